Context: an optimization exercise on an open-source flow, tuned for small area and few clock cycles per item. The choices shown serve that exercise and are no tape-out recipe.
Only simulation tests tie the RTL to the original design; equivalence was not proved.
Order is by start time. A run may have started before the one above it ended, and the first run may already hold edits.
The series may have gaps, and a smaller design here may also do less where the tests do not look.
Power figures rest on the tool's default switching activity, not on a simulated workload. The flow treats the clock pin as an ideal source, which a real chip does not have.

**design/flow/run.sh**
```bash
#!/bin/bash
# synth_recipe.tcl (not shown) runs the flow's synth.tcl, then flattens the netlist and writes it again
# the make line also repeats each setting of config.mk as NAME=value (left out here)
make -C /OpenROAD-flow-scripts/flow DESIGN_CONFIG=/design/flow/config.mk WORK_HOME=/design/flow/orfs CLKGATE_MAP_FILE= SYNTH_SCRIPT=/design/flow/synth_recipe.tcl finish
```
**design/flow/config.mk**
```make
export PLATFORM = sky130hd
export DESIGN_NAME = i2c_slave_buffer_engine
export DESIGN_NICKNAME = i2c_slave_buffer_engine
export VERILOG_FILES = /design/flow/design.v
export SDC_FILE = /design/flow/constraint.sdc
export NUM_CORES = 4
export LEC_CHECK = 0
export CAP_MARGIN = 20
export CORE_MARGIN = 2
export CORE_UTILIZATION = 40
export PLACE_DENSITY = 0.6
export SLEW_MARGIN = 20
```
**design/flow/constraint.sdc**
```tcl
create_clock -name core_clock -period 5.0 [get_ports {clk}]
set_input_delay 1.0000 -clock core_clock [delete_from_list [all_inputs] [get_ports {clk}]]
set_output_delay 1.0000 -clock core_clock [all_outputs]
set_load 0.01 [all_outputs]
```
**design/flow/design.v**
```verilog
package i2csb_pkg;
  localparam int BUF_DEPTH_DEFAULT = 32;
  localparam int IDX_EXT_W = 9;
  typedef enum logic [3:0] {
    FUNC_ADDR        = 4'd0,
    FUNC_RXDATA      = 4'd1,
    FUNC_STOP        = 4'd2,
    FUNC_TXDONE      = 4'd3,
    FUNC_ERRSTOP     = 4'd4,
    FUNC_ARBLOST     = 4'd5,
    FUNC_UNKNOWN     = 4'd6,
    FUNC_LOADREPLY   = 4'd7,
    FUNC_STARTREPLY  = 4'd8,
    FUNC_READRX      = 4'd9
  } func_t;
  typedef enum logic [2:0] {
    MODE_IDLE         = 3'd0,
    MODE_RECEIVING    = 3'd1,
    MODE_RECEIVED     = 3'd2,
    MODE_READ_PENDING = 3'd3,
    MODE_SENDING      = 3'd4
  } mode_t;
  typedef enum logic [1:0] {
    CFG_OWN_ADDRESS     = 2'd0,
    CFG_RX_LIMIT        = 2'd1,
    CFG_REPLY_PRELOADED = 2'd2
  } cfg_reg_t;
  typedef struct packed {
    logic [3:0] func;
    logic [7:0] bus_byte;
    logic [4:0] buf_index;
    logic [7:0] reply_byte;
    logic [5:0] reply_length;
  } req_t;
  typedef struct packed {
    logic       ack;
    logic       tx_valid;
    logic [7:0] tx_byte;
    logic       hold_clock;
    logic       bus_reset;
    logic       fault;
    logic [2:0] mode;
    logic       message_ready;
    logic [5:0] rx_count;
    logic [7:0] rx_byte;
  } rsp_t;
  typedef struct packed {
    logic [1:0] index;
    logic [6:0] value;
  } cfg_t;
  typedef struct packed {
    logic       ack;
    logic       tx_valid;
    logic       tx_sel;
    logic       hold_clock;
    logic       bus_reset;
    logic       fault;
    logic [2:0] mode;
    logic       message_ready;
    logic [5:0] rx_count;
    logic       rx_sel;
  } stage_t;
endpackage
module i2csb_mem #(
  parameter int DEPTH = 32,
  parameter int AW    = 5
) (
  input  logic          clk,
  input  logic          we,
  input  logic [AW-1:0] waddr,
  input  logic [7:0]    wdata,
  input  logic          re,
  input  logic [AW-1:0] raddr,
  output logic [7:0]    rdata
);
  logic [7:0] mem [DEPTH];
  always_ff @(posedge clk) begin
    if (we) begin
      mem[waddr] <= wdata;
    end
  end
  always_ff @(posedge clk) begin
    if (re) begin
      rdata <= mem[raddr];
    end
  end
endmodule
import i2csb_pkg::*;
module i2c_slave_buffer_engine #(
  parameter int BUF_DEPTH = BUF_DEPTH_DEFAULT
) (
  input  logic       clk,
  input  logic       rst,
  input  logic       req_valid,
  output logic       req_ready,
  input  logic [3:0] req_func,
  input  logic [7:0] req_bus_byte,
  input  logic [4:0] req_buf_index,
  input  logic [7:0] req_reply_byte,
  input  logic [5:0] req_reply_length,
  output logic       rsp_valid,
  input  logic       rsp_ready,
  output logic       rsp_ack,
  output logic       rsp_tx_valid,
  output logic [7:0] rsp_tx_byte,
  output logic       rsp_hold_clock,
  output logic       rsp_bus_reset,
  output logic       rsp_fault,
  output logic [2:0] rsp_mode,
  output logic       rsp_message_ready,
  output logic [5:0] rsp_rx_count,
  output logic [7:0] rsp_rx_byte,
  input  logic       cfg_valid,
  output logic       cfg_ready,
  input  logic [1:0] cfg_index,
  input  logic [6:0] cfg_value
);
  i2csb_pkg::req_t req_data;
  i2csb_pkg::cfg_t cfg_data;
  assign req_data = {req_func, req_bus_byte, req_buf_index, req_reply_byte, req_reply_length};
  assign cfg_data = {cfg_index, cfg_value};
  localparam int AW = (BUF_DEPTH > 1) ? $clog2(BUF_DEPTH) : 1;
  localparam logic [IDX_EXT_W-1:0] DEPTH_X = IDX_EXT_W'(BUF_DEPTH);
  logic [6:0] own_address;
  logic [5:0] rx_limit;
  logic       reply_preloaded;
  i2csb_pkg::mode_t      mode;
  i2csb_pkg::mode_t      mode_next;
  logic [5:0] rx_cursor;
  logic [5:0] rx_cursor_next;
  logic [5:0] reply_count;
  logic [5:0] reply_count_next;
  logic [5:0] tx_cursor;
  logic [5:0] tx_cursor_next;
  logic   a_valid;
  i2csb_pkg::stage_t a;
  i2csb_pkg::stage_t a_next;
  logic   b_valid;
  i2csb_pkg::rsp_t   b;
  logic   accept;
  logic   a_move;
  logic          rx_we;
  logic          reply_we;
  logic [AW-1:0] rx_waddr;
  logic [AW-1:0] reply_waddr;
  logic [AW-1:0] rx_raddr;
  logic [AW-1:0] reply_raddr;
  logic [7:0]    rx_rd;
  logic [7:0]    reply_rd;
  logic [IDX_EXT_W-1:0] idx_x;
  logic [IDX_EXT_W-1:0] rx_cursor_x;
  logic [IDX_EXT_W-1:0] tx_cursor_x;
  logic [IDX_EXT_W-1:0] limit_x;
  logic [IDX_EXT_W-1:0] rx_cap_x;
  logic [IDX_EXT_W-1:0] rlen_x;
  logic [IDX_EXT_W-1:0] rlen_cap_x;
  assign cfg_ready = 1'b1;
  always_ff @(posedge clk) begin
    if (rst) begin
      own_address     <= '0;
      rx_limit        <= 6'd32;
      reply_preloaded <= 1'b0;
    end else if (cfg_valid) begin
      case (cfg_data.index)
        CFG_OWN_ADDRESS:     own_address     <= cfg_data.value;
        CFG_RX_LIMIT:        rx_limit        <= cfg_data.value[5:0];
        CFG_REPLY_PRELOADED: reply_preloaded <= cfg_data.value[0];
        default: ;
      endcase
    end
  end
  assign a_move    = a_valid && (!b_valid || rsp_ready);
  assign req_ready = !a_valid || a_move;
  assign accept    = req_valid && req_ready;
  assign idx_x       = IDX_EXT_W'(req_data.buf_index);
  assign rx_cursor_x = IDX_EXT_W'(rx_cursor);
  assign tx_cursor_x = IDX_EXT_W'(tx_cursor);
  assign limit_x     = IDX_EXT_W'(rx_limit);
  assign rx_cap_x    = (limit_x > DEPTH_X) ? DEPTH_X : limit_x;
  assign rlen_x      = IDX_EXT_W'(req_data.reply_length);
  assign rlen_cap_x  = (rlen_x > DEPTH_X) ? DEPTH_X : rlen_x;
  assign rx_waddr    = rx_cursor_x[AW-1:0];
  assign reply_waddr = idx_x[AW-1:0];
  assign rx_raddr    = idx_x[AW-1:0];
  always_comb begin
    mode_next        = mode;
    rx_cursor_next   = rx_cursor;
    reply_count_next = reply_count;
    tx_cursor_next   = tx_cursor;
    rx_we            = 1'b0;
    reply_we         = 1'b0;
    reply_raddr      = '0;
    a_next           = '0;
    case (req_data.func)
      FUNC_ADDR: begin
        if (req_data.bus_byte[7:1] == own_address) begin
          a_next.ack = 1'b1;
          if (req_data.bus_byte[0]) begin
            if (mode == MODE_RECEIVED) begin
              if (reply_preloaded) begin
                if (reply_count != '0) begin
                  tx_cursor_next  = 6'd1;
                  a_next.tx_valid = 1'b1;
                  a_next.tx_sel   = 1'b1;
                  mode_next       = MODE_SENDING;
                end else begin
                  a_next.fault = 1'b1;
                end
              end else begin
                mode_next = MODE_READ_PENDING;
              end
            end else begin
              a_next.fault = 1'b1;
            end
          end else begin
            rx_cursor_next = '0;
            mode_next      = MODE_RECEIVING;
          end
        end
      end
      FUNC_RXDATA: begin
        if (rx_cursor_x < rx_cap_x) begin
          rx_we          = 1'b1;
          rx_cursor_next = rx_cursor + 6'd1;
        end
        a_next.ack = 1'b1;
      end
      FUNC_STOP: mode_next = MODE_RECEIVED;
      FUNC_TXDONE: begin
        a_next.tx_valid = 1'b1;
        reply_raddr     = tx_cursor_x[AW-1:0];
        if (tx_cursor < reply_count) begin
          a_next.tx_sel  = 1'b1;
          tx_cursor_next = tx_cursor + 6'd1;
          if (tx_cursor_next >= reply_count) begin
            mode_next = MODE_IDLE;
          end
        end
      end
      FUNC_ERRSTOP: ;
      FUNC_ARBLOST: mode_next = MODE_IDLE;
      FUNC_LOADREPLY: reply_we = (idx_x < DEPTH_X);
      FUNC_STARTREPLY: begin
        if (mode != MODE_RECEIVED && mode != MODE_READ_PENDING) begin
          a_next.fault = 1'b1;
        end
        reply_count_next = rlen_cap_x[5:0];
        tx_cursor_next   = 6'd1;
        mode_next        = MODE_SENDING;
        a_next.ack       = 1'b1;
        a_next.tx_valid  = 1'b1;
        if (rlen_cap_x != '0) begin
          a_next.tx_sel = 1'b1;
        end else begin
          a_next.fault = 1'b1;
        end
      end
      FUNC_READRX: a_next.rx_sel = (idx_x < DEPTH_X);
      FUNC_UNKNOWN: a_next.bus_reset = 1'b1;
      default: a_next.bus_reset = 1'b1;
    endcase
    a_next.mode          = mode_next;
    a_next.hold_clock    = (mode_next == MODE_READ_PENDING);
    a_next.message_ready = (mode_next == MODE_RECEIVED);
    a_next.rx_count      = rx_cursor_next;
  end
  always_ff @(posedge clk) begin
    if (rst) begin
      mode        <= MODE_IDLE;
      rx_cursor   <= '0;
      reply_count <= '0;
      tx_cursor   <= '0;
    end else if (accept) begin
      mode        <= mode_next;
      rx_cursor   <= rx_cursor_next;
      reply_count <= reply_count_next;
      tx_cursor   <= tx_cursor_next;
    end
  end
  i2csb_mem #(
    .DEPTH (BUF_DEPTH),
    .AW    (AW)
  ) u_rx_mem (
    .clk   (clk),
    .we    (accept && rx_we),
    .waddr (rx_waddr),
    .wdata (req_data.bus_byte),
    .re    (accept),
    .raddr (rx_raddr),
    .rdata (rx_rd)
  );
  i2csb_mem #(
    .DEPTH (BUF_DEPTH),
    .AW    (AW)
  ) u_reply_mem (
    .clk   (clk),
    .we    (accept && reply_we),
    .waddr (reply_waddr),
    .wdata (req_data.reply_byte),
    .re    (accept),
    .raddr (reply_raddr),
    .rdata (reply_rd)
  );
  always_ff @(posedge clk) begin
    if (rst) begin
      a_valid <= 1'b0;
    end else if (accept) begin
      a_valid <= 1'b1;
    end else if (a_move) begin
      a_valid <= 1'b0;
    end
  end
  always_ff @(posedge clk) begin
    if (accept) begin
      a <= a_next;
    end
  end
  always_ff @(posedge clk) begin
    if (rst) begin
      b_valid <= 1'b0;
    end else if (a_move) begin
      b_valid <= 1'b1;
    end else if (rsp_ready) begin
      b_valid <= 1'b0;
    end
  end
  always_ff @(posedge clk) begin
    if (a_move) begin
      b.ack           <= a.ack;
      b.tx_valid      <= a.tx_valid;
      b.tx_byte       <= a.tx_sel ? reply_rd : 8'd0;
      b.hold_clock    <= a.hold_clock;
      b.bus_reset     <= a.bus_reset;
      b.fault         <= a.fault;
      b.mode          <= a.mode;
      b.message_ready <= a.message_ready;
      b.rx_count      <= a.rx_count;
      b.rx_byte       <= a.rx_sel ? rx_rd : 8'd0;
    end
  end
  assign rsp_valid         = b_valid;
  assign rsp_ack           = b.ack;
  assign rsp_tx_valid      = b.tx_valid;
  assign rsp_tx_byte       = b.tx_byte;
  assign rsp_hold_clock    = b.hold_clock;
  assign rsp_bus_reset     = b.bus_reset;
  assign rsp_fault         = b.fault;
  assign rsp_mode          = b.mode;
  assign rsp_message_ready = b.message_ready;
  assign rsp_rx_count      = b.rx_count;
  assign rsp_rx_byte       = b.rx_byte;
endmodule
```
==> results of run 1 <==
-- cells in the final DEF, fill, tap and decap left out, types with 22 or more instances in the layout --
master,netlist,final
sky130_fd_sc_hd__a22oi_1,33,33
sky130_fd_sc_hd__nand3_1,24,24
sky130_fd_sc_hd__nand2_1,42,42
sky130_fd_sc_hd__inv_1,22,22
sky130_fd_sc_hd__dfxtp_1,37,36
sky130_fd_sc_hd__a21oi_1,44,44
sky130_fd_sc_hd__edfxtp_1,576,576
sky130_fd_sc_hd__clkdlybuf4s50_1,0,75
sky130_fd_sc_hd__mux4_2,81,81
sky130_fd_sc_hd__o21ai_0,26,25
sky130_fd_sc_hd__mux2i_1,67,67
sky130_fd_sc_hd__ha_1,22,22
sky130_fd_sc_hd__clkbuf_16,0,68
sky130_fd_sc_hd__nor2_1,121,121
sky130_fd_sc_hd__buf_4,6,88
-- report_power, final --
group | leakage, nW | switching (mW) | total, mW | internal (mW)
clock network | 1.02 | 1.97 | 4.72 | 2.75
registers | 5.53 | 0.0177 | 5.67 | 5.65
logic | 3.12 | 0.264 | 0.419 | 0.155
total | 9.67 | 2.25 | 10.8 | 8.56
-- sequential cells by signal, summed over array words and instances (netlist names) --
register / flops
own_address: 7
reply_preloaded: 1
b: 31
u_rx_mem.mem: 256
reply_count: 6
a_valid: 1
u_rx_mem.rdata: 8
u_reply_mem.mem: 256
tx_cursor: 6
rx_limit: 6
u_reply_mem.rdata: 8
mode: 3
b_valid: 1
rx_cursor: 6
a: 17
-- critical path, delay by kind of cell, from the launching register on --
family          cells  cell delay [ns]
fa+ha+maj           1             0.36
flops               1             0.78
compound gates      3             0.83
simple gates        3             1.39
buf+inv             1             0.25
-- final cells by class --
| class | instances | area share |
|---|---|---|
| multi-input cells | 733 | 0.2134 |
| repair buffers | 165 | 0.04944 |
| inverters | 24 | 0.003134 |
| clock inverters | 36 | 0.01171 |
| clock buffers | 80 | 0.06076 |
| flip-flops and latches | 613 | 0.6275 |
| well taps | 782 | 0.03404 |
-- final timing paths --
| check | start | endpoint | depth (start not counted) |
|---|---|---|---|
| min | a[15] | b[29] | 0 |
| max | rx_cursor[3] | u_rx_mem.mem[7][7] | 8 |
| max reg2reg | rx_cursor[3] | u_rx_mem.mem[7][7] | 8 |
| min reg2reg | a[15] | b[29] | 0 |
-- cells by family (layout without fill, tap and decap cells) --
logic type | Yosys count | after routing | synth area share
other | 1 | 1 | 0.0001525
AND/OR/NAND/NOR | 318 | 318 | 0.06532
adder cells (fa/ha/maj) | 22 | 22 | 0.01119
multiplexers | 157 | 157 | 0.1056
flip-flops | 613 | 613 | 0.7334
AO/OA/AOI/OAI | 224 | 224 | 0.06324
buffers and inverters | 98 | 305 | 0.01720
XOR/XNOR | 11 | 11 | 0.003918
-- routing by layer --
layer / track usage / routed length [um]
met5: 0 / 0
met1: 0.2654 / 25410
met4: 0.06019 / 1584
met2: 0.2909 / 27830
met3: 0.04684 / 4782
==> results.json, run 1 <==
{
  "timing_max_transition_violations_final": 0,
  "final.hold.worst_slack_ns": 0.4159,
  "buffer_ports.inserted": 77,
  "power.ir.vdd_worst_v": 0.0002338,
  "worstSetupEndpointType": "register",
  "primary_ff_master_synth": "sky130_fd_sc_hd__edfxtp_1",
  "clock-root-buffer": "sky130_fd_sc_hd__clkbuf_16",
  "boundaryPins": 79,
  "netlist.area_leader.share": 0.7033,
  "vias_in_the_first_global_route": 13622,
  "std_cell_rows": 90,
  "standard_cell_with_the_maximum_stage_delay_on_the_critical_path": "sky130_fd_sc_hd__dfxtp_1",
  "grt_start_max_net_pins": 49,
  "crit_path_cell_trace": "ha_1, a21o_1, a21o_1, a221oi_4, and3_1, nand2_1, nor2_1, buf_4",
  "initial_standard_cell_utilization_of_the_core": 0.4059,
  "drt.antenna.violating_nets": 0,
  "synthesized_cell_area_um2": 24590,
  "critical_path.max_fanout": 12,
  "grt_overflow_total": 0,
  "synth-edff-count": 576,
  "yosysMostFrequentCell": "sky130_fd_sc_hd__edfxtp_1",
  "syn_avg_cell_area_um2": 17.03,
  "postCtsSetupRepairBufs": 0,
  "ys_types": 67,
  "routed_wire_length_per_instance_um": 24.50,
  "cts_tree": "done",
  "cts_hold_buffers_added": 0,
  "final_cell_area_um2": 28750,
  "fmax_mhz": 255.1,
  "place_hpwl_um": 38910,
  "timing.final.hold_violations": 0,
  "floorplan.die.height_um": 252.0,
  "synth_seq_area_share": 0.7334,
  "postLayoutSetupSlackWorst_ns": 1.080,
  "drt-initial-drc-count": 1407,
  "critPathRequiredTime_ns": 5.30,
  "post-route-util": 0.4745,
  "level_count_of_the_clock_h_tree": 3,
  "final_layout_size_suffix_gt1_frac": 0.1763,
  "power_leakage_nw": 9.670,
  "die_x_um": 252.0,
  "placer_congestion": 0.8663,
  "clk_pin_slew_ns": 0.06,
  "run_status": "finished clean",
  "cts_sinks": 613,
  "period_minus_slack_ns": 3.920,
  "layoutNonFillerInstCount": 2433,
  "holdCritPathClass": "register to register",
  "timing.slew.headroom": 0.2630,
  "synth_nets": 1511,
  "routed-via-count": 13753,
  "tritoncts.num_buffers": 66,
  "dpl.cell_count": 2317,
  "regArea_um2": 18040,
  "worstSetupStartpointType": "register",
  "post_synth_most_frequent_cells": "576 x sky130_fd_sc_hd__edfxtp_1, 121 x sky130_fd_sc_hd__nor2_1, 81 x sky130_fd_sc_hd__mux4_2",
  "crit_path_frequent_cell": "sky130_fd_sc_hd__a21o_1",
  "n_fill_cell": 5075,
  "synthCells": 1444,
  "ctsLongestPathBuffers": 3,
  "synth_top_cell_by_area": "sky130_fd_sc_hd__edfxtp_1",
  "synthesis.yosys.warnings": 2,
  "design.core.area_um2": 60580,
  "dr.pass1.iters": 6,
  "power-per-cell-area_nw_per_um2": 376.0,
  "total_of_endpoints_with_negative_setup_slack_in_the_final_report": 0,
  "area_of_the_multi_input_gates_um2": 6136,
  "post_cts_resized": 0,
  "via_per_inst": 5.653,
  "drv_cap": 0,
  "syn_to_final_growth_pct": 16.89,
  "route.final.wire_length_um": 59600,
  "track_usage": 0.1891,
  "ff_latch_count_synth": 613,
  "clk-insertion-delay-late_ns": 0.60,
  "nets": 1670,
  "clock_skew_ns": 0.01820,
  "final.setup.tns_ns": 0,
  "insertedDiodeCount": 0,
  "setup.reg_to_reg.worst_slack_ns": 1.08,
  "place_worst_setup_slack_ns": 0.7005,
  "antenna_found_initial": 2,
  "dpl-instance-area_um2": 26660,
  "worst-slew-pin-transition_ns": 1.097,
  "post_route_fraction_of_the_period_consumed_by_the_critical_path": 0.7840,
  "floorplan.die_area_um2": 63480,
  "report.power.total_mw": 10.81,
  "worstSetupPathType": "register to register",
  "async_reset_ff_frac": 0,
  "cp_data_arrival_time_ns": 4.22,
  "rsz_0062_raised_after_global_routing": "false",
  "drc_errors": 0,
  "slowest_delay_ns": 0.78,
  "grt_first_pass_wirelength_um": 88550,
  "ys_top_cells_by_area": "sky130_fd_sc_hd__edfxtp_1 70%, sky130_fd_sc_hd__mux4_2 7.4%, sky130_fd_sc_hd__dfxtp_1 3.0%"
}
Testbench counts, summed over its fixed seeds: cycles 36,985, items 32,308.
==> run 2, diff against run 1 <==
==> design/flow/design.v (replaced) <==
package i2csb_pkg;
  localparam int BUF_DEPTH_DEFAULT = 32;
  localparam int IDX_EXT_W = 9;
  typedef enum logic [3:0] {
    FUNC_ADDR        = 4'd0,
    FUNC_RXDATA      = 4'd1,
    FUNC_STOP        = 4'd2,
    FUNC_TXDONE      = 4'd3,
    FUNC_ERRSTOP     = 4'd4,
    FUNC_ARBLOST     = 4'd5,
    FUNC_UNKNOWN     = 4'd6,
    FUNC_LOADREPLY   = 4'd7,
    FUNC_STARTREPLY  = 4'd8,
    FUNC_READRX      = 4'd9
  } func_t;
  typedef enum logic [2:0] {
    MODE_IDLE         = 3'd0,
    MODE_RECEIVING    = 3'd1,
    MODE_RECEIVED     = 3'd2,
    MODE_READ_PENDING = 3'd3,
    MODE_SENDING      = 3'd4
  } mode_t;
  typedef enum logic [1:0] {
    CFG_OWN_ADDRESS     = 2'd0,
    CFG_RX_LIMIT        = 2'd1,
    CFG_REPLY_PRELOADED = 2'd2
  } cfg_reg_t;
  typedef struct packed {
    logic [3:0] func;
    logic [7:0] bus_byte;
    logic [4:0] buf_index;
    logic [7:0] reply_byte;
    logic [5:0] reply_length;
  } req_t;
  typedef struct packed {
    logic       ack;
    logic       tx_valid;
    logic [7:0] tx_byte;
    logic       hold_clock;
    logic       bus_reset;
    logic       fault;
    logic [2:0] mode;
    logic       message_ready;
    logic [5:0] rx_count;
    logic [7:0] rx_byte;
  } rsp_t;
  typedef struct packed {
    logic [1:0] index;
    logic [6:0] value;
  } cfg_t;
  typedef struct packed {
    logic       ack;
    logic       tx_valid;
    logic       tx_sel;
    logic       hold_clock;
    logic       bus_reset;
    logic       fault;
    logic [2:0] mode;
    logic       message_ready;
    logic [5:0] rx_count;
    logic       rx_sel;
  } stage_t;
endpackage
module i2csb_dec5 (
  input  logic        en,
  input  logic [4:0]  a,
  output logic [31:0] y
);
  logic [4:0] an;
  logic [3:0] lo_n;
  logic [7:0] hi_n;
  for (genvar i = 0; i < 5; i++) begin : g_inv
    i2csb_inv u_inv (.a (a[i]), .y (an[i]));
  end
  for (genvar j = 0; j < 4; j++) begin : g_lo
    i2csb_nand2 u_nand (
      .a (j[0] ? a[0] : an[0]),
      .b (j[1] ? a[1] : an[1]),
      .y (lo_n[j])
    );
  end
  for (genvar k = 0; k < 8; k++) begin : g_hi
    i2csb_nand4 u_nand (
      .a (en),
      .b (k[0] ? a[2] : an[2]),
      .c (k[1] ? a[3] : an[3]),
      .d (k[2] ? a[4] : an[4]),
      .y (hi_n[k])
    );
  end
  for (genvar i = 0; i < 32; i++) begin : g_out
    i2csb_nor2 u_nor (.a (lo_n[i % 4]), .b (hi_n[i / 4]), .y (y[i]));
  end
endmodule
module i2csb_inv (
  input  logic a,
  output logic y
);
  assign y = !a;
endmodule
module i2csb_nand2 (
  input  logic a, b,
  output logic y
);
  assign y = !(a & b);
endmodule
module i2csb_nand4 (
  input  logic a, b, c, d,
  output logic y
);
  assign y = !(a & b & c & d);
endmodule
module i2csb_nor2 (
  input  logic a, b,
  output logic y
);
  assign y = !(a | b);
endmodule
module i2csb_aoi222 (
  input  logic a1, a2, b1, b2, c1, c2,
  output logic y
);
  assign y = !((a1 & a2) | (b1 & b2) | (c1 & c2));
endmodule
module i2csb_aoi22 (
  input  logic a1, a2, b1, b2,
  output logic y
);
  assign y = !((a1 & a2) | (b1 & b2));
endmodule
module i2csb_nand11 (
  input  logic [10:0] a,
  output logic        y
);
  assign y = !(&a);
endmodule
module i2csb_mem (
  input  logic [31:0] sel,
  input  logic [31:0] data,
  output logic        rdata
);
  logic [10:0] t;
  for (genvar g = 0; g < 10; g++) begin : g_aoi
    i2csb_aoi222 u_aoi (
      .a1 (sel[3*g]),   .a2 (data[3*g]),
      .b1 (sel[3*g+1]), .b2 (data[3*g+1]),
      .c1 (sel[3*g+2]), .c2 (data[3*g+2]),
      .y  (t[g])
    );
  end
  i2csb_aoi22 u_aoi_last (
    .a1 (sel[30]), .a2 (data[30]),
    .b1 (sel[31]), .b2 (data[31]),
    .y  (t[10])
  );
  i2csb_nand11 u_or (
    .a (t),
    .y (rdata)
  );
endmodule
import i2csb_pkg::*;
module i2c_slave_buffer_engine #(
  parameter int BUF_DEPTH = BUF_DEPTH_DEFAULT
) (
  input  logic       clk,
  input  logic       rst,
  input  logic       req_valid,
  output logic       req_ready,
  input  logic [3:0] req_func,
  input  logic [7:0] req_bus_byte,
  input  logic [4:0] req_buf_index,
  input  logic [7:0] req_reply_byte,
  input  logic [5:0] req_reply_length,
  output logic       rsp_valid,
  input  logic       rsp_ready,
  output logic       rsp_ack,
  output logic       rsp_tx_valid,
  output logic [7:0] rsp_tx_byte,
  output logic       rsp_hold_clock,
  output logic       rsp_bus_reset,
  output logic       rsp_fault,
  output logic [2:0] rsp_mode,
  output logic       rsp_message_ready,
  output logic [5:0] rsp_rx_count,
  output logic [7:0] rsp_rx_byte,
  input  logic       cfg_valid,
  output logic       cfg_ready,
  input  logic [1:0] cfg_index,
  input  logic [6:0] cfg_value
);
  logic [6:0] own_address;
  logic [5:0] rx_limit;
  logic       reply_preloaded;
  logic [2:0] mode;
  logic [2:0] mode_next;
  logic [5:0] rx_cursor;
  logic [5:0] rx_cursor_next;
  logic [5:0] reply_count;
  logic [5:0] reply_count_next;
  logic [4:0] tx_last;           
  logic [4:0] tx_last_next;
  logic [5:0] tx_cursor;
  logic       b_valid;
  logic       b_ack, b_tx_valid, b_bus_reset, b_fault, b_tx_sel, b_rx_sel;
  logic [4:0] b_rx_index;
  logic       n_ack, n_tx_valid, n_bus_reset, n_fault, n_tx_sel, n_rx_sel;
  logic       accept;
  logic       rx_we;
  logic       reply_we;
  logic [5:0] rx_cap;
  logic [5:0] rlen_cap;
  logic [7:0] rx_rd;
  logic [7:0] reply_rd;
  assign cfg_ready = 1'b1;
  always_ff @(posedge clk) begin
    if (rst) begin
      own_address     <= '0;
      rx_limit        <= 6'd32;
      reply_preloaded <= 1'b0;
    end else if (cfg_valid) begin
      case (cfg_index)
        CFG_OWN_ADDRESS:     own_address     <= cfg_value;
        CFG_RX_LIMIT:        rx_limit        <= cfg_value[5:0];
        CFG_REPLY_PRELOADED: reply_preloaded <= cfg_value[0];
        default: ;
      endcase
    end
  end
  assign req_ready = !b_valid || rsp_ready;
  assign accept    = req_valid && req_ready;
  assign rx_cap    = (rx_limit > 6'd32) ? 6'd32 : rx_limit;
  assign rlen_cap  = (req_reply_length > 6'd32) ? 6'd32 : req_reply_length;
  assign tx_cursor = {1'b0, tx_last} + 6'd1;
  always_comb begin
    mode_next        = mode;
    rx_cursor_next   = rx_cursor;
    reply_count_next = reply_count;
    tx_last_next     = tx_last;
    rx_we            = 1'b0;
    reply_we         = 1'b0;
    n_ack            = 1'b0;
    n_tx_valid       = 1'b0;
    n_bus_reset      = 1'b0;
    n_fault          = 1'b0;
    n_tx_sel         = 1'b0;
    n_rx_sel         = 1'b0;
    case (req_func)
      FUNC_ADDR: begin
        if (req_bus_byte[7:1] == own_address) begin
          n_ack = 1'b1;
          if (req_bus_byte[0]) begin
            if (mode == MODE_RECEIVED) begin
              if (reply_preloaded) begin
                if (reply_count != '0) begin
                  tx_last_next = '0;
                  n_tx_valid   = 1'b1;
                  n_tx_sel     = 1'b1;
                  mode_next    = MODE_SENDING;
                end else begin
                  n_fault = 1'b1;
                end
              end else begin
                mode_next = MODE_READ_PENDING;
              end
            end else begin
              n_fault = 1'b1;
            end
          end else begin
            rx_cursor_next = '0;
            mode_next      = MODE_RECEIVING;
          end
        end
      end
      FUNC_RXDATA: begin
        if (rx_cursor < rx_cap) begin
          rx_we          = 1'b1;
          rx_cursor_next = rx_cursor + 6'd1;
        end
        n_ack = 1'b1;
      end
      FUNC_STOP: mode_next = MODE_RECEIVED;
      FUNC_TXDONE: begin
        n_tx_valid = 1'b1;
        if (tx_cursor < reply_count) begin
          n_tx_sel     = 1'b1;
          tx_last_next = tx_cursor[4:0];
          if (tx_cursor + 6'd1 >= reply_count) begin
            mode_next = MODE_IDLE;
          end
        end
      end
      FUNC_ERRSTOP: ;
      FUNC_ARBLOST: mode_next = MODE_IDLE;
      FUNC_LOADREPLY: reply_we = 1'b1;
      FUNC_STARTREPLY: begin
        if (mode != MODE_RECEIVED && mode != MODE_READ_PENDING) begin
          n_fault = 1'b1;
        end
        reply_count_next = rlen_cap;
        tx_last_next     = '0;
        mode_next        = MODE_SENDING;
        n_ack            = 1'b1;
        n_tx_valid       = 1'b1;
        if (rlen_cap != '0) begin
          n_tx_sel = 1'b1;
        end else begin
          n_fault = 1'b1;
        end
      end
      FUNC_READRX: n_rx_sel = 1'b1;
      default: n_bus_reset = 1'b1;
    endcase
  end
  always_ff @(posedge clk) begin
    if (rst) begin
      mode        <= MODE_IDLE;
      rx_cursor   <= '0;
      reply_count <= '0;
      tx_last     <= '0;
    end else if (accept) begin
      mode        <= mode_next;
      rx_cursor   <= rx_cursor_next;
      reply_count <= reply_count_next;
      tx_last     <= tx_last_next;
    end
  end
  always_ff @(posedge clk) begin
    if (rst) begin
      b_valid <= 1'b0;
    end else if (req_ready) begin
      b_valid <= req_valid;
    end
  end
  always_ff @(posedge clk) begin
    if (accept) begin
      b_ack       <= n_ack;
      b_tx_valid  <= n_tx_valid;
      b_bus_reset <= n_bus_reset;
      b_fault     <= n_fault;
      b_tx_sel    <= n_tx_sel;
      b_rx_sel    <= n_rx_sel;
      b_rx_index  <= req_buf_index;
    end
  end
  logic [7:0]  rx_mem [32];
  logic [7:0]  reply_mem [32];
  logic [31:0] rx_wsel;
  logic [31:0] reply_wsel;
  logic [31:0] rx_rsel;
  logic [31:0] reply_rsel;
  i2csb_dec5 u_rx_wdec    (.en (accept && rx_we),    .a (rx_cursor[4:0]), .y (rx_wsel));
  i2csb_dec5 u_reply_wdec (.en (accept && reply_we), .a (req_buf_index),  .y (reply_wsel));
  i2csb_dec5 u_rx_rdec    (.en (b_rx_sel),           .a (b_rx_index),     .y (rx_rsel));
  i2csb_dec5 u_reply_rdec (.en (b_tx_sel),           .a (tx_last),        .y (reply_rsel));
  for (genvar r = 0; r < 32; r++) begin : g_row
    always_ff @(posedge clk) begin
      if (rx_wsel[r]) rx_mem[r] <= req_bus_byte;
    end
    always_ff @(posedge clk) begin
      if (reply_wsel[r]) reply_mem[r] <= req_reply_byte;
    end
  end
  for (genvar c = 0; c < 8; c++) begin : g_col
    logic [31:0] rx_col;
    logic [31:0] reply_col;
    for (genvar r = 0; r < 32; r++) begin : g_bit
      assign rx_col[r]    = rx_mem[r][c];
      assign reply_col[r] = reply_mem[r][c];
    end
    i2csb_mem u_rx_rd    (.sel (rx_rsel),    .data (rx_col),    .rdata (rx_rd[c]));
    i2csb_mem u_reply_rd (.sel (reply_rsel), .data (reply_col), .rdata (reply_rd[c]));
  end
  assign rsp_valid         = b_valid;
  assign rsp_ack           = b_ack;
  assign rsp_tx_valid      = b_tx_valid;
  assign rsp_tx_byte       = reply_rd;
  assign rsp_hold_clock    = (mode == MODE_READ_PENDING);
  assign rsp_bus_reset     = b_bus_reset;
  assign rsp_fault         = b_fault;
  assign rsp_mode          = mode;
  assign rsp_message_ready = (mode == MODE_RECEIVED);
  assign rsp_rx_count      = rx_cursor;
  assign rsp_rx_byte       = rx_rd;
endmodule
--- a/design/flow/config.mk
+++ b/design/flow/config.mk
@@ -10,3 +10,4 @@
 export CORE_UTILIZATION = 40
 export PLACE_DENSITY = 0.6
 export SLEW_MARGIN = 20
+export SYNTH_HIERARCHICAL = 1
==> run 2 against run 1 <==
Still clean; count of clock-buffer cells in the layout shrank 5; combinational power shrank 28%; non-clock buffer count fell by 73; clock skew increased by 0.0014 ns; worst hold slack improved by 0.070 ns; die area shrank 13%; total power down 12%; flip-flop and latch count decreased by 55; routed wire length down 9.1%; critical path type is now register to output port.
==> results.json, run 2 <==
{
  "run_status": "finished clean",
  "min_delay_path_depth": 2,
  "worstSetupStartpointType": "register",
  "power_leakage_nw": 7.728,
  "antenna_found_initial": 2,
  "n_fill_cell": 4501,
  "grt_first_pass_wirelength_um": 80380,
  "yosysMostFrequentCell": "sky130_fd_sc_hd__edfxtp_1",
  "rsz_0062_raised_after_global_routing": "false",
  "vias_in_the_first_global_route": 12508,
  "fmax_mhz": 212.8,
  "ys_top_cells_by_area": "sky130_fd_sc_hd__edfxtp_1 74%, sky130_fd_sc_hd__a222oi_1 7.5%, sky130_fd_sc_hd__dfxtp_1 3.3%",
  "clk-insertion-delay-late_ns": 0.61,
  "synth_top_cell_by_area": "sky130_fd_sc_hd__edfxtp_1",
  "layoutNonFillerInstCount": 2134,
  "synthesized_cell_area_um2": 21220,
  "critPathRequiredTime_ns": 4.00,
  "syn_avg_cell_area_um2": 16.80,
  "std_cell_rows": 84,
  "dpl.cell_count": 2031,
  "place_hpwl_um": 34940,
  "cts_sinks": 558,
  "clock-root-buffer": "sky130_fd_sc_hd__clkbuf_16",
  "critical_path.max_fanout": 12,
  "design.core.area_um2": 52550,
  "async_reset_ff_frac": 0,
  "post_cts_resized": 0,
  "timing.final.hold_violations": 0,
  "timing.slew.headroom": 0.3743,
  "drc_errors": 0,
  "met2_usage": 0.3158,
  "drt-initial-drc-count": 2320,
  "rr_startpoint": "rx_cursor[4]",
  "routed_wire_length_per_instance_um": 25.39,
  "holdCritPathClass": "register to register",
  "placer_congestion": 0.8915,
  "final_cell_mix": "523 x sky130_fd_sc_hd__edfxtp_1, 167 x sky130_fd_sc_hd__nor2_1, 160 x sky130_fd_sc_hd__a222oi_1",
  "holdPathEnd": "mode[0]",
  "tritoncts.num_buffers": 55,
  "worstSetupEndpointType": "output port",
  "timing_max_transition_violations_final": 0,
  "floorplan.die_area_um2": 54920,
  "layout_commonest_cell": "sky130_fd_sc_hd__edfxtp_1",
  "boundaryPins": 79,
  "power-per-cell-area_nw_per_um2": 386.8,
  "final.setup.tns_ns": 0,
  "track_usage": 0.1972,
  "floorplan.die.height_um": 234.3,
  "ff_latch_count_synth": 558,
  "total_of_endpoints_with_negative_setup_slack_in_the_final_report": 0,
  "clock_skew_ns": 0.01956,
  "buffer_ports.inserted": 77,
  "synthesis.yosys.warnings": 9,
  "dr.pass1.iters": 8,
  "via_per_inst": 6.071,
  "syn_to_final_growth_pct": 16.24,
  "ctsLongestPathBuffers": 3,
  "grtUsageMet3": 0.03502,
  "power.ir.vdd_worst_v": 0.0003118,
  "post_route_fraction_of_the_period_consumed_by_the_critical_path": 0.9399,
  "worst-slew-pin-transition_ns": 0.9350,
  "regArea_um2": 16410,
  "period_minus_slack_ns": 4.699,
  "area_of_the_multi_input_gates_um2": 4577,
  "routed-via-count": 12956,
  "grt_overflow_total": 0,
  "postCtsSetupRepairBufs": 0,
  "cts_tree": "done",
  "hold_sp": "mode[0]",
  "clk_pin_slew_ns": 0.06,
  "grt_start_max_net_pins": 39,
  "synth_seq_area_share": 0.7730,
  "setup.reg_to_reg.worst_slack_ns": 1.55,
  "synthCells": 1263,
  "initial_standard_cell_utilization_of_the_core": 0.4039,
  "largest_registers": "reply_mem (256), rx_mem (256), own_address (7)",
  "post_synth_most_frequent_cells": "523 x sky130_fd_sc_hd__edfxtp_1, 167 x sky130_fd_sc_hd__nor2_1, 160 x sky130_fd_sc_hd__a222oi_1",
  "primary_ff_master_synth": "sky130_fd_sc_hd__edfxtp_1",
  "synth_nets": 1328,
  "synth-edff-count": 523,
  "final_layout_size_suffix_gt1_frac": 0.09405,
  "route.final.wire_length_um": 54180,
  "worstSetupPathType": "register to output port",
  "r2r_cell_count": 7,
  "netlist.area_leader.share": 0.7400,
  "cp_data_arrival_time_ns": 3.70,
  "insertedDiodeCount": 0,
  "die_x_um": 234.3,
  "nets": 1465,
  "grt-busiest-layer": "met2",
  "drv_cap": 0,
  "level_count_of_the_clock_h_tree": 2,
  "ys_types": 65,
  "cts_hold_buffers_added": 0,
  "grt_util_met1": 0.2745,
  "rr_endpoint": "rx_mem[31][6]",
  "drt.antenna.violating_nets": 0
}
[run 2: cell types whose count changed after synthesis, sizes merged, moves of 15 or more]
cell,previous run,this run
a22oi,33,17
nand4,14,66
and2,20,2
a21oi,44,15
a31oi,16,1
edfxtp,576,523
a222oi,0,160
inv,23,42
buf,36,8
nor2,121,167
clkbuf,38,3
mux4,81,0
mux2i,67,18
[run 2: stage by stage]
| stage | instance area [um2] | setup WS [ns] | power, mW | hold WS (ns) | util |
|---|---|---|---|---|---|
| 2_1_floorplan | 21220 | 1.958 | 5.330 | 0.4638 | - |
| 3_3_place_gp | 22860 | 0.9551 | 5.529 | 0.4809 | 0.4350 |
| 3_5_place_dp | 22860 | 0.9581 | 5.532 | 0.4812 | 0.4350 |
| 4_1_cts | 24670 | 0.3906 | 9.621 | 0.4893 | 0.4695 |
| 5_1_grt | 24670 | 0.1910 | 9.834 | 0.5221 | 0.4695 |
| 6_report | 24670 | 0.3007 | 9.542 | 0.4857 | 0.4695 |
[run 2: per-module statistics from Yosys, one instance, submodules excluded, excerpt]
module,copies in the design,cells,cell area (um2)
i2csb_nor2,128,1,3.754
i2c_slave_buffer_engine,1,827,18220
i2csb_inv,20,1,3.754
i2csb_aoi22,16,1,12.51
i2csb_nand11,16,4,23.77
i2csb_aoi222,160,1,10.01
i2csb_nand4,32,1,6.256
i2csb_nand2,16,1,3.754
[run 2: worst max-delay path by stage]
stage                     start              to  slack (ns)  depth (start not counted)
floorplan           req_func[3]   rx_mem[10][0]        1.96                          6
global placement    req_func[2]   rx_mem[24][2]        0.96                          7
detailed placement  req_func[2]   rx_mem[31][1]        0.96                          7
finish               tx_last[0]  rsp_tx_byte[5]        0.30                          7
CTS                  tx_last[0]  rsp_tx_byte[5]        0.39                          7
global route         tx_last[3]  rsp_tx_byte[3]        0.19                          7
[run 2: power by group]
group          switching, mW  total (mW)  internal (mW)
logic                  0.199       0.300          0.101
registers             0.0139        5.13           5.12
clock network           1.73        4.11           2.38
[run 2: cell type report]
| class | instances | share of cell area |
|---|---|---|
| Inverter | 42 | 0.006390 |
| Timing Repair Buffer | 92 | 0.03479 |
| Multi-Input combinational cell | 651 | 0.1855 |
| Clock inverter | 28 | 0.01248 |
| Clock buffer | 75 | 0.06091 |
| Sequential cell | 558 | 0.6650 |
| Tap cell | 688 | 0.03489 |
[run 2: routing by layer]
metal  wire (um)  part of all wire
met5          11           0.00020
met4        1445             0.027
met3        4989             0.092
met2       25700              0.47
met1       22040              0.41
[run 2: logic make-up (layout without fill, tap and decap cells)]
family,Yosys count,after routing,share of synthesized area
AOI/OAI and AO/OA,239,239,0.1056
adders and majority gates,20,20,0.01179
xor gates and xnor gates,15,15,0.006190
muxes,18,18,0.008489
DFF,558,558,0.7730
and+or+nand+nor,358,358,0.08336
other,1,1,0.0001767
buffers and inverters,54,237,0.01132
[run 2: worst max-delay path, stage by stage, from the launching register on]
cell and delay, ns:
sky130_fd_sc_hd__dfxtp_1 0.58, sky130_fd_sc_hd__inv_1 0.10, sky130_fd_sc_hd__nand2_1 0.29, sky130_fd_sc_hd__nor2_1 0.25, sky130_fd_sc_hd__a222oi_1 0.57, sky130_fd_sc_hd__nand4_1 0.25, sky130_fd_sc_hd__or3_1 0.51, sky130_fd_sc_hd__clkdlybuf4s50_1 0.52
Testbench counts for the RTL of run 2, summed over its fixed seeds: cycles 37,060, items 32,308.
==> run 3, diff against run 2 <==
--- a/design/flow/design.v
+++ b/design/flow/design.v
@@ -201,13 +201,15 @@
   logic [4:0] tx_last_next;
   logic [5:0] tx_cursor;
   logic       b_valid;
-  logic       b_ack, b_tx_valid, b_bus_reset, b_fault, b_tx_sel, b_rx_sel;
+  logic       b_ack, b_tx_valid;
+  logic       b_f;               
+  logic       b_t;               
+  logic       b_tx_sel, b_rx_sel;
   logic [4:0] b_rx_index;
   logic       n_ack, n_tx_valid, n_bus_reset, n_fault, n_tx_sel, n_rx_sel;
   logic       accept;
   logic       rx_we;
   logic       reply_we;
-  logic [5:0] rx_cap;
   logic [5:0] rlen_cap;
   logic [7:0] rx_rd;
   logic [7:0] reply_rd;
@@ -228,8 +230,7 @@
   end
   assign req_ready = !b_valid || rsp_ready;
   assign accept    = req_valid && req_ready;
-  assign rx_cap    = (rx_limit > 6'd32) ? 6'd32 : rx_limit;
-  assign rlen_cap  = (req_reply_length > 6'd32) ? 6'd32 : req_reply_length;
+  assign rlen_cap  = req_reply_length[5] ? 6'd32 : req_reply_length;
   assign tx_cursor = {1'b0, tx_last} + 6'd1;
   always_comb begin
     mode_next        = mode;
@@ -272,7 +273,7 @@
         end
       end
       FUNC_RXDATA: begin
-        if (rx_cursor < rx_cap) begin
+        if (!rx_cursor[5] && rx_cursor < rx_limit) begin
           rx_we          = 1'b1;
           rx_cursor_next = rx_cursor + 6'd1;
         end
@@ -301,7 +302,7 @@
         mode_next        = MODE_SENDING;
         n_ack            = 1'b1;
         n_tx_valid       = 1'b1;
-        if (rlen_cap != '0) begin
+        if (req_reply_length != '0) begin
           n_tx_sel = 1'b1;
         end else begin
           n_fault = 1'b1;
@@ -335,10 +336,8 @@
     if (accept) begin
       b_ack       <= n_ack;
       b_tx_valid  <= n_tx_valid;
-      b_bus_reset <= n_bus_reset;
-      b_fault     <= n_fault;
-      b_tx_sel    <= n_tx_sel;
-      b_rx_sel    <= n_rx_sel;
+      b_f         <= n_fault || n_rx_sel;
+      b_t         <= n_tx_sel || n_bus_reset;
       b_rx_index  <= req_buf_index;
     end
   end
@@ -370,13 +369,15 @@
     i2csb_mem u_rx_rd    (.sel (rx_rsel),    .data (rx_col),    .rdata (rx_rd[c]));
     i2csb_mem u_reply_rd (.sel (reply_rsel), .data (reply_col), .rdata (reply_rd[c]));
   end
+  assign b_tx_sel = b_t && b_tx_valid;
+  assign b_rx_sel = b_f && !b_ack;
   assign rsp_valid         = b_valid;
   assign rsp_ack           = b_ack;
   assign rsp_tx_valid      = b_tx_valid;
   assign rsp_tx_byte       = reply_rd;
   assign rsp_hold_clock    = (mode == MODE_READ_PENDING);
-  assign rsp_bus_reset     = b_bus_reset;
-  assign rsp_fault         = b_fault;
+  assign rsp_bus_reset     = b_t && !b_tx_valid;
+  assign rsp_fault         = b_f && b_ack;
   assign rsp_mode          = mode;
   assign rsp_message_ready = (mode == MODE_RECEIVED);
   assign rsp_rx_count      = rx_cursor;
--- a/design/flow/config.mk
+++ b/design/flow/config.mk
@@ -7,7 +7,10 @@
 export LEC_CHECK = 0
 export CAP_MARGIN = 20
 export CORE_MARGIN = 2
-export CORE_UTILIZATION = 40
-export PLACE_DENSITY = 0.6
+export CORE_UTILIZATION = 65
+export CTS_BUF_LIST = sky130_fd_sc_hd__clkbuf_16
+export CTS_CLUSTER_DIAMETER = 100
+export CTS_CLUSTER_SIZE = 30
+export PLACE_DENSITY = 0.75
 export SLEW_MARGIN = 20
 export SYNTH_HIERARCHICAL = 1
==> run 3 against run 2 <==
Fmax decreased by 4.4%; cell count shrank 15%; largest cell class unchanged; highest routed layer is now met4; routed wire length fell by 9.3%; clock skew rose by 0.0064 ns; first-iteration DRC count increased by 8.2%; worst setup slack worse by 0.22 ns; sequential share of layout area rose by 4.3 points; non-clock buffer count grew 2; synthesized cell count increased by 0.16%; via count barely moved; critical endpoint is now rsp_tx_byte[4].
==> results.json, run 3 <==
{
  "run_status": "finished clean",
  "post_route_fraction_of_the_period_consumed_by_the_critical_path": 0.9830,
  "critPathRequiredTime_ns": 4.00,
  "ys_types": 60,
  "r2r_cell_count": 11,
  "yosysMostFrequentCell": "sky130_fd_sc_hd__edfxtp_1",
  "cts_tree": "done",
  "drv_cap": 0,
  "die_x_um": 184.2,
  "via_per_inst": 7.165,
  "standard_cell_with_the_maximum_stage_delay_on_the_critical_path": "sky130_fd_sc_hd__dfxtp_1",
  "total_of_endpoints_with_negative_setup_slack_in_the_final_report": 0,
  "synthCells": 1265,
  "place_hpwl_um": 32420,
  "regArea_um2": 16350,
  "drt-initial-drc-count": 2511,
  "boundaryPins": 79,
  "worstSetupPathType": "register to output port",
  "final_cell_mix": "521 x sky130_fd_sc_hd__edfxtp_1, 160 x sky130_fd_sc_hd__a222oi_1, 159 x sky130_fd_sc_hd__nor2_1",
  "power.ir.vdd_worst_v": 0.0002698,
  "primary_ff_master_synth": "sky130_fd_sc_hd__edfxtp_1",
  "worst-slew-pin-transition_ns": 0.9547,
  "std_cell_rows": 65,
  "grt_overflow_total": 0,
  "largest_registers": "reply_mem (256), rx_mem (256), own_address (7)",
  "clock-root-buffer": "sky130_fd_sc_hd__clkbuf_16",
  "syn_avg_cell_area_um2": 16.69,
  "post_cts_resized": 0,
  "timing.slew.headroom": 0.3612,
  "netlist.area_leader.share": 0.7411,
  "grt_start_max_net_pins": 38,
  "track_usage": 0.2921,
  "buffer_ports.inserted": 77,
  "synth_top_cell_by_area": "sky130_fd_sc_hd__edfxtp_1",
  "clk_pin_slew_ns": 0.11,
  "area_of_the_multi_input_gates_um2": 4543,
  "grt_first_pass_wirelength_um": 73710,
  "ys_top_cells_by_area": "sky130_fd_sc_hd__edfxtp_1 74%, sky130_fd_sc_hd__a222oi_1 7.6%, sky130_fd_sc_hd__dfxtp_1 3.3%",
  "async_reset_ff_frac": 0,
  "holdCritPathClass": "register to register",
  "timing.final.hold_violations": 0,
  "routed-via-count": 12962,
  "initial_standard_cell_utilization_of_the_core": 0.6639,
  "period_minus_slack_ns": 4.915,
  "cts_sinks": 556,
  "rsz_0062_raised_after_global_routing": "false",
  "pwr-share-seq": 0.678,
  "dr.pass1.iters": 8,
  "final_layout_size_suffix_gt1_frac": 0.05167,
  "insertedDiodeCount": 0,
  "rr_startpoint": "tx_last[0]",
  "n_fill_cell": 2011,
  "final.hold.worst_slack_ns": 0.5160,
  "power-per-cell-area_nw_per_um2": 325.7,
  "power.net_switching_mw": 1.489,
  "fmax_mhz": 203.5,
  "synth-edff-count": 521,
  "drc_errors": 0,
  "worstSetupStartpointType": "register",
  "pwr-share-clk": 0.284,
  "cp_data_arrival_time_ns": 3.92,
  "nets": 1432,
  "routed_wire_length_per_instance_um": 27.16,
  "internal-power_mw": 6.034,
  "route.final.wire_length_um": 49140,
  "ff_latch_count_synth": 556,
  "slowest_delay_ns": 0.67,
  "p_sw_frac": 0.1979,
  "postCtsSetupRepairBufs": 0,
  "floorplan.die.height_um": 184.2,
  "tritoncts.num_buffers": 22,
  "design.core.area_um2": 31800,
  "clock_skew_ns": 0.02601,
  "critical_path.endpoint": "rsp_tx_byte[4]",
  "layout_commonest_cell": "sky130_fd_sc_hd__edfxtp_1",
  "critical_path.startpoint": "tx_last[3]",
  "synthesis.yosys.warnings": 9,
  "timing_max_transition_violations_final": 0,
  "level_count_of_the_clock_h_tree": 1,
  "synth_nets": 1331,
  "syn_to_final_growth_pct": 9.412,
  "post_synth_most_frequent_cells": "521 x sky130_fd_sc_hd__edfxtp_1, 160 x sky130_fd_sc_hd__a222oi_1, 159 x sky130_fd_sc_hd__nor2_1",
  "antenna_found_initial": 1,
  "drt.antenna.violating_nets": 0,
  "ctsLongestPathBuffers": 3,
  "setup.reg_to_reg.worst_slack_ns": 1.76,
  "synthesized_cell_area_um2": 21110,
  "synth_seq_area_share": 0.7743,
  "cts_hold_buffers_added": 0,
  "floorplan.die_area_um2": 33940,
  "rr_endpoint": "tx_last[2]",
  "power_leakage_nw": 7.151,
  "comb_power_share": 0.038,
  "crit_path_cell_trace": "inv_1, nand4_1, nor2_1, a222oi_1, nand4_1, or3_1, clkdlybuf4s50_1",
  "clk-insertion-delay-late_ns": 0.57,
  "critical_path.max_fanout": 11,
  "worstSetupEndpointType": "output port",
  "placer_congestion": 0.9286,
  "vias_in_the_first_global_route": 12224,
  "crit_path_frequent_cell": "sky130_fd_sc_hd__nand4_1",
  "final.setup.tns_ns": 0
}
run 3: cell families (layout without fill, tap and decap cells):
kind of cell	after synthesis	in the layout	synth area share
other cells	1	1	0.0001776
compound gates	246	246	0.1082
fa+ha+maj	21	21	0.01245
flops	556	556	0.7743
simple gates	354	354	0.08144
xor+xnor	14	14	0.005809
buf+inv	58	167	0.01049
mux	15	15	0.007112
run 3: power by group through the flow:
| stage | clock network [mW] | registers, mW | logic [mW] |
|---|---|---|---|
| after global placement | 0 | 5.21 | 0.274 |
| final | 2.14 | 5.10 | 0.287 |
| after floorplan | 0 | 5.21 | 0.0992 |
| after CTS | 2.16 | 5.10 | 0.283 |
| after detailed placement | 0 | 5.21 | 0.282 |
| after global routing | 2.30 | 5.10 | 0.307 |
run 3: metrics by stage:
step	cell area, um2	utilization	power, mW	worst slack, ns	instances
floorplan	21110	-	5.305	1.615	1265
CTS	23100	0.7265	7.545	0.2060	1809
global placement	22480	0.7069	5.481	0.9541	1776
finish	23100	0.7263	7.522	0.08494	1809
detailed placement	22480	0.7069	5.488	0.8569	1777
global route	23100	0.7263	7.707	0.002150	1809
run 3: worst min path at each step:
| stage | from | end | cells past startpoint |
|---|---|---|---|
| after floorplan | rx_limit[1] | rx_limit[1] | 2 |
| after global placement | rx_limit[4] | rx_limit[4] | 2 |
| after detailed placement | rx_limit[2] | rx_limit[2] | 2 |
| after CTS | mode[0] | mode[0] | 2 |
| after global routing | rx_limit[2] | rx_limit[2] | 2 |
| final | mode[0] | mode[0] | 2 |
run 3: final cells by class:
| cell class | count | area share |
|---|---|---|
| clock inverter | 9 | 0.002004 |
| multi-input combinational | 651 | 0.1967 |
| clock buffer | 23 | 0.02492 |
| inverter | 41 | 0.006663 |
| tap | 435 | 0.02356 |
| timing repair buffer | 94 | 0.03846 |
| sequential | 556 | 0.7077 |
run 3: worst max-delay path: cells and delay by family (launching register included):
family,cells,cell delay (ns)
simple gates,4,1.35
flops,1,0.67
compound gates,1,0.63
buf+inv,2,0.68
run 3: modules after synthesis, one instance, submodules excluded, a selection:
module,flops+latches,cells,area [um2]
i2csb_inv,0,1,3.754
i2csb_nor2,0,1,3.754
i2csb_nand4,0,1,6.256
i2csb_aoi222,0,1,10.01
i2c_slave_buffer_engine,556,829,18110
i2csb_nand11,0,4,23.77
i2csb_aoi22,0,1,12.51
i2csb_nand2,0,1,3.754
run 3: metal layers:
layer / GRT usage / wire [um]
met1: 0.4360 / 19220
met5: 0 / 0
met3: 0.05434 / 6162
met4: 0.08192 / 1352
met2: 0.4497 / 22400
Testbench counts for the RTL of run 3, summed over its fixed seeds: cycles 37,060, items 32,308.
==> run 4, diff against run 3 <==
--- a/design/flow/design.v
+++ b/design/flow/design.v
@@ -195,11 +195,13 @@
   logic [2:0] mode_next;
   logic [5:0] rx_cursor;
   logic [5:0] rx_cursor_next;
-  logic [5:0] reply_count;
-  logic [5:0] reply_count_next;
+  logic       rc_zero;           
+  logic       rc_zero_next;
+  logic [4:0] rc_last;           
+  logic [4:0] rc_last_next;
   logic [4:0] tx_last;           
   logic [4:0] tx_last_next;
-  logic [5:0] tx_cursor;
+  logic [4:0] tx_inc;
   logic       b_valid;
   logic       b_ack, b_tx_valid;
   logic       b_f;               
@@ -210,7 +212,6 @@
   logic       accept;
   logic       rx_we;
   logic       reply_we;
-  logic [5:0] rlen_cap;
   logic [7:0] rx_rd;
   logic [7:0] reply_rd;
   assign cfg_ready = 1'b1;
@@ -230,12 +231,12 @@
   end
   assign req_ready = !b_valid || rsp_ready;
   assign accept    = req_valid && req_ready;
-  assign rlen_cap  = req_reply_length[5] ? 6'd32 : req_reply_length;
-  assign tx_cursor = {1'b0, tx_last} + 6'd1;
+  assign tx_inc    = tx_last + 5'd1;
   always_comb begin
     mode_next        = mode;
     rx_cursor_next   = rx_cursor;
-    reply_count_next = reply_count;
+    rc_zero_next     = rc_zero;
+    rc_last_next     = rc_last;
     tx_last_next     = tx_last;
     rx_we            = 1'b0;
     reply_we         = 1'b0;
@@ -252,7 +253,7 @@
           if (req_bus_byte[0]) begin
             if (mode == MODE_RECEIVED) begin
               if (reply_preloaded) begin
-                if (reply_count != '0) begin
+                if (!rc_zero) begin
                   tx_last_next = '0;
                   n_tx_valid   = 1'b1;
                   n_tx_sel     = 1'b1;
@@ -282,10 +283,10 @@
       FUNC_STOP: mode_next = MODE_RECEIVED;
       FUNC_TXDONE: begin
         n_tx_valid = 1'b1;
-        if (tx_cursor < reply_count) begin
+        if (!rc_zero && tx_last < rc_last) begin
           n_tx_sel     = 1'b1;
-          tx_last_next = tx_cursor[4:0];
-          if (tx_cursor + 6'd1 >= reply_count) begin
+          tx_last_next = tx_inc;
+          if (tx_inc == rc_last) begin
             mode_next = MODE_IDLE;
           end
         end
@@ -297,7 +298,8 @@
         if (mode != MODE_RECEIVED && mode != MODE_READ_PENDING) begin
           n_fault = 1'b1;
         end
-        reply_count_next = rlen_cap;
+        rc_zero_next     = (req_reply_length == '0);
+        rc_last_next     = req_reply_length[5] ? 5'd31 : req_reply_length[4:0] - 5'd1;
         tx_last_next     = '0;
         mode_next        = MODE_SENDING;
         n_ack            = 1'b1;
@@ -316,12 +318,14 @@
     if (rst) begin
       mode        <= MODE_IDLE;
       rx_cursor   <= '0;
-      reply_count <= '0;
+      rc_zero     <= 1'b1;
+      rc_last     <= '0;
       tx_last     <= '0;
     end else if (accept) begin
       mode        <= mode_next;
       rx_cursor   <= rx_cursor_next;
-      reply_count <= reply_count_next;
+      rc_zero     <= rc_zero_next;
+      rc_last     <= rc_last_next;
       tx_last     <= tx_last_next;
     end
   end
==> design/flow/flow/run.sh (new file) <==
#!/bin/bash
# The standard layout (standard.sh, all ORFS steps unchanged) with two
# settings changed: the port buffers use the smallest buffer cell, and clock
# tree synthesis inserts no dummy loads and uses clkbuf_8 with small clusters.
set -euo pipefail
bash standard.sh \
  "BUFFER_PORTS_ARGS=-buffer_cell sky130_fd_sc_hd__buf_1" \
  "CTS_ARGS=-sink_clustering_enable -repair_clock_nets -dont_use_dummy_load -buf_list sky130_fd_sc_hd__clkbuf_8 -sink_clustering_size 20 -sink_clustering_max_diameter 60" \
  finish > standard_flow.log 2>&1
==> design/flow/standard.sh (new file) <==
#!/bin/bash
# synth_recipe.tcl (not shown) runs the flow's synth.tcl, then flattens the netlist and writes it again
# the make line also repeats each setting of config.mk as NAME=value (left out here)
make -C /OpenROAD-flow-scripts/flow DESIGN_CONFIG=/design/flow/config.mk WORK_HOME=/design/flow/orfs CLKGATE_MAP_FILE= SYNTH_SCRIPT=/design/flow/synth_recipe.tcl "${@:-finish}"
--- a/design/flow/config.mk
+++ b/design/flow/config.mk
@@ -8,9 +8,6 @@
 export CAP_MARGIN = 20
 export CORE_MARGIN = 2
 export CORE_UTILIZATION = 65
-export CTS_BUF_LIST = sky130_fd_sc_hd__clkbuf_16
-export CTS_CLUSTER_DIAMETER = 100
-export CTS_CLUSTER_SIZE = 30
 export PLACE_DENSITY = 0.75
 export SLEW_MARGIN = 20
 export SYNTH_HIERARCHICAL = 1
removed: design/flow/run.sh
==> run 4 against run 3 <==
Count of clock-buffer cells in the layout is 13 higher; first-iteration DRC count is 1.2% higher; fmax is 11% higher; still clean on timing, DRC and antenna; clock power is about 10% lower; total power is 3.3% lower; clock skew is 0.0060 ns higher; critical path type unchanged; cell count is 2.4% lower; synthesized cell count is 1.6% lower; final area is 3.2% lower; area after synthesis is 0.60% lower.
==> results.json, run 4 <==
{
  "run_status": "finished clean",
  "nets": 1423,
  "yosys.area_share.simple": 0.08038,
  "ys_top_cells_by_area": "sky130_fd_sc_hd__edfxtp_1 75%, sky130_fd_sc_hd__a222oi_1 7.6%, sky130_fd_sc_hd__dfxtp_1 3.3%",
  "primary_ff_master_synth": "sky130_fd_sc_hd__edfxtp_1",
  "final.hold.worst_slack_ns": 0.4840,
  "cts_sinks": 556,
  "ff_latch_count_synth": 556,
  "grt_first_pass_wirelength_um": 71240,
  "route.final.wire_length_um": 47360,
  "final_cell_mix": "521 x sky130_fd_sc_hd__edfxtp_1, 164 x sky130_fd_sc_hd__nor2_1, 160 x sky130_fd_sc_hd__a222oi_1",
  "syn_to_final_growth_pct": 6.535,
  "synthesis.yosys.warnings": 9,
  "post_route_fraction_of_the_period_consumed_by_the_critical_path": 0.8835,
  "total_of_endpoints_with_negative_setup_slack_in_the_final_report": 0,
  "critical_path.max_fanout": 8,
  "timing_max_transition_violations_final": 0,
  "drt.antenna.violating_nets": 0,
  "boundaryPins": 79,
  "synth-edff-count": 521,
  "final_layout_size_suffix_gt1_frac": 0.05943,
  "adder_cell_share_of_the_synthesized_area": 0.007752,
  "holdCritPathClass": "register to register",
  "area_share_of_xor_xnor_cells_in_the_synthesized_design": 0.007096,
  "synth_nets": 1303,
  "timing.slew.headroom": 0.4076,
  "final.setup.tns_ns": 0,
  "rsz_0062_raised_after_global_routing": "false",
  "clock-root-buffer": "sky130_fd_sc_hd__clkbuf_8",
  "synthesized_cell_area_um2": 20980,
  "synth_seq_area_share": 0.7790,
  "fmax_mhz": 226.4,
  "drc_errors": 0,
  "worstSetupPathType": "register to output port",
  "synthCells": 1245,
  "cts_hold_buffers_added": 0,
  "async_reset_ff_frac": 0,
  "post_synth_most_frequent_cells": "521 x sky130_fd_sc_hd__edfxtp_1, 164 x sky130_fd_sc_hd__nor2_1, 160 x sky130_fd_sc_hd__a222oi_1",
  "power_leakage_nw": 6.820,
  "met3RoutedLength_um": 6169,
  "layout_commonest_cell": "sky130_fd_sc_hd__edfxtp_1",
  "power-per-cell-area_nw_per_um2": 325.2,
  "worst-slew-pin-transition_ns": 0.8853,
  "critPathRequiredTime_ns": 4.00,
  "dr.pass1.iters": 6,
  "drt-initial-drc-count": 2541,
  "clock_skew_ns": 0.03203,
  "routed_wire_length_per_instance_um": 26.83,
  "worstSetupStartpointType": "register",
  "track_usage": 0.2838,
  "power.ir.vdd_worst_v": 0.0002718,
  "floorplan.die_area_um2": 33730,
  "timing.final.hold_violations": 0,
  "wl_met1_um": 18780,
  "syn_avg_cell_area_um2": 16.85,
  "worstSetupEndpointType": "output port",
  "ys_types": 63,
  "layoutNonFillerInstCount": 1765,
  "clk-insertion-delay-late_ns": 0.58,
  "placer_congestion": 0.9020,
  "period_minus_slack_ns": 4.417,
  "initial_standard_cell_utilization_of_the_core": 0.6632,
  "place_hpwl_um": 31260,
  "post_cts_resized": 0,
  "cp_data_arrival_time_ns": 3.42,
  "yosysMostFrequentCell": "sky130_fd_sc_hd__edfxtp_1",
  "cts_tree": "done",
  "antenna_found_initial": 0,
  "largest_registers": "reply_mem (256), rx_mem (256), own_address (7)",
  "compound_gate_portion_of_the_synthesized_area": 0.1082,
  "routed-via-count": 12655,
  "synth.area.mux_share": 0.007156,
  "postCtsSetupRepairBufs": 0,
  "vias_in_the_first_global_route": 11920,
  "design.core.area_um2": 31640,
  "tritoncts.num_buffers": 36,
  "grt_overflow_total": 0,
  "buffer_ports.inserted": 77,
  "n_fill_cell": 1960,
  "dpl.cell_count": 1729,
  "grt_start_max_net_pins": 40,
  "synth_top_cell_by_area": "sky130_fd_sc_hd__edfxtp_1",
  "clk_pin_slew_ns": 0.07,
  "drv_cap": 0,
  "die_x_um": 183.7,
  "highest-signal-layer": "met4",
  "via_per_inst": 7.170,
  "main_combinational_cell_family_by_area_after_synthesis": "compound AO/OA/AOI/OAI gates",
  "insertedDiodeCount": 0,
  "report.power.total_mw": 7.271,
  "routed-wl-met2_um": 21480,
  "level_count_of_the_clock_h_tree": 2,
  "std_cell_rows": 65,
  "floorplan.die.height_um": 183.7,
  "ctsLongestPathBuffers": 3,
  "netlist.area_leader.share": 0.7456
}
-- run 4: cell types whose count changed after synthesis, sizes merged, moves of 4 or more --
cell,change
buf,+5
nor2,+5
nor3,+9
xnor2,+4
a21oi,-8
clkbuf,-9
nand3,-5
nand4,+4
nand2,-6
ha,-8
nor3b,-9
-- run 4: final cells by class --
class / instances / area, um2 / share of cell area
inverters: 42 / 157.7 / 0.007053
multi-input cells: 634 / 4427 / 0.1980
well taps: 402 / 503.0 / 0.02250
clock buffers: 36 / 495.5 / 0.02217
flip-flops and latches: 556 / 16350 / 0.7312
repair buffers: 95 / 425.4 / 0.01903
-- run 4: report_power, final --
group	leakage [nW]	total, mW	internal [mW]	switching, mW
Clock	0.259	1.92	0.654	1.27
Combinational	1.59	0.251	0.0643	0.187
Sequential	4.97	5.10	5.09	0.0101
Total	6.82	7.27	5.81	1.46
-- run 4: worst paths after layout --
path                 from        endpoint  slack [ns]  cells after the start
max                 b_ack  rsp_rx_byte[7]        0.58                      7
min            rc_last[0]      rc_last[0]        0.48                      2
max reg2reg  rx_cursor[4]    rx_mem[1][2]        1.68                      6
min reg2reg    rc_last[0]      rc_last[0]        0.48                      2
-- run 4: per-layer routing --
layer,global-route usage,up-vias
met5,0,-
met4,0.06208,0
met3,0.07231,79
met2,0.4272,879
met1,0.4272,6226
li1,-,5471
-- run 4: kinds of logic after synthesis --
kind of cell / Yosys count
flops: 556
simple gates: 351
compound gates: 237
buf+inv: 55
xor+xnor: 17
mux: 15
fa+ha+maj: 13
other cells: 1
-- run 4: worst max-delay path: stages, from the launching register on --
cell and delay, ns:
sky130_fd_sc_hd__edfxtp_1 0.43, sky130_fd_sc_hd__nor2b_1 0.54, sky130_fd_sc_hd__nand4_1 0.46, sky130_fd_sc_hd__nor2_1 0.64, sky130_fd_sc_hd__a222oi_1 0.29, sky130_fd_sc_hd__nand4_1 0.18, sky130_fd_sc_hd__or3_1 0.16, sky130_fd_sc_hd__buf_1 0.16
-- run 4: Yosys stat by module, one instance, submodules excluded, excerpt --
| module | cells inside | copies in the design | flops+latches | cell area (um2) |
|---|---|---|---|---|
| i2csb_nand11 | 4 | 16 | 0 | 23.77 |
| i2csb_nand2 | 1 | 16 | 0 | 3.754 |
| i2csb_nor2 | 1 | 128 | 0 | 3.754 |
| i2c_slave_buffer_engine | 809 | 1 | 556 | 17980 |
| i2csb_nand4 | 1 | 32 | 0 | 6.256 |
| i2csb_inv | 1 | 20 | 0 | 3.754 |
| i2csb_aoi222 | 1 | 160 | 0 | 10.01 |
| i2csb_aoi22 | 1 | 16 | 0 | 12.51 |
-- run 4: stage by stage --
step | util | setup slack (ns) | instance area [um2]
finish | 0.7066 | 0.5827 | 22350
floorplan | - | 2.073 | 20980
detailed placement | 0.6908 | 1.303 | 21850
global route | 0.7066 | 0.4205 | 22350
global placement | 0.6908 | 1.371 | 21850
CTS | 0.7064 | 0.7345 | 22350
Testbench counts for the RTL of run 4, summed over its fixed seeds: cycles 37,060, items 32,308.
==> run 5, diff against run 4 <==
--- a/design/flow/design.v
+++ b/design/flow/design.v
@@ -122,24 +122,37 @@
 );
   assign y = !((a1 & a2) | (b1 & b2) | (c1 & c2));
 endmodule
-module i2csb_aoi22 (
-  input  logic a1, a2, b1, b2,
+module i2csb_or_tail (
+  input  logic [9:0] a,
+  input  logic       a1, a2, b1, b2,
+  output logic       y
+);
+  logic [2:0] u;
+  logic       v;
+  i2csb_nand4 u_n0 (.a (a[0]), .b (a[1]), .c (a[2]), .d (a[3]), .y (u[0]));
+  i2csb_nand4 u_n1 (.a (a[4]), .b (a[5]), .c (a[6]), .d (a[7]), .y (u[1]));
+  i2csb_nand2 u_n2 (.a (a[8]), .b (a[9]), .y (u[2]));
+  i2csb_or3   u_o  (.a (u[0]), .b (u[1]), .c (u[2]), .y (v));
+  i2csb_a221o u_ao (.a1 (a1), .a2 (a2), .b1 (b1), .b2 (b2), .c (v), .y (y));
+endmodule
+module i2csb_or3 (
+  input  logic a, b, c,
   output logic y
 );
-  assign y = !((a1 & a2) | (b1 & b2));
+  assign y = a | b | c;
 endmodule
-module i2csb_nand11 (
-  input  logic [10:0] a,
-  output logic        y
+module i2csb_a221o (
+  input  logic a1, a2, b1, b2, c,
+  output logic y
 );
-  assign y = !(&a);
+  assign y = (a1 & a2) | (b1 & b2) | c;
 endmodule
 module i2csb_mem (
   input  logic [31:0] sel,
   input  logic [31:0] data,
   output logic        rdata
 );
-  logic [10:0] t;
+  logic [9:0] t;
   for (genvar g = 0; g < 10; g++) begin : g_aoi
     i2csb_aoi222 u_aoi (
       .a1 (sel[3*g]),   .a2 (data[3*g]),
@@ -148,14 +161,11 @@
       .y  (t[g])
     );
   end
-  i2csb_aoi22 u_aoi_last (
+  i2csb_or_tail u_or (
+    .a  (t),
     .a1 (sel[30]), .a2 (data[30]),
     .b1 (sel[31]), .b2 (data[31]),
-    .y  (t[10])
-  );
-  i2csb_nand11 u_or (
-    .a (t),
-    .y (rdata)
+    .y  (rdata)
   );
 endmodule
 import i2csb_pkg::*;
==> run 5 against run 4 <==
Still clean; worst hold slack lost 0.0018 ns; routed wire length rose by 1.1%; final area is 0.36% lower; global-route usage is 0.42 points higher; critical endpoint is now rsp_tx_byte[4]; highest routed layer unchanged.
==> results.json, run 5 <==
{
  "floorplan.die.height_um": 183.4,
  "worstSetupStartpointType": "register",
  "period_minus_slack_ns": 4.479,
  "postLayoutSetupSlackWorst_ns": 0.5209,
  "cp.buffers_inverters": 2,
  "fmax_mhz": 223.3,
  "grt_overflow_total": 0,
  "cts_hold_buffers_added": 0,
  "worst-slew-pin-transition_ns": 0.9590,
  "place_hpwl_um": 31460,
  "grt_first_pass_wirelength_um": 72220,
  "routed-via-count": 12667,
  "syn_to_final_growth_pct": 6.453,
  "drc_errors": 0,
  "met2_usage": 0.4812,
  "synthCells": 1245,
  "yosysMostFrequentCell": "sky130_fd_sc_hd__edfxtp_1",
  "slowest_delay_ns": 0.69,
  "dr.pass1.iters": 9,
  "timing.slew.headroom": 0.3583,
  "level_count_of_the_clock_h_tree": 2,
  "clk_pin_slew_ns": 0.12,
  "syn_avg_cell_area_um2": 16.81,
  "cts_tree": "done",
  "n_fill_cell": 2005,
  "ys_types": 63,
  "report.power.total_mw": 7.274,
  "post-route-util": 0.7040,
  "total_of_endpoints_with_negative_setup_slack_in_the_final_report": 0,
  "rsz_0062_raised_after_global_routing": "false",
  "grtUsageMet3": 0.03625,
  "boundaryPins": 79,
  "power.ir.vdd_worst_v": 0.0002997,
  "floorplan.die_area_um2": 33640,
  "final_layout_size_suffix_gt1_frac": 0.04783,
  "grt-busiest-layer": "met2",
  "critPathRequiredTime_ns": 4.00,
  "postCtsSetupRepairBufs": 0,
  "std_cell_rows": 65,
  "post_synth_most_frequent_cells": "521 x sky130_fd_sc_hd__edfxtp_1, 164 x sky130_fd_sc_hd__nor2_1, 160 x sky130_fd_sc_hd__a222oi_1",
  "ys_top_cells_by_area": "sky130_fd_sc_hd__edfxtp_1 75%, sky130_fd_sc_hd__a222oi_1 7.7%, sky130_fd_sc_hd__dfxtp_1 3.3%",
  "post_route_fraction_of_the_period_consumed_by_the_critical_path": 0.8958,
  "synth_seq_area_share": 0.7812,
  "synth_top_cell_by_area": "sky130_fd_sc_hd__edfxtp_1",
  "vias_in_the_first_global_route": 12159,
  "post_cts_resized": 0,
  "route.final.wire_length_um": 47870,
  "power-per-cell-area_nw_per_um2": 326.6,
  "drt.antenna.violating_nets": 0,
  "tritoncts.num_buffers": 36,
  "routed_wire_length_per_instance_um": 27.18,
  "track_usage": 0.2880,
  "dpl-instance-area_um2": 21770,
  "design.core.area_um2": 31640,
  "place_worst_setup_slack_ns": 1.219,
  "timing.final.hold_violations": 0,
  "die_x_um": 183.4,
  "clk-insertion-delay-late_ns": 0.58,
  "initial_standard_cell_utilization_of_the_core": 0.6613,
  "final_cell_area_um2": 22270,
  "clock-root-buffer": "sky130_fd_sc_hd__clkbuf_8",
  "standard_cell_with_the_maximum_stage_delay_on_the_critical_path": "sky130_fd_sc_hd__dfxtp_1",
  "timing_max_transition_violations_final": 0,
  "synth-edff-count": 521,
  "antenna_found_initial": 0,
  "via_per_inst": 7.193,
  "worstSetupPathType": "register to output port",
  "largest_registers": "reply_mem (256), rx_mem (256), own_address (7)",
  "cp_top_family": "simple AND/OR/NAND/NOR gates",
  "run_status": "finished clean",
  "layout_commonest_cell": "sky130_fd_sc_hd__edfxtp_1",
  "worstSetupEndpointType": "output port",
  "buffer_ports.inserted": 77,
  "power_leakage_nw": 6.867,
  "regArea_um2": 16350,
  "critical_path.max_fanout": 15,
  "ff_latch_count_synth": 556,
  "area_of_the_multi_input_gates_um2": 4372,
  "drv_cap": 0,
  "final.setup.tns_ns": 0,
  "placer_congestion": 0.9046,
  "synth_nets": 1303,
  "nets": 1419,
  "clock_skew_ns": 0.05640,
  "holdCritPathClass": "register to register",
  "async_reset_ff_frac": 0,
  "primary_ff_master_synth": "sky130_fd_sc_hd__edfxtp_1",
  "synthesized_cell_area_um2": 20920,
  "crit_path_cell_trace": "inv_1, nand4_1, nor2_1, a222oi_1, nand4_1, or3_1, a221o_1, buf_1",
  "netlist.area_leader.share": 0.7478,
  "cts_sinks": 556,
  "grt_start_max_net_pins": 40,
  "cp_data_arrival_time_ns": 3.48,
  "synthesis.yosys.warnings": 9,
  "insertedDiodeCount": 0,
  "drt-initial-drc-count": 2332,
  "grt_util_met1": 0.4003,
  "crit_path_frequent_cell": "sky130_fd_sc_hd__nand4_1",
  "final_cell_mix": "521 x sky130_fd_sc_hd__edfxtp_1, 164 x sky130_fd_sc_hd__nor2_1, 160 x sky130_fd_sc_hd__a222oi_1",
  "ctsLongestPathBuffers": 3
}
==> run 5: modules after synthesis, one instance, submodules excluded, excerpt <==
module,copies in the design,cells inside
i2c_slave_buffer_engine,1,809
i2csb_nand4,64,1
i2csb_a221o,16,1
i2csb_nand2,32,1
i2csb_or3,16,1
i2csb_nor2,128,1
i2csb_inv,20,1
i2csb_aoi222,160,1
==> run 5: through the flow <==
step / std cells / hold WS, ns
4_1_cts: 1761 / 0.4808
5_1_grt: 1761 / 0.5002
6_report: 1761 / 0.4822
3_5_place_dp: 1725 / 0.4667
2_1_floorplan: 1245 / 0.4505
3_3_place_gp: 1725 / 0.4681
==> run 5: per-layer routing <==
| layer | share of wire | routed length (um) | vias up |
|---|---|---|---|
| met4 | 0.035 | 1657 | 0 |
| met3 | 0.11 | 5072 | 123 |
| met2 | 0.48 | 23190 | 913 |
| met5 | 0 | 0 | - |
| met1 | 0.38 | 17960 | 6151 |
| li1 | - | - | 5480 |
==> run 5: tightest hold or removal path: stages, from the launching register on <==
cell and delay [ns]:
sky130_fd_sc_hd__dfxtp_1 0.32, sky130_fd_sc_hd__nand2b_1 0.07, sky130_fd_sc_hd__a21oi_1 0.05
==> run 5: cell type report <==
cell class                 instances  area share
tap                              402     0.02258
clock buffer                      36     0.02225
inverter                          42    0.007078
timing repair buffer              91     0.01792
multi-input combinational        634      0.1963
sequential                       556      0.7339
==> run 5: cell families after synthesis <==
| kind of cell | Yosys count | synth area share |
|---|---|---|
| compound gates | 237 | 0.1066 |
| xor+xnor | 17 | 0.007116 |
| fa+ha+maj | 13 | 0.007774 |
| buf+inv | 55 | 0.01029 |
| flops | 556 | 0.7812 |
| mux | 15 | 0.007176 |
| other cells | 1 | 0.0001792 |
| simple gates | 351 | 0.07966 |
==> run 5: power breakdown <==
group          switching, mW  internal [mW]  total, mW
clock network           1.26          0.654       1.92
registers             0.0108           5.09       5.10
logic                  0.190         0.0671      0.257
total                   1.46           5.81       7.27
==> run 5: path summary, 6_finish.rpt <==
| path | end | cells past startpoint | slack, ns | from |
|---|---|---|---|---|
| max reg2reg | rx_mem[4][6] | 6 | 1.74 | rx_cursor[4] |
| max | rsp_tx_byte[4] | 8 | 0.52 | tx_last[2] |
| min | rc_last[0] | 2 | 0.48 | rc_last[0] |
| min reg2reg | rc_last[0] | 2 | 0.48 | rc_last[0] |
Testbench counts for the RTL of run 5, summed over its fixed seeds: cycles 37,060, items 32,308.
==> run 6, diff against run 5 <==
==> design/flow/flow/run.sh (replaced) <==
#!/bin/bash
# The standard layout (standard.sh, all ORFS steps unchanged) with two
# settings changed: the port buffers use the smallest buffer cell, and clock
# tree synthesis inserts no dummy loads and uses clkbuf_16 with clusters of 30.
set -euo pipefail
bash standard.sh \
  "BUFFER_PORTS_ARGS=-buffer_cell sky130_fd_sc_hd__buf_1" \
  "CTS_ARGS=-sink_clustering_enable -repair_clock_nets -dont_use_dummy_load -buf_list sky130_fd_sc_hd__clkbuf_16 -sink_clustering_size 30 -sink_clustering_max_diameter 100" \
  finish > standard_flow.log 2>&1
==> run 6 against run 5 <==
Worst setup slack better by 0.010 ns; routed wire length is 0.37% lower; sequential share of layout area is 0.18 points lower; largest power group unchanged; critical endpoint is now rsp_tx_byte[0].
==> results.json, run 6 <==
{
  "cts_tree": "done",
  "timing.slew.headroom": 0.3967,
  "grt_overflow_total": 0,
  "async_reset_ff_frac": 0,
  "post_cts_resized": 0,
  "grt_start_max_net_pins": 40,
  "postCtsSetupRepairBufs": 0,
  "worst-slew-pin-transition_ns": 0.9017,
  "worstSetupEndpointType": "output port",
  "insertedDiodeCount": 0,
  "cts_sinks": 556,
  "place_hpwl_um": 31460,
  "synth-edff-count": 521,
  "power.ir.vdd_worst_v": 0.0003902,
  "boundaryPins": 79,
  "synth_top_cell_by_area": "sky130_fd_sc_hd__edfxtp_1",
  "clock-root-buffer": "sky130_fd_sc_hd__clkbuf_16",
  "floorplan.die.height_um": 183.4,
  "pwr-share-clk": 0.274,
  "largest_registers": "reply_mem (256), rx_mem (256), own_address (7)",
  "ctsLongestPathBuffers": 3,
  "nets": 1405,
  "level_count_of_the_clock_h_tree": 1,
  "final_cell_area_um2": 22330,
  "timing_max_transition_violations_final": 0,
  "power_leakage_nw": 6.879,
  "synth_nets": 1303,
  "critPathRequiredTime_ns": 4.00,
  "buffer_ports.inserted": 77,
  "primary_ff_master_synth": "sky130_fd_sc_hd__edfxtp_1",
  "final_cell_mix": "521 x sky130_fd_sc_hd__edfxtp_1, 164 x sky130_fd_sc_hd__nor2_1, 160 x sky130_fd_sc_hd__a222oi_1",
  "placer_congestion": 0.9046,
  "fmax_mhz": 223.8,
  "drt-initial-drc-count": 2340,
  "cp_data_arrival_time_ns": 3.47,
  "post-route-util": 0.7058,
  "ys_types": 63,
  "vias_in_the_first_global_route": 12022,
  "floorplan.die_area_um2": 33640,
  "route.final.wire_length_um": 47700,
  "place_worst_setup_slack_ns": 1.219,
  "yosysMostFrequentCell": "sky130_fd_sc_hd__edfxtp_1",
  "routed_wire_length_per_instance_um": 27.30,
  "run_status": "finished clean",
  "drt.antenna.violating_nets": 0,
  "antenna_found_initial": 0,
  "clk-insertion-delay-late_ns": 0.55,
  "timing.final.hold_violations": 0,
  "final_layout_size_suffix_gt1_frac": 0.03792,
  "ff_latch_count_synth": 556,
  "synth_seq_area_share": 0.7812,
  "post_route_fraction_of_the_period_consumed_by_the_critical_path": 0.8937,
  "std_cell_rows": 65,
  "internal-power_mw": 5.952,
  "dpl.cell_count": 1725,
  "rsz_0062_raised_after_global_routing": "false",
  "clock_skew_ns": 0.04405,
  "cts_hold_buffers_added": 0,
  "syn_to_final_growth_pct": 6.716,
  "postLayoutSetupSlackWorst_ns": 0.5313,
  "drc_errors": 0,
  "p_sw_frac": 0.1939,
  "netlist.area_leader.share": 0.7478,
  "critical_path.max_fanout": 15,
  "dpl-instance-area_um2": 21770,
  "via_per_inst": 7.276,
  "design.core.area_um2": 31640,
  "initial_standard_cell_utilization_of_the_core": 0.6613,
  "tritoncts.num_buffers": 22,
  "holdCritPathClass": "register to register",
  "clk_pin_slew_ns": 0.11,
  "total_of_endpoints_with_negative_setup_slack_in_the_final_report": 0,
  "worstSetupStartpointType": "register",
  "worstSetupPathType": "register to output port",
  "layoutNonFillerInstCount": 1747,
  "die_x_um": 183.4,
  "final.setup.tns_ns": 0,
  "routed-via-count": 12711,
  "comb_power_share": 0.035,
  "post_synth_most_frequent_cells": "521 x sky130_fd_sc_hd__edfxtp_1, 164 x sky130_fd_sc_hd__nor2_1, 160 x sky130_fd_sc_hd__a222oi_1",
  "power-per-cell-area_nw_per_um2": 330.7,
  "ys_top_cells_by_area": "sky130_fd_sc_hd__edfxtp_1 75%, sky130_fd_sc_hd__a222oi_1 7.7%, sky130_fd_sc_hd__dfxtp_1 3.3%",
  "power.net_switching_mw": 1.432,
  "layout_commonest_cell": "sky130_fd_sc_hd__edfxtp_1",
  "grt_first_pass_wirelength_um": 71740,
  "pwr-share-seq": 0.691,
  "dr.pass1.iters": 8,
  "synthesized_cell_area_um2": 20920,
  "synthesis.yosys.warnings": 9,
  "drv_cap": 0,
  "track_usage": 0.2860,
  "period_minus_slack_ns": 4.469,
  "syn_avg_cell_area_um2": 16.81,
  "synthCells": 1245
}
-- run 6: cell counts after synthesis --
Identical to the previous run, type by type.
-- run 6: layer usage --
layer	global-route usage	vias up	share of wire
met2	0.4755	957	0.48
met3	0.03249	135	0.10
met5	0	-	0
li1	-	5457	-
met4	0.09984	0	0.041
met1	0.4009	6162	0.37
-- run 6: modules after synthesis (local to each module, per instance), a selection --
module | copies in the design | flip-flops and latches | cells | cell area [um2]
i2c_slave_buffer_engine | 1 | 556 | 809 | 17980
i2csb_a221o | 16 | 0 | 1 | 10.01
i2csb_aoi222 | 160 | 0 | 1 | 10.01
i2csb_inv | 20 | 0 | 1 | 3.754
i2csb_nand2 | 32 | 0 | 1 | 3.754
i2csb_nand4 | 64 | 0 | 1 | 6.256
i2csb_nor2 | 128 | 0 | 1 | 3.754
i2csb_or3 | 16 | 0 | 1 | 6.256
-- run 6: critical path: stages (launching register included) --
cell and delay, ns:
sky130_fd_sc_hd__dfxtp_1 0.69, sky130_fd_sc_hd__inv_1 0.20, sky130_fd_sc_hd__nand4_1 0.21, sky130_fd_sc_hd__nor2_1 0.20
sky130_fd_sc_hd__a222oi_1 0.59, sky130_fd_sc_hd__nand4_1 0.19, sky130_fd_sc_hd__or3_1 0.42, sky130_fd_sc_hd__a221o_1 0.27
sky130_fd_sc_hd__buf_1 0.13
-- run 6: path summary, 6_finish.rpt --
check	startpoint	to	slack, ns	cells past startpoint
worst max-delay path	tx_last[2]	rsp_tx_byte[0]	0.53	8
worst min-delay path	rc_last[0]	rc_last[0]	0.49	2
worst max register to register	rx_cursor[4]	rx_mem[0][0]	1.85	6
worst min register to register	rc_last[0]	rc_last[0]	0.49	2
-- run 6: cells by family after synthesis --
family                     Yosys count  synth area share
DFF                                556            0.7812
and+or+nand+nor                    351           0.07966
AOI/OAI and AO/OA                  237            0.1066
buffers and inverters               55           0.01029
xor gates and xnor gates            17          0.007116
muxes                               15          0.007176
adders and majority gates           13          0.007774
other                                1         0.0001792
-- run 6: power groups by stage --
stage	registers (mW)	clock network (mW)	logic [mW]
floorplan	5.21	0	0.108
global placement	5.21	0	0.249
detailed placement	5.21	0	0.255
CTS	5.10	2.05	0.255
global route	5.10	2.20	0.278
finish	5.10	2.03	0.257
-- run 6: final cells by class --
cell class | count | area, um2
sequential | 556 | 16350
fill | 1983 | 9309
multi-input combinational | 634 | 4372
clock buffer | 22 | 550.5
tap | 402 | 503.0
timing repair buffer | 91 | 399.1
inverter | 42 | 157.7
-- run 6: stage by stage --
step           hold slack, ns  total power [mW]
6_report               0.4865             7.385
3_3_place_gp           0.4681             5.455
3_5_place_dp           0.4667             5.462
5_1_grt                0.5046             7.585
2_1_floorplan          0.4505             5.314
4_1_cts                0.4857             7.407
==> run 7, diff against run 6 <==
==> design/flow/flow/run.sh (replaced) <==
#!/bin/bash
# The standard layout (standard.sh, all ORFS steps unchanged) with two
# settings changed: the port buffers use the smallest buffer cell, and clock
# tree synthesis inserts no dummy loads and uses clkbuf_8 with small clusters.
set -euo pipefail
bash standard.sh \
  "BUFFER_PORTS_ARGS=-buffer_cell sky130_fd_sc_hd__buf_1" \
  "CTS_ARGS=-sink_clustering_enable -repair_clock_nets -dont_use_dummy_load -buf_list sky130_fd_sc_hd__clkbuf_8 -sink_clustering_size 18 -sink_clustering_max_diameter 60" \
  finish > standard_flow.log 2>&1
==> run 7 against run 6 <==
Still clean on timing, DRC and antenna; non-clock buffer count did not move; first-iteration DRC count rose by 11%; combinational power about the same; worst hold slack got worse by 0.0081 ns; total power decreased by 0.95%; clock power shrank 3%; worst setup slack lost 0.026 ns; area after synthesis unchanged; synthesized cell count unchanged; count of clock-buffer cells in the layout up 16; largest cell class unchanged.
==> results.json, run 7 <==
{
  "run_status": "finished clean",
  "power_leakage_nw": 6.881,
  "grt_first_pass_wirelength_um": 72350,
  "worst-slew-pin-transition_ns": 0.9016,
  "hold_sp": "rc_last[0]",
  "final.setup.tns_ns": 0,
  "critical_path.max_fanout": 15,
  "comb_power_share": 0.035,
  "dr.pass1.iters": 10,
  "rr_startpoint": "rx_cursor[4]",
  "post_cts_resized": 0,
  "cts_sinks": 556,
  "floorplan.die_area_um2": 33640,
  "buffer_ports.inserted": 77,
  "layout_commonest_cell": "sky130_fd_sc_hd__edfxtp_1",
  "async_reset_ff_frac": 0,
  "p_sw_frac": 0.2010,
  "grtUsageMet3": 0.03942,
  "cp_data_arrival_time_ns": 3.49,
  "grt_util_met1": 0.4010,
  "synth-edff-count": 521,
  "synth_top_cell_by_area": "sky130_fd_sc_hd__edfxtp_1",
  "clock_skew_ns": 0.04540,
  "std_cell_rows": 65,
  "worstSetupPathType": "register to output port",
  "grt_start_max_net_pins": 40,
  "fmax_mhz": 222.5,
  "nets": 1421,
  "ff_latch_count_synth": 556,
  "crit_path_cell_trace": "inv_1, nand4_1, nor2_1, a222oi_1, nand4_1, or3_1, a221o_1, buf_1",
  "cts_hold_buffers_added": 0,
  "total_of_endpoints_with_negative_setup_slack_in_the_final_report": 0,
  "drc_errors": 0,
  "pwr-share-seq": 0.697,
  "crit_path_frequent_cell": "sky130_fd_sc_hd__nand4_1",
  "postCtsSetupRepairBufs": 0,
  "holdCritPathClass": "register to register",
  "holdPathEnd": "rc_last[0]",
  "timing_max_transition_violations_final": 0,
  "placer_congestion": 0.9046,
  "clk-insertion-delay-late_ns": 0.58,
  "standard_cell_with_the_maximum_stage_delay_on_the_critical_path": "sky130_fd_sc_hd__dfxtp_1",
  "met2_usage": 0.4815,
  "ys_top_cells_by_area": "sky130_fd_sc_hd__edfxtp_1 75%, sky130_fd_sc_hd__a222oi_1 7.7%, sky130_fd_sc_hd__dfxtp_1 3.3%",
  "design.core.area_um2": 31640,
  "ctsLongestPathBuffers": 3,
  "internal-power_mw": 5.844,
  "via_per_inst": 7.213,
  "r2r_cell_count": 6,
  "floorplan.die.height_um": 183.4,
  "syn_to_final_growth_pct": 6.584,
  "netlist.area_leader.share": 0.7478,
  "power-per-cell-area_nw_per_um2": 328.0,
  "timing.slew.headroom": 0.3967,
  "post_synth_most_frequent_cells": "521 x sky130_fd_sc_hd__edfxtp_1, 164 x sky130_fd_sc_hd__nor2_1, 160 x sky130_fd_sc_hd__a222oi_1",
  "track_usage": 0.2888,
  "routed-via-count": 12716,
  "cp.buffers_inverters": 2,
  "cp_top_family": "simple AND/OR/NAND/NOR gates",
  "report.power.total_mw": 7.314,
  "die_x_um": 183.4,
  "synth_seq_area_share": 0.7812,
  "worstSetupStartpointType": "register",
  "synthesis.yosys.warnings": 9,
  "cts_tree": "done",
  "antenna_found_initial": 0,
  "worstSetupEndpointType": "output port",
  "synthCells": 1245,
  "power.net_switching_mw": 1.470,
  "tritoncts.num_buffers": 38,
  "grt_overflow_total": 0,
  "post_route_fraction_of_the_period_consumed_by_the_critical_path": 0.8989,
  "clk_pin_slew_ns": 0.11,
  "vias_in_the_first_global_route": 12179,
  "timing.final.hold_violations": 0,
  "syn_avg_cell_area_um2": 16.81,
  "drt.antenna.violating_nets": 0,
  "critPathRequiredTime_ns": 4.00,
  "boundaryPins": 79,
  "final_cell_mix": "521 x sky130_fd_sc_hd__edfxtp_1, 164 x sky130_fd_sc_hd__nor2_1, 160 x sky130_fd_sc_hd__a222oi_1",
  "largest_registers": "reply_mem (256), rx_mem (256), own_address (7)",
  "rr_endpoint": "rx_mem[4][5]",
  "routed_wire_length_per_instance_um": 27.16,
  "place_hpwl_um": 31460,
  "min_delay_path_depth": 2,
  "drt-initial-drc-count": 2592,
  "level_count_of_the_clock_h_tree": 2,
  "period_minus_slack_ns": 4.494,
  "slowest_delay_ns": 0.68,
  "drv_cap": 0,
  "setup.reg_to_reg.worst_slack_ns": 1.81,
  "ys_types": 63,
  "grt-busiest-layer": "met2",
  "primary_ff_master_synth": "sky130_fd_sc_hd__edfxtp_1",
  "final_layout_size_suffix_gt1_frac": 0.04923,
  "yosysMostFrequentCell": "sky130_fd_sc_hd__edfxtp_1",
  "insertedDiodeCount": 0,
  "rsz_0062_raised_after_global_routing": "false",
  "pwr-share-clk": 0.267,
  "synthesized_cell_area_um2": 20920,
  "initial_standard_cell_utilization_of_the_core": 0.6613,
  "clock-root-buffer": "sky130_fd_sc_hd__clkbuf_8",
  "power.ir.vdd_worst_v": 0.0003251,
  "route.final.wire_length_um": 47890,
  "synth_nets": 1303
}
[run 7: cell counts after synthesis]
No cell type changed its count.
[run 7: through the flow]
step | utilization | hold slack [ns] | setup slack, ns | instances | area (um2)
finish | 0.7049 | 0.4784 | 0.5056 | 1763 | 22300
global route | 0.7049 | 0.4963 | 0.3600 | 1763 | 22300
global placement | 0.6882 | 0.4681 | 1.254 | 1725 | 21770
CTS | 0.7047 | 0.4776 | 0.5784 | 1763 | 22300
detailed placement | 0.6882 | 0.4667 | 1.219 | 1725 | 21770
floorplan | - | 0.4505 | 1.959 | 1245 | 20920
[run 7: how the worst max path moves through the flow]
stage / startpoint / to / slack [ns] / cells after the start
2_1_floorplan: b_tx_valid / rsp_tx_byte[0] / 1.96 / 7
3_3_place_gp: b_ack / rsp_rx_byte[0] / 1.25 / 8
3_5_place_dp: tx_last[2] / rsp_tx_byte[0] / 1.22 / 8
4_1_cts: tx_last[2] / rsp_tx_byte[0] / 0.58 / 8
5_1_grt: b_ack / rsp_rx_byte[6] / 0.36 / 8
6_report: tx_last[2] / rsp_tx_byte[0] / 0.51 / 8
[run 7: worst min-delay path, stage by stage (launching register included)]
cell and delay (ns):
sky130_fd_sc_hd__dfxtp_1 0.31, sky130_fd_sc_hd__nand2b_1 0.07, sky130_fd_sc_hd__a21oi_1 0.05
[run 7: cells by family (layout without fill, tap and decap cells)]
logic type / Yosys count / count (layout) / synth area share
multiplexers: 15 / 15 / 0.007176
other: 1 / 1 / 0.0001792
XOR/XNOR: 17 / 17 / 0.007116
AND/OR/NAND/NOR: 351 / 351 / 0.07966
adder cells (fa/ha/maj): 13 / 13 / 0.007774
AO/OA/AOI/OAI: 237 / 237 / 0.1066
buffers and inverters: 55 / 171 / 0.01029
flip-flops: 556 / 556 / 0.7812
[run 7: cell type report]
type / instances / area (um2)
clock buffers: 38 / 523.0
fillers: 1983 / 9336
inverters: 42 / 157.7
multi-input cells: 634 / 4372
flip-flops and latches: 556 / 16350
well taps: 402 / 503.0
repair buffers: 91 / 399.1
[run 7: metal layers]
| metal | share of wire | vias to the layer above | wire length, um |
|---|---|---|---|
| met5 | 0 | - | 0 |
| met4 | 0.037 | 0 | 1763 |
| met3 | 0.11 | 116 | 5126 |
| met2 | 0.49 | 902 | 23280 |
| met1 | 0.37 | 6215 | 17720 |
| li1 | - | 5483 | - |
[run 7: modules after synthesis (local to each module, per instance), excerpt]
module	times used	cell area [um2]
i2csb_a221o	16	10.01
i2csb_nor2	128	3.754
i2csb_nand4	64	6.256
i2csb_or3	16	6.256
i2csb_aoi222	160	10.01
i2csb_nand2	32	3.754
i2c_slave_buffer_engine	1	17980
i2csb_inv	20	3.754
[run 7: power groups by stage]
stage          Combinational, mW  Sequential [mW]  Clock, mW
2_1_floorplan              0.108             5.21          0
3_3_place_gp               0.249             5.21          0
3_5_place_dp               0.255             5.21          0
4_1_cts                    0.255             5.10       1.98
5_1_grt                    0.278             5.10       2.15
6_report                   0.258             5.10       1.96

re-timing with driven ports:
Ports are ideal in the flow. The routed layouts listed here were re-timed in OpenROAD.
Step 1 sets driving cells, clkbuf_16 on the clock port and buf_2 on the other inputs (assumed; they add their load-dependent delay and slew).
Step 2 times the ports against the registers' clock, not the clock port: input delays grow and output delays shrink by t, the midpoint of the rising clock arrivals with the driver on.
a / b / c = ideal / step 1 / step 2; a / b = the first two.
run	t, ns	setup slack, ns	worst hold slack (ns)	worst slew at a driven data input, ns	cell pins on the clock port's net
run 1	0.649	1.080 / 1.080 / 0.707	0.416 / 0.416 / 0.416	0.08	1
run 2	0.653	0.301 / 0.247 / 0.846	0.486 / 0.486 / 0.486	0.05	1
run 3	0.611	0.085 / 0.033 / 0.645	0.516 / 0.516 / 0.516	0.04	1
run 4	0.605	0.583 / 0.534 / 1.140	0.484 / 0.484 / 0.484	0.05	1
run 5	0.604	0.521 / 0.472 / 1.076	0.482 / 0.482 / 0.482	0.07	1
run 6	0.579	0.531 / 0.483 / 1.062	0.486 / 0.486 / 0.486	0.07	1
run 7	0.605	0.506 / 0.458 / 1.062	0.478 / 0.478 / 0.478	0.07	1
After both steps every run listed still meets setup and hold. For run 1, which loses most, drivers alone change the setup slack by 0.000 ns; drivers and shift together by -0.373 ns.
